Background: an optimization exercise with open tools, aiming at small area, a short achievable clock period and few clock cycles. Do not read the settings as production practice.
Only simulation tests tie the RTL to the original design; equivalence was not proved.
Runs are listed by start time; runs that overlapped did not see each other's results, and the first one shown may already differ from the original design.
The series may have gaps, and a smaller design here may also do less where the tests do not look.
Power figures rest on the tool's default switching activity, not on a simulated workload.

**design/flow/design.v**
```verilog
`timescale 1ns / 1ps
`default_nettype none
package bsa_pkg;
    localparam int SLOTS_DEFAULT = 512;
    localparam int BASE_W       = 48;
    localparam int SIZE_W       = 16;
    localparam int ADDR_W       = 49;
    localparam int OFFSET_W     = 49;
    localparam int STATUS_W     = 3;
    localparam int SLOT_FIELD_W = 9;
    localparam int FREE_FIELD_W = 10;
    localparam int IN_TDATA_W   = 72;
    localparam int IN_SIZE_LSB  = 0;
    localparam int IN_ADDR_LSB  = IN_SIZE_LSB + SIZE_W;
    localparam int IN_USED_W    = IN_ADDR_LSB + ADDR_W;
    localparam int OUT_TDATA_W    = 72;
    localparam int OUT_STATUS_LSB = 0;
    localparam int OUT_GRANT_LSB  = OUT_STATUS_LSB + STATUS_W;
    localparam int OUT_SLOT_LSB   = OUT_GRANT_LSB + ADDR_W;
    localparam int OUT_FREE_LSB   = OUT_SLOT_LSB + SLOT_FIELD_W;
    localparam int OUT_USED_W     = OUT_FREE_LSB + FREE_FIELD_W;
    localparam int CFG_INDEX_W = 1;
    localparam int CFG_DATA_W  = 48;
    localparam logic [CFG_INDEX_W-1:0] CFG_BASE_ADDRESS = 1'd0;
    localparam logic [CFG_INDEX_W-1:0] CFG_SLOT_BYTES   = 1'd1;
    localparam logic [SIZE_W-1:0]      SLOT_BYTES_RESET = 16'd64;
    localparam logic OP_ALLOC = 1'b0;
    localparam logic OP_FREE  = 1'b1;
    localparam logic [STATUS_W-1:0] ST_OK       = 3'd0;
    localparam logic [STATUS_W-1:0] ST_FULL     = 3'd1;
    localparam logic [STATUS_W-1:0] ST_MISMATCH = 3'd2;
    localparam logic [STATUS_W-1:0] ST_INVALID  = 3'd3;
    localparam logic [STATUS_W-1:0] ST_DOUBLE   = 3'd4;
    localparam int QUEUE_DEPTH = 2;
    typedef enum logic [1:0] {
        CMD_ALLOC,
        CMD_FREE,
        CMD_MISMATCH,
        CMD_INVALID
    } cmd_kind_t;
    typedef struct packed {
        cmd_kind_t             kind;
        logic [OFFSET_W-1:0]   offset;
    } cmd_t;
    localparam int CMD_W = 2 + OFFSET_W;
    typedef struct packed {
        logic full;
        logic empty;
    } queue_status_t;
    localparam logic [31:0] MASK_ODD  = 32'h55555555;
    localparam logic [31:0] MASK_PAIR = 32'h33333333;
    localparam logic [31:0] MASK_NIB  = 32'h0F0F0F0F;
    localparam logic [31:0] MASK_BYTE = 32'h00FF00FF;
    localparam logic [31:0] MASK_HALF = 32'h0000FFFF;
    function automatic logic [4:0] lowest_set_bit(input logic [31:0] map_word);
        logic [31:0] iso;
        logic [4:0]  idx;
        iso    = map_word & (~map_word + 32'd1);
        idx[0] = |(iso & ~MASK_ODD);
        idx[1] = |(iso & ~MASK_PAIR);
        idx[2] = |(iso & ~MASK_NIB);
        idx[3] = |(iso & ~MASK_BYTE);
        idx[4] = |(iso & ~MASK_HALF);
        lowest_set_bit = idx;
    endfunction
endpackage
`default_nettype wire
`timescale 1ns / 1ps
`default_nettype none
module bsa_front
(
    input  wire logic                          s_tvalid,
    output logic                               s_tready,
    input  wire logic                          operation,
    input  wire logic [bsa_pkg::SIZE_W-1:0]    request_size,
    input  wire logic [bsa_pkg::ADDR_W-1:0]    release_address,
    input  wire logic [bsa_pkg::BASE_W-1:0]    base_address,
    input  wire logic [bsa_pkg::SIZE_W-1:0]    slot_bytes,
    input  wire bsa_pkg::queue_status_t        queue_status,
    output logic                               push,
    output bsa_pkg::cmd_t                      cmd
);
    logic [bsa_pkg::OFFSET_W:0] offset;
    assign offset = {1'b0, release_address} - {2'b00, base_address};
    assign s_tready = !queue_status.full;
    assign push     = s_tvalid && s_tready;
    always_comb
    begin
        cmd.offset = offset[bsa_pkg::OFFSET_W-1:0];
        if (operation == bsa_pkg::OP_ALLOC)
        begin
            cmd.kind = (request_size == slot_bytes) ? bsa_pkg::CMD_ALLOC
                                                    : bsa_pkg::CMD_MISMATCH;
        end
        else
        begin
            cmd.kind = offset[bsa_pkg::OFFSET_W] ? bsa_pkg::CMD_INVALID
                                                 : bsa_pkg::CMD_FREE;
        end
    end
endmodule
`default_nettype wire
`timescale 1ns / 1ps
`default_nettype none
module bsa_queue
(
    input  wire logic                   clk,
    input  wire logic                   rst_n,
    input  wire logic                   push,
    input  wire bsa_pkg::cmd_t          cmd_in,
    input  wire logic                   pop,
    output bsa_pkg::cmd_t               cmd_out,
    output bsa_pkg::queue_status_t      queue_status
);
    localparam int DEPTH = bsa_pkg::QUEUE_DEPTH;
    localparam int PTR_W = (DEPTH > 1) ? $clog2(DEPTH) : 1;
    localparam int CNT_W = $clog2(DEPTH + 1);
    localparam logic [PTR_W-1:0] LAST_PTR = PTR_W'(DEPTH - 1);
    localparam logic [CNT_W-1:0] FULL_CNT = CNT_W'(DEPTH);
    logic [bsa_pkg::CMD_W-1:0] entries [DEPTH];
    logic [PTR_W-1:0]   wr_ptr_reg;
    logic [PTR_W-1:0]   rd_ptr_reg;
    logic [CNT_W-1:0]   count_reg;
    assign queue_status.full  = (count_reg == FULL_CNT);
    assign queue_status.empty = (count_reg == '0);
    assign cmd_out            = entries[rd_ptr_reg];
    always_ff @(posedge clk)
    begin
        if (push)
        begin
            entries[wr_ptr_reg] <= cmd_in;
        end
    end
    always_ff @(posedge clk or negedge rst_n)
    begin
        if (!rst_n)
        begin
            wr_ptr_reg <= '0;
            rd_ptr_reg <= '0;
            count_reg  <= '0;
        end
        else
        begin
            if (push)
            begin
                wr_ptr_reg <= (wr_ptr_reg == LAST_PTR) ? '0 : wr_ptr_reg + 1'b1;
            end
            if (pop)
            begin
                rd_ptr_reg <= (rd_ptr_reg == LAST_PTR) ? '0 : rd_ptr_reg + 1'b1;
            end
            if (push && !pop)
            begin
                count_reg <= count_reg + 1'b1;
            end
            else if (pop && !push)
            begin
                count_reg <= count_reg - 1'b1;
            end
        end
    end
endmodule
`default_nettype wire
`timescale 1ns / 1ps
`default_nettype none
module bsa_back
#(
    parameter int SLOTS = bsa_pkg::SLOTS_DEFAULT
)
(
    input  wire logic                                clk,
    input  wire logic                                rst_n,
    input  wire logic [bsa_pkg::BASE_W-1:0]          base_address,
    input  wire logic [bsa_pkg::SIZE_W-1:0]          slot_bytes,
    input  wire bsa_pkg::queue_status_t              queue_status,
    input  wire bsa_pkg::cmd_t                       cmd,
    output logic                                     pop,
    output logic                                     out_valid,
    input  wire logic                                out_ready,
    output logic [bsa_pkg::STATUS_W-1:0]             status,
    output logic [bsa_pkg::ADDR_W-1:0]               granted_address,
    output logic [bsa_pkg::SLOT_FIELD_W-1:0]         slot_index,
    output logic [bsa_pkg::FREE_FIELD_W-1:0]         free_slots
);
    localparam int MAP_WORDS = (SLOTS + 31) / 32;
    localparam int WORD_W    = (MAP_WORDS > 1) ? $clog2(MAP_WORDS) : 1;
    localparam int SLOT_W    = $clog2(SLOTS);
    localparam int CNT_W     = $clog2(SLOTS + 1);
    localparam int DIV_W     = bsa_pkg::SIZE_W + SLOT_W;
    localparam int STEP_W    = $clog2(SLOT_W);
    localparam int TAIL_BITS = SLOTS % 32;
    localparam logic [31:0] LAST_MASK =
        (TAIL_BITS == 0) ? 32'hFFFFFFFF : ((32'd1 << TAIL_BITS) - 32'd1);
    localparam logic [WORD_W-1:0] LAST_WORD = WORD_W'(MAP_WORDS - 1);
    localparam logic [CNT_W-1:0]  CNT_RESET = CNT_W'(SLOTS);
    localparam logic [STEP_W-1:0] LAST_STEP = STEP_W'(SLOT_W - 1);
    localparam logic [DIV_W-1:0]  SLOTS_EXT = DIV_W'(SLOTS);
    typedef enum logic [3:0] {
        S_IDLE,
        S_FCHECK,
        S_DIV,
        S_FREAD,
        S_FUPD,
        S_SCAN,
        S_AMUL,
        S_AADD,
        S_RESP
    } state_t;
    state_t                          state_reg;
    logic [bsa_pkg::OFFSET_W-1:0]    offset_reg;
    logic [DIV_W-1:0]                span_reg;
    logic [DIV_W-1:0]                rem_reg;
    logic [DIV_W-1:0]                div_reg;
    logic [SLOT_W-1:0]               quo_reg;
    logic [STEP_W-1:0]               step_reg;
    logic [WORD_W-1:0]               iss_reg;
    logic                            iss_done_reg;
    logic                            rdv_reg;
    logic [SLOT_W-1:0]               slot_reg;
    logic [DIV_W-1:0]                prod_reg;
    logic [bsa_pkg::STATUS_W-1:0]    res_status_reg;
    logic [bsa_pkg::ADDR_W-1:0]      res_granted_reg;
    logic [CNT_W-1:0]                free_total_reg;
    logic [MAP_WORDS-1:0]            word_valid_reg;
    logic                            out_valid_reg;
    logic [bsa_pkg::STATUS_W-1:0]    out_status_reg;
    logic [bsa_pkg::ADDR_W-1:0]      out_granted_reg;
    logic [bsa_pkg::SLOT_FIELD_W-1:0] out_slot_reg;
    logic [bsa_pkg::FREE_FIELD_W-1:0] out_free_reg;
    logic [31:0]        map_mem [MAP_WORDS];
    logic [31:0]        rd_data_reg;
    logic               rd_vld_reg;
    logic [WORD_W-1:0]  rd_tag_reg;
    logic [31:0]        map_word;
    logic [4:0]         bit_sel;
    logic [4:0]         found_bit;
    logic [WORD_W-1:0]  quo_word;
    logic               mem_re;
    logic [WORD_W-1:0]  mem_raddr;
    logic               mem_we;
    logic [31:0]        mem_wdata;
    logic               rem_ge;
    logic               out_free;
    logic               load_out;
    assign map_word  = rd_vld_reg ? rd_data_reg
                                  : ((rd_tag_reg == LAST_WORD) ? LAST_MASK : 32'hFFFFFFFF);
    assign bit_sel   = quo_reg[4:0];
    assign found_bit = bsa_pkg::lowest_set_bit(map_word);
    assign quo_word  = WORD_W'(quo_reg >> 5);
    assign rem_ge    = (rem_reg >= div_reg);
    assign out_free  = !out_valid_reg || out_ready;
    assign load_out  = (state_reg == S_RESP) && out_free;
    assign pop       = (state_reg == S_IDLE) && !queue_status.empty;
    assign mem_re    = ((state_reg == S_SCAN) && !iss_done_reg) || (state_reg == S_FREAD);
    assign mem_raddr = (state_reg == S_FREAD) ? quo_word : iss_reg;
    always_comb
    begin
        mem_we    = 1'b0;
        mem_wdata = map_word;
        if ((state_reg == S_SCAN) && rdv_reg && (map_word != '0))
        begin
            mem_we    = 1'b1;
            mem_wdata = map_word & ~(32'd1 << found_bit);
        end
        else if ((state_reg == S_FUPD) && !map_word[bit_sel])
        begin
            mem_we    = 1'b1;
            mem_wdata = map_word | (32'd1 << bit_sel);
        end
    end
    always_ff @(posedge clk)
    begin
        if (mem_we)
        begin
            map_mem[rd_tag_reg] <= mem_wdata;
        end
        if (mem_re)
        begin
            rd_data_reg <= map_mem[mem_raddr];
            rd_vld_reg  <= word_valid_reg[mem_raddr];
            rd_tag_reg  <= mem_raddr;
        end
    end
    always_ff @(posedge clk or negedge rst_n)
    begin
        if (!rst_n)
        begin
            state_reg       <= S_IDLE;
            offset_reg      <= '0;
            span_reg        <= '0;
            rem_reg         <= '0;
            div_reg         <= '0;
            quo_reg         <= '0;
            step_reg        <= '0;
            iss_reg         <= '0;
            iss_done_reg    <= 1'b0;
            rdv_reg         <= 1'b0;
            slot_reg        <= '0;
            prod_reg        <= '0;
            res_status_reg  <= bsa_pkg::ST_OK;
            res_granted_reg <= '0;
            free_total_reg  <= CNT_RESET;
            word_valid_reg  <= '0;
            out_valid_reg   <= 1'b0;
            out_status_reg  <= bsa_pkg::ST_OK;
            out_granted_reg <= '0;
            out_slot_reg    <= '0;
            out_free_reg    <= '0;
        end
        else
        begin
            span_reg <= DIV_W'(slot_bytes) * SLOTS_EXT;
            if (mem_we)
            begin
                word_valid_reg[rd_tag_reg] <= 1'b1;
            end
            if (load_out)
            begin
                out_valid_reg <= 1'b1;
            end
            else if (out_valid_reg && out_ready)
            begin
                out_valid_reg <= 1'b0;
            end
            unique case (state_reg)
                S_IDLE:
                begin
                    if (pop)
                    begin
                        offset_reg      <= cmd.offset;
                        iss_reg         <= '0;
                        iss_done_reg    <= 1'b0;
                        rdv_reg         <= 1'b0;
                        quo_reg         <= '0;
                        slot_reg        <= '0;
                        res_granted_reg <= '0;
                        unique case (cmd.kind)
                            bsa_pkg::CMD_ALLOC:    state_reg <= S_SCAN;
                            bsa_pkg::CMD_FREE:     state_reg <= S_FCHECK;
                            bsa_pkg::CMD_MISMATCH:
                            begin
                                res_status_reg <= bsa_pkg::ST_MISMATCH;
                                state_reg      <= S_RESP;
                            end
                            bsa_pkg::CMD_INVALID:
                            begin
                                res_status_reg <= bsa_pkg::ST_INVALID;
                                state_reg      <= S_RESP;
                            end
                        endcase
                    end
                end
                S_FCHECK:
                begin
                    if (offset_reg < bsa_pkg::OFFSET_W'(span_reg))
                    begin
                        rem_reg   <= DIV_W'(offset_reg);
                        div_reg   <= DIV_W'(slot_bytes) << (SLOT_W - 1);
                        step_reg  <= LAST_STEP;
                        state_reg <= S_DIV;
                    end
                    else
                    begin
                        res_status_reg <= bsa_pkg::ST_INVALID;
                        state_reg      <= S_RESP;
                    end
                end
                S_DIV:
                begin
                    if (rem_ge)
                    begin
                        rem_reg <= rem_reg - div_reg;
                    end
                    quo_reg <= {quo_reg[SLOT_W-2:0], rem_ge};
                    div_reg <= div_reg >> 1;
                    if (step_reg == '0)
                    begin
                        state_reg <= S_FREAD;
                    end
                    else
                    begin
                        step_reg <= step_reg - 1'b1;
                    end
                end
                S_FREAD:
                begin
                    state_reg <= S_FUPD;
                end
                S_FUPD:
                begin
                    if (map_word[bit_sel])
                    begin
                        res_status_reg <= bsa_pkg::ST_DOUBLE;
                    end
                    else
                    begin
                        res_status_reg <= bsa_pkg::ST_OK;
                        slot_reg       <= quo_reg;
                        free_total_reg <= free_total_reg + 1'b1;
                    end
                    state_reg <= S_RESP;
                end
                S_SCAN:
                begin
                    if (!iss_done_reg)
                    begin
                        rdv_reg <= 1'b1;
                        if (iss_reg == LAST_WORD)
                        begin
                            iss_done_reg <= 1'b1;
                        end
                        else
                        begin
                            iss_reg <= iss_reg + 1'b1;
                        end
                    end
                    else
                    begin
                        rdv_reg <= 1'b0;
                    end
                    if (rdv_reg)
                    begin
                        if (map_word != '0)
                        begin
                            slot_reg       <= SLOT_W'({rd_tag_reg, found_bit});
                            free_total_reg <= free_total_reg - 1'b1;
                            res_status_reg <= bsa_pkg::ST_OK;
                            state_reg      <= S_AMUL;
                        end
                        else if (rd_tag_reg == LAST_WORD)
                        begin
                            res_status_reg <= bsa_pkg::ST_FULL;
                            state_reg      <= S_RESP;
                        end
                    end
                end
                S_AMUL:
                begin
                    prod_reg  <= DIV_W'(slot_reg) * DIV_W'(slot_bytes);
                    state_reg <= S_AADD;
                end
                S_AADD:
                begin
                    res_granted_reg <= {1'b0, base_address} + bsa_pkg::ADDR_W'(prod_reg);
                    state_reg       <= S_RESP;
                end
                S_RESP:
                begin
                    if (out_free)
                    begin
                        out_status_reg  <= res_status_reg;
                        out_granted_reg <= res_granted_reg;
                        out_slot_reg    <= bsa_pkg::SLOT_FIELD_W'(slot_reg);
                        out_free_reg    <= bsa_pkg::FREE_FIELD_W'(free_total_reg);
                        state_reg       <= S_IDLE;
                    end
                end
                default:
                begin
                    state_reg <= S_IDLE;
                end
            endcase
        end
    end
    assign out_valid       = out_valid_reg;
    assign status          = out_status_reg;
    assign granted_address = out_granted_reg;
    assign slot_index      = out_slot_reg;
    assign free_slots      = out_free_reg;
endmodule
`default_nettype wire
`timescale 1ns / 1ps
`default_nettype none
module bitmap_slot_allocator_core
#(
    parameter int SLOTS = bsa_pkg::SLOTS_DEFAULT
)
(
    input  wire logic                                 clk,
    input  wire logic                                 rst_n,
    input  wire logic                                 s_tvalid,
    output logic                                      s_tready,
    input  wire logic [bsa_pkg::IN_TDATA_W-1:0]       s_tdata,
    input  wire logic                                 s_tuser,
    output logic                                      m_tvalid,
    input  wire logic                                 m_tready,
    output logic [bsa_pkg::OUT_TDATA_W-1:0]           m_tdata,
    input  wire logic                                 cfg_we,
    input  wire logic [bsa_pkg::CFG_INDEX_W-1:0]      cfg_index,
    input  wire logic [bsa_pkg::CFG_DATA_W-1:0]       cfg_data
);
    logic [bsa_pkg::BASE_W-1:0]        base_address_reg;
    logic [bsa_pkg::SIZE_W-1:0]        slot_bytes_reg;
    bsa_pkg::queue_status_t            queue_status;
    bsa_pkg::cmd_t                     front_cmd;
    bsa_pkg::cmd_t                     back_cmd;
    logic                              push;
    logic                              pop;
    logic [bsa_pkg::STATUS_W-1:0]      status;
    logic [bsa_pkg::ADDR_W-1:0]        granted_address;
    logic [bsa_pkg::SLOT_FIELD_W-1:0]  slot_index;
    logic [bsa_pkg::FREE_FIELD_W-1:0]  free_slots;
    always_ff @(posedge clk or negedge rst_n)
    begin
        if (!rst_n)
        begin
            base_address_reg <= '0;
            slot_bytes_reg   <= bsa_pkg::SLOT_BYTES_RESET;
        end
        else if (cfg_we)
        begin
            if (cfg_index == bsa_pkg::CFG_BASE_ADDRESS)
            begin
                base_address_reg <= cfg_data[bsa_pkg::BASE_W-1:0];
            end
            else if (cfg_index == bsa_pkg::CFG_SLOT_BYTES)
            begin
                slot_bytes_reg <= cfg_data[bsa_pkg::SIZE_W-1:0];
            end
        end
    end
    bsa_front u_front
    (
        .s_tvalid        (s_tvalid),
        .s_tready        (s_tready),
        .operation       (s_tuser),
        .request_size    (s_tdata[bsa_pkg::IN_ADDR_LSB-1:bsa_pkg::IN_SIZE_LSB]),
        .release_address (s_tdata[bsa_pkg::IN_USED_W-1:bsa_pkg::IN_ADDR_LSB]),
        .base_address    (base_address_reg),
        .slot_bytes      (slot_bytes_reg),
        .queue_status    (queue_status),
        .push            (push),
        .cmd             (front_cmd)
    );
    bsa_queue u_queue
    (
        .clk             (clk),
        .rst_n           (rst_n),
        .push            (push),
        .cmd_in          (front_cmd),
        .pop             (pop),
        .cmd_out         (back_cmd),
        .queue_status    (queue_status)
    );
    bsa_back
    #(
        .SLOTS           (SLOTS)
    )
    u_back
    (
        .clk             (clk),
        .rst_n           (rst_n),
        .base_address    (base_address_reg),
        .slot_bytes      (slot_bytes_reg),
        .queue_status    (queue_status),
        .cmd             (back_cmd),
        .pop             (pop),
        .out_valid       (m_tvalid),
        .out_ready       (m_tready),
        .status          (status),
        .granted_address (granted_address),
        .slot_index      (slot_index),
        .free_slots      (free_slots)
    );
    assign m_tdata = {
        {(bsa_pkg::OUT_TDATA_W - bsa_pkg::OUT_USED_W){1'b0}},
        free_slots,
        slot_index,
        granted_address,
        status
    };
endmodule
`default_nettype wire
```
**design/flow/run.sh**
```bash
#!/bin/bash
# synth_recipe.tcl (not shown) runs the flow's synth.tcl, then flattens the netlist and writes it again
# the make line also repeats each setting of config.mk as NAME=value (left out here)
make -C /OpenROAD-flow-scripts/flow DESIGN_CONFIG=/design/flow/config.mk WORK_HOME=/design/flow/orfs CLKGATE_MAP_FILE= SYNTH_SCRIPT=/design/flow/synth_recipe.tcl finish
```
**design/flow/config.mk**
```make
export PLATFORM = sky130hd
export DESIGN_NAME = bitmap_slot_allocator_core
export DESIGN_NICKNAME = bitmap_slot_allocator_core
export VERILOG_FILES = /design/flow/design.v
export SDC_FILE = /design/flow/constraint.sdc
export NUM_CORES = 4
export LEC_CHECK = 0
export CAP_MARGIN = 20
export CORE_MARGIN = 2
export CORE_UTILIZATION = 40
export SLEW_MARGIN = 20
```
**design/flow/constraint.sdc**
```tcl
create_clock -name core_clock -period 7.0 [get_ports {clk}]
set_input_delay 1.4000 -clock core_clock [delete_from_list [all_inputs] [get_ports {clk}]]
set_output_delay 1.4000 -clock core_clock [all_outputs]
set_load 0.01 [all_outputs]
```
==> results of run 1 <==
[synth_stat cells, types with 6 or more instances]
master,n
a21oi_1,218
o211ai_1,18
and4_1,6
nand2b_1,56
nor3b_1,9
a2111oi_0,7
nor2_1,148
clkbuf_1,219
and2_1,105
a311oi_1,71
inv_1,271
a31oi_1,100
and3_1,120
o21a_1,19
nand4_1,20
o31ai_1,10
a21o_1,71
xor2_1,69
o22ai_1,24
nor3_1,42
a21boi_0,6
a22oi_1,12
buf_1,23
nand3_1,129
o2111ai_1,11
or3_1,13
a31o_2,9
a211o_1,6
nor2b_1,25
nand2_1,883
o21ai_0,284
o31a_1,7
o21bai_1,17
mux4_2,10
ha_1,174
mux2_2,95
or2_2,6
nor4_1,19
xnor2_1,86
dfrtp_1,387
fa_1,103
edfxtp_1,651
mux2i_1,61
a211oi_1,53
[power groups by stage]
stage | logic [mW] | clock network [mW] | registers (mW)
CTS | 10.1 | 6.39 | 7.81
detailed placement | 10.1 | 0 | 7.92
finish | 10.1 | 6.27 | 7.82
floorplan | 7.45 | 0 | 7.54
global route | 11.4 | 6.63 | 7.88
global placement | 9.99 | 0 | 7.91
[cell type report]
class,count,share of cell area
antenna,1,0.00004132
multi-input combinational,3204,0.3561
clock inverter,68,0.01359
sequential,1040,0.4836
clock buffer,144,0.05163
timing repair buffer,266,0.04194
inverter,273,0.01711
tap,1742,0.03599
[metrics by stage]
| stage | power, mW | instance area [sq um] | setup slack [ps] | cells | util |
|---|---|---|---|---|---|
| after floorplan | 14.99 | 52560 | 1436 | 4770 | - |
| after global placement | 17.89 | 56520 | 936.8 | 6521 | 0.4348 |
| after detailed placement | 17.98 | 56550 | 952.9 | 6523 | 0.4350 |
| after CTS | 24.33 | 60500 | 928.1 | 6735 | 0.4654 |
| after global routing | 25.96 | 60560 | 413.0 | 6737 | 0.4659 |
| final | 24.16 | 60560 | 883.3 | 6738 | 0.4660 |
[worst min-delay path by stage]
stage | slack (ps) | cells after the start | startpoint | to
floorplan | 400 | 0 | slot_bytes_reg[15] | u_back.span_reg[24]
global placement | 440 | 1 | u_back.word_valid_reg[9] | u_back.word_valid_reg[9]
detailed placement | 440 | 1 | u_back.word_valid_reg[3] | u_back.word_valid_reg[3]
CTS | 460 | 1 | u_back.word_valid_reg[3] | u_back.word_valid_reg[3]
global route | 470 | 1 | u_back.word_valid_reg[3] | u_back.word_valid_reg[3]
finish | 460 | 1 | u_back.word_valid_reg[3] | u_back.word_valid_reg[3]
[cells by family (layout without fill, tap and decap cells)]
family | count (synthesis) | count (layout)
AO/OA/AOI/OAI | 980 | 980
XOR/XNOR | 155 | 155
adder cells (fa/ha/maj) | 277 | 277
buffers and inverters | 526 | 751
flip-flops | 1040 | 1040
multiplexers | 171 | 171
other | 1 | 2
AND/OR/NAND/NOR | 1620 | 1620
[per-layer routing]
| metal | global-route usage | vias to the layer above |
|---|---|---|
| met5 | 0 | - |
| met4 | 0.06711 | 0 |
| met3 | 0.03315 | 204 |
| met2 | 0.3693 | 1031 |
| met1 | 0.3009 | 18593 |
| li1 | - | 17232 |
==> flow_metrics.py, run 1 <==
metrics = {
    "status": {
        "outcome": "timing/DRC/antenna clean",
    },
    "floorplanning": {
        "fp-row-count": 132,
        "core_area_sq_um": 130000,
        "io_pins": 201,
        "die_w_um": 366.5,
        "start_util": 0.4043,
        "die-area_sq_um": 134300,
        "die_h_um": 366.5,
    },
    "synth": {
        "yosysSeqAreaShare": 0.5572,
        "async_reset_ff_frac": 0.3740,
        "synth_flop_cell": "edfxtp_1",
        "synthCells": 4770,
        "synth_fa_ha_area_frac": 0.08066,
        "yosys.area.top_type": "edfxtp_1",
        "ys_seq_elements": 1040,
        "ys_types": 93,
        "synth.avg_cell_area_sq_um": 11.02,
        "synth-simple-area-share": 0.1429,
        "synth_area_leaders": "edfxtp_1, dfrtp_1, nand2_1, ha_1, fa_1",
        "synthMuxAreaShare": 0.03769,
        "synth_edf_count": 651,
        "syn_area_sq_um": 52560,
        "synth_xor_xnor_area_share": 0.02583,
        "synth_compound_area_frac": 0.1173,
        "synth_warnings": 4,
        "synth_comb_area_leader": "simple AND/OR/NAND/NOR gates",
        "netlist.area_leader.share": 0.3720,
        "synth_nets": 5174,
    },
    "worst_setup_path": {
        "critPathCaptureType": "flip-flop",
        "path_delay_family": "adder cells",
        "path_cells": "nand2_1 -> fa_1 -> inv_1 -> fa_1 -> ha_1 -> inv_1 -> fa_1 -> inv_1 -> ha_1 -> nor2b_1 -> o21ai_1 -> o211ai_1 -> a41o_1 -> a2111oi_0 -> nor3_1 -> o41a_1 -> o21ai_0 -> or3b_1",
        "start_kind": "flip-flop",
        "cp.depth": 18,
        "r2r_end": "u_back.prod_reg[24]",
        "cpPeakStageDelay_ps": 830,
        "critPathSlowestCell": "dfrtp_1",
        "arrival_ps": 6750,
        "critPathBufInv": 3,
        "ff2ff_path_depth": 18,
        "setup.worst_path.end": "u_back.prod_reg[24]",
        "cp.required_ps": 7630,
        "r2r_start": "u_back.slot_reg[2]",
        "r2r_setup_slack_ps": 880,
        "worstSetupPathType": "flip-flop to flip-flop",
        "critPathMaxFanout": 18,
        "critPathLaunch": "u_back.slot_reg[2]",
    },
    "timing": {
        "hold_violations": 0,
        "hold-worst-slack_ps": 456.8,
        "finalMaxSlewViolations": 0,
        "fmax_mhz": 163.5,
        "finalCriticalPeriod_ps": 6117,
        "tightest_slew_ps": 1161,
        "finalSetupViolCount": 0,
        "slew_headroom": 0.2233,
        "fin_setup_tns_ps": 0,
        "period_share": 0.8738,
        "grt_setup_unrepaired": "no",
        "skew_ps": 72.24,
    },
    "layout": {
        "multi_input_area_sq_um": 21570,
        "layout_commonest_cell": "nand2_1",
        "fin_nets": 5301,
        "area_delta_synth_final_pct": 15.24,
        "largest_register": "u_back.map_mem",
        "final_cell_mix": "nand2_1, edfxtp_1, dfrtp_1",
        "drive_above_1_share": 0.09089,
        "largest_register_ffs": 512,
        "regArea_sq_um": 29290,
        "nFillCells": 11931,
    },
    "routing": {
        "met1_length_um": 65980,
        "num_vias": 37060,
        "routed_wl_um": 151300,
        "wl_met2_um": 72880,
        "ant_nets": 0,
        "drc_errors": 0,
        "wl_met3_um": 8115,
        "dr.pass1.iters": 5,
        "top_layer_used": "met4",
        "drtIter0Drc": 3407,
        "viasPerCell": 5.500,
        "wl_per_cell_um": 22.45,
    },
    "clocking": {
        "cts_resized": 0,
        "insertion_delay_ps": 750,
        "cts_root_buf": "clkbuf_16",
        "clockBufferDepth": 3,
        "clock-sinks": 1040,
        "tritoncts": "built",
        "numCtsBuffers": 112,
        "hold_buffers": 0,
        "htreeDepth": 3,
        "path_clk_slew_ps": 60,
        "post_cts_buffers": 0,
    },
    "pwr": {
        "p_seq_frac": 0.324,
        "pwr-share-clk": 0.260,
        "p_leak_nw": 24.39,
        "combPwrFrac": 0.417,
        "p_sw_frac": 0.3848,
        "p_switching_mw": 9.298,
        "p_int_mw": 14.87,
        "ir_drop_v": 0.0007780,
        "power_density_nw_per_um2": 399.0,
    },
    "global_route": {
        "grt_usage": 0.2224,
        "grt_pass1_vias": 36496,
        "grt_max_degree": 144,
        "antenna_found_initial": 4,
        "grt_remaining_overflow": 0,
        "grt_pass1_wl_um": 229100,
    },
    "placed_design": {
        "gp_congestion": 0.9098,
        "hpwlAfterDp_um": 99200,
        "port_buffers": 192,
    },
    "job": {
        "timing.max_cap.violations": 0,
    },
    "min_path": {
        "hold_class": "flip-flop to flip-flop",
    },
}
Testbench counts, summed over its fixed seeds: cycles 146,544.
==> inputs of run 2 (changes only) <==
==> design/flow/design.v (replaced) <==
`timescale 1ns / 1ps
`default_nettype none
package bsa_pkg;
    localparam int SLOTS_DEFAULT = 512;
    localparam int BASE_W       = 48;
    localparam int SIZE_W       = 16;
    localparam int ADDR_W       = 49;
    localparam int STATUS_W     = 3;
    localparam int SLOT_FIELD_W = 9;
    localparam int FREE_FIELD_W = 10;
    localparam int IN_TDATA_W   = 72;
    localparam int OUT_TDATA_W  = 72;
    localparam int CFG_INDEX_W  = 1;
    localparam int CFG_DATA_W   = 48;
    localparam logic [SIZE_W-1:0] SLOT_BYTES_RESET = 16'd64;
    localparam logic [STATUS_W-1:0] ST_OK       = 3'd0;
    localparam logic [STATUS_W-1:0] ST_FULL     = 3'd1;
    localparam logic [STATUS_W-1:0] ST_MISMATCH = 3'd2;
    localparam logic [STATUS_W-1:0] ST_INVALID  = 3'd3;
    localparam logic [STATUS_W-1:0] ST_DOUBLE   = 3'd4;
    localparam logic [1:0] K_ALLOC    = 2'd0;
    localparam logic [1:0] K_FREE     = 2'd1;
    localparam logic [1:0] K_MISMATCH = 2'd2;
    localparam logic [1:0] K_INVALID  = 2'd3;
endpackage
`default_nettype wire
`timescale 1ns / 1ps
`default_nettype none
module bitmap_slot_allocator_core
#(
    parameter int SLOTS = bsa_pkg::SLOTS_DEFAULT
)
(
    input  wire logic                                 clk,
    input  wire logic                                 rst_n,
    input  wire logic                                 s_tvalid,
    output logic                                      s_tready,
    input  wire logic [bsa_pkg::IN_TDATA_W-1:0]       s_tdata,
    input  wire logic                                 s_tuser,
    output logic                                      m_tvalid,
    input  wire logic                                 m_tready,
    output logic [bsa_pkg::OUT_TDATA_W-1:0]           m_tdata,
    input  wire logic                                 cfg_we,
    input  wire logic [bsa_pkg::CFG_INDEX_W-1:0]      cfg_index,
    input  wire logic [bsa_pkg::CFG_DATA_W-1:0]       cfg_data
);
    localparam logic [8:0] DIV_CUT = 9'b0_1010_1010;
    logic [47:0] base_q;
    logic [15:0] sb_q;
    always_ff @(posedge clk or negedge rst_n)
    begin
        if (!rst_n)
        begin
            base_q <= '0;
            sb_q   <= bsa_pkg::SLOT_BYTES_RESET;
        end
        else if (cfg_we)
        begin
            if (cfg_index == 1'b0)
                base_q <= cfg_data[47:0];
            else
                sb_q <= cfg_data[15:0];
        end
    end
    logic o_v;
    logic en;
    assign en = !o_v || m_tready;
    logic        a_v;
    logic [1:0]  a_k;
    logic [24:0] a_lo;
    logic        a_b;
    logic        a_eq0;
    logic        a_eq1;
    logic        a_load;
    logic [48:0] in_addr;
    logic [25:0] in_diff;
    logic [23:0] base_hi;
    logic [23:0] base_hi1;
    assign in_addr  = s_tdata[64:16];
    assign in_diff  = {1'b0, in_addr[24:0]} - {1'b0, base_q[24:0]};
    assign base_hi  = {1'b0, base_q[47:25]};
    assign base_hi1 = base_hi + 24'd1;
    assign a_load   = en || !a_v;
    assign s_tready = a_load;
    always_ff @(posedge clk or negedge rst_n)
    begin
        if (!rst_n)
            a_v <= 1'b0;
        else if (a_load)
            a_v <= s_tvalid;
    end
    always_ff @(posedge clk)
    begin
        if (a_load)
        begin
            if (s_tuser)
                a_k <= bsa_pkg::K_FREE;
            else if (s_tdata[15:0] == sb_q)
                a_k <= bsa_pkg::K_ALLOC;
            else
                a_k <= bsa_pkg::K_MISMATCH;
            a_lo  <= in_diff[24:0];
            a_b   <= in_diff[25];
            a_eq0 <= (in_addr[48:25] == base_hi);
            a_eq1 <= (in_addr[48:25] == base_hi1);
        end
    end
    logic        d_vi [0:8];
    logic [1:0]  d_ki [0:8];
    logic [24:0] d_ri [0:8];
    logic [8:0]  d_qi [0:8];
    logic        d_vo [0:8];
    logic [1:0]  d_ko [0:8];
    logic [24:0] d_ro [0:8];
    logic [8:0]  d_qo [0:8];
    always_comb
    begin
        d_vi[8] = a_v;
        d_ri[8] = a_lo;
        d_qi[8] = '0;
        d_ki[8] = a_k;
        if (a_k == bsa_pkg::K_FREE)
        begin
            if (!(a_b ? a_eq1 : a_eq0) || !(a_lo[24:9] < sb_q))
                d_ki[8] = bsa_pkg::K_INVALID;
        end
    end
    genvar k;
    generate
        for (k = 8; k >= 0; k--)
        begin : g_row
            logic [16:0] hi;
            logic [17:0] diff;
            logic        ge;
            assign hi   = d_ri[k][k+16:k];
            assign diff = {1'b0, hi} - {2'b0, sb_q};
            assign ge   = !diff[17];
            always_comb
            begin
                d_vo[k] = d_vi[k];
                d_ko[k] = d_ki[k];
                d_qo[k] = d_qi[k];
                d_qo[k][k] = ge;
                d_ro[k] = d_ri[k];
                if (ge)
                    d_ro[k][k+16:k] = diff[16:0];
            end
            if (k > 0)
            begin : g_link
                if (DIV_CUT[k])
                begin : g_reg
                    logic        v_q;
                    logic [1:0]  k_q;
                    logic [24:0] r_q;
                    logic [8:0]  q_q;
                    always_ff @(posedge clk or negedge rst_n)
                    begin
                        if (!rst_n)
                            v_q <= 1'b0;
                        else if (en)
                            v_q <= d_vo[k];
                    end
                    always_ff @(posedge clk)
                    begin
                        if (en)
                        begin
                            k_q <= d_ko[k];
                            r_q <= d_ro[k];
                            q_q <= d_qo[k];
                        end
                    end
                    assign d_vi[k-1] = v_q;
                    assign d_ki[k-1] = k_q;
                    assign d_ri[k-1] = r_q;
                    assign d_qi[k-1] = q_q;
                end
                else
                begin : g_wire
                    assign d_vi[k-1] = d_vo[k];
                    assign d_ki[k-1] = d_ko[k];
                    assign d_ri[k-1] = d_ro[k];
                    assign d_qi[k-1] = d_qo[k];
                end
            end
        end
    endgenerate
    logic        b_v;
    logic [1:0]  b_k;
    logic [8:0]  b_q;
    always_ff @(posedge clk or negedge rst_n)
    begin
        if (!rst_n)
            b_v <= 1'b0;
        else if (en)
            b_v <= d_vo[0];
    end
    always_ff @(posedge clk)
    begin
        if (en)
        begin
            b_k <= d_ko[0];
            b_q <= d_qo[0];
        end
    end
    logic [31:0] used_q [16];
    logic [15:0] wvld_q;
    logic [15:0] wfree;
    logic        full;
    logic [15:0] fw;
    logic [3:0]  fw_idx;
    logic        is_alloc;
    logic        is_free;
    logic [15:0] qw_dec;
    logic [31:0] qb_dec;
    logic [15:0] sel;
    logic [31:0] word;
    logic [31:0] lz;
    logic [4:0]  lz_idx;
    logic [31:0] bsel;
    logic        used_bit;
    logic        do_alloc;
    logic        do_free;
    logic [15:0] wa;
    logic [15:0] wc;
    logic [31:0] word_new;
    assign is_alloc = (b_k == bsa_pkg::K_ALLOC);
    assign is_free  = (b_k == bsa_pkg::K_FREE);
    always_comb
    begin
        for (int w = 0; w < 16; w++)
            wfree[w] = !wvld_q[w] || !(&used_q[w]);
    end
    assign full = !(|wfree);
    always_comb
    begin
        logic none;
        none = 1'b1;
        for (int w = 0; w < 16; w++)
        begin
            fw[w] = wfree[w] && none;
            none  = none && !wfree[w];
        end
    end
    always_comb
    begin
        fw_idx = '0;
        for (int w = 0; w < 16; w++)
            if (fw[w]) fw_idx = fw_idx | 4'(w);
    end
    assign qw_dec = 16'd1 << b_q[8:5];
    assign qb_dec = 32'd1 << b_q[4:0];
    assign sel    = is_alloc ? fw : qw_dec;
    always_comb
    begin
        word = '0;
        for (int w = 0; w < 16; w++)
            if (sel[w] && wvld_q[w]) word = word | used_q[w];
    end
    always_comb
    begin
        logic none;
        none = 1'b1;
        for (int b = 0; b < 32; b++)
        begin
            lz[b] = !word[b] && none;
            none  = none && word[b];
        end
    end
    always_comb
    begin
        lz_idx = '0;
        for (int b = 0; b < 32; b++)
            if (lz[b]) lz_idx = lz_idx | 5'(b);
    end
    assign used_bit = word[b_q[4:0]];
    assign bsel     = is_alloc ? lz : qb_dec;
    assign do_alloc = en && b_v && is_alloc && !full;
    assign do_free  = en && b_v && is_free;
    assign wa       = {16{do_alloc || do_free}} & sel;
    assign wc       = wvld_q & ~wa;
    assign word_new = is_alloc ? (word | bsel) : (word & ~bsel);
    always_ff @(posedge clk)
    begin
        for (int w = 0; w < 16; w++)
            used_q[w] <= ({32{wa[w]}} & word_new) | ({32{wc[w]}} & used_q[w]);
    end
    always_ff @(posedge clk or negedge rst_n)
    begin
        if (!rst_n)
            wvld_q <= '0;
        else
            wvld_q <= wvld_q | wa;
    end
    logic        c_v;
    logic [2:0]  c_st;
    logic [8:0]  c_slot;
    logic        c_inc;
    logic        c_dec;
    always_ff @(posedge clk or negedge rst_n)
    begin
        if (!rst_n)
            c_v <= 1'b0;
        else if (en)
            c_v <= b_v;
    end
    always_ff @(posedge clk)
    begin
        if (en)
        begin
            c_inc  <= 1'b0;
            c_dec  <= 1'b0;
            c_slot <= '0;
            unique case (b_k)
                bsa_pkg::K_ALLOC:
                begin
                    if (full)
                        c_st <= bsa_pkg::ST_FULL;
                    else
                    begin
                        c_st   <= bsa_pkg::ST_OK;
                        c_slot <= {fw_idx, lz_idx};
                        c_dec  <= 1'b1;
                    end
                end
                bsa_pkg::K_FREE:
                begin
                    if (used_bit)
                    begin
                        c_st   <= bsa_pkg::ST_OK;
                        c_slot <= b_q;
                        c_inc  <= 1'b1;
                    end
                    else
                        c_st <= bsa_pkg::ST_DOUBLE;
                end
                bsa_pkg::K_MISMATCH: c_st <= bsa_pkg::ST_MISMATCH;
                default:             c_st <= bsa_pkg::ST_INVALID;
            endcase
        end
    end
    logic [9:0]  cnt_q;
    logic [9:0]  cnt_next;
    logic [2:0]  o_st;
    logic [48:0] o_addr;
    logic [8:0]  o_slot;
    logic [9:0]  o_free;
    assign cnt_next = cnt_q + {9'd0, c_inc} - {9'd0, c_dec};
    always_ff @(posedge clk or negedge rst_n)
    begin
        if (!rst_n)
        begin
            cnt_q <= 10'd512;
            o_v   <= 1'b0;
        end
        else if (en)
        begin
            o_v <= c_v;
            if (c_v)
                cnt_q <= cnt_next;
        end
    end
    always_ff @(posedge clk)
    begin
        if (en)
        begin
            o_st   <= c_st;
            o_slot <= c_slot;
            o_free <= cnt_next;
            o_addr <= c_dec ? ({1'b0, base_q} + 49'(c_slot) * 49'(sb_q)) : '0;
        end
    end
    assign m_tvalid = o_v;
    assign m_tdata  = {1'b0, o_free, o_slot, o_addr, o_st};
endmodule
`default_nettype wire
==> run 2 against run 1 <==
  * Register-to-register slack worse by 470 ps
  * Critical endpoint is now used_q[1][25]
  * Final area up 6.5%
  * First-iteration DRC count up 89%
  * Clock power down 14%
==> flow_metrics.py, run 2 <==
metrics = {
    "synth": {
        "async_reset_ff_frac": 0.1161,
        "synth_nets": 6713,
        "synth_area_leaders": "dfxtp_1, edfxtp_1, ha_1, nand3_1, o21ai_0",
        "netlist.area_leader.share": 0.1925,
        "synth.most_common_cell": "nand2_1",
        "yosysSeqAreaShare": 0.3705,
        "synth_top_cells_by_count": "nand2_1, nand3_1, o21ai_0, dfxtp_1, clkbuf_1",
        "synth.avg_cell_area_sq_um": 8.590,
        "synth_edf_count": 234,
        "synth_warnings": 42,
        "syn_area_sq_um": 53250,
        "synthCells": 6199,
        "synth_flop_cell": "dfxtp_1",
        "yosys.area.top_type": "dfxtp_1",
        "ys_seq_elements": 844,
        "ys_types": 108,
    },
    "layout": {
        "largest_register": "used_q",
        "largest_register_ffs": 512,
        "fin_nets": 7146,
        "multi_input_area_sq_um": 31140,
        "final_cell_mix": "nand2_1, nand3_1, dfxtp_1",
        "area_delta_synth_final_pct": 21.10,
        "layout_commonest_cell": "nand2_1",
        "drive_above_1_share": 0.1427,
        "final_area_sq_um": 64490,
        "regArea_sq_um": 19740,
        "nFillCells": 12617,
    },
    "clocking": {
        "cts_root_buf": "clkbuf_16",
        "path_clk_slew_ps": 60,
        "numCtsBuffers": 101,
        "htreeDepth": 3,
        "insertion_delay_ps": 740,
        "hold_buffers": 0,
        "clock-sinks": 844,
        "clockBufferDepth": 3,
        "tritoncts": "built",
    },
    "timing": {
        "finalCriticalPeriod_ps": 6589,
        "setup_ws_ps": 411.4,
        "skew_ps": 38.30,
        "slew_headroom": 0.2276,
        "finalSetupViolCount": 0,
        "fmax_mhz": 151.8,
        "period_share": 0.9412,
        "tightest_slew_ps": 1148,
        "hold_violations": 0,
        "finalMaxSlewViolations": 0,
    },
    "routing": {
        "drtIter0Drc": 6452,
        "drc_errors": 0,
        "met1_length_um": 102800,
        "dr.pass1.iters": 8,
        "routed_wl_um": 267900,
        "wl_per_cell_um": 31.61,
        "top_layer_used": "met5",
        "wl_met3_um": 21600,
        "ant_nets": 0,
        "viasPerCell": 6.250,
        "wl_met2_um": 122000,
        "num_vias": 52971,
    },
    "status": {
        "outcome": "timing/DRC/antenna clean",
    },
    "floorplanning": {
        "fp-row-count": 133,
        "core_area_sq_um": 131800,
        "die_w_um": 368.9,
        "io_pins": 201,
        "die-area_sq_um": 136100,
        "start_util": 0.4040,
        "die_h_um": 368.9,
    },
    "global_route": {
        "grt_remaining_overflow": 0,
        "grt_pass1_wl_um": 375100,
        "grt_pass1_vias": 50485,
        "grt_usage": 0.3835,
        "antenna_found_initial": 16,
        "grt_max_degree": 133,
    },
    "worst_setup_path": {
        "critPathMaxFanout": 16,
        "crit_top_cell": "nor3_1",
        "critPathBufInv": 1,
        "path_delay_family": "compound AO/OA/AOI/OAI gates",
        "cpPeakStageDelay_ps": 850,
        "critPathCaptureType": "flip-flop",
        "start_kind": "flip-flop",
        "path_cells": "nand4_1 -> nor3_1 -> nand3_2 -> nand3_1 -> nor3_1 -> buf_4 -> a32o_1 -> a211oi_1 -> o2111ai_1 -> o31ai_1 -> or4_4 -> nor3_4 -> and4_4 -> a21oi_4 -> o21ai_0",
        "arrival_ps": 7160,
        "critPathSlowestCell": "a21oi_4",
        "cp.required_ps": 7570,
        "worstSetupPathType": "flip-flop to flip-flop",
    },
    "pwr": {
        "power_density_nw_per_um2": 465.0,
        "p_leak_nw": 24.74,
        "ir_drop_v": 0.0004057,
    },
    "placed_design": {
        "dp_slack_ps": 55.05,
        "gp_congestion": 1.033,
        "hpwlAfterDp_um": 207300,
        "port_buffers": 192,
        "placed_cell_area_sq_um": 61020,
    },
    "min_path": {
        "hold_class": "flip-flop to flip-flop",
    },
    "job": {
        "timing.max_cap.violations": 0,
    },
}
run 2: final timing paths:
| kind | depth (start not counted) | slack, ps | endpoint | startpoint |
|---|---|---|---|---|
| min | 0 | 410 | g_row[1].g_link.g_reg.q_q[3] | g_row[3].g_link.g_reg.q_q[3] |
| max reg2reg | 15 | 410 | used_q[1][25] | used_q[6][21] |
| min in group asynchronous | 1 | 720 | base_q[25] | rst_n |
| max in group asynchronous | 2 | 5120 | wvld_q[6] | rst_n |
| max | 15 | 410 | used_q[1][25] | used_q[6][21] |
| min reg2reg | 0 | 410 | g_row[1].g_link.g_reg.q_q[3] | g_row[3].g_link.g_reg.q_q[3] |
run 2: logic make-up (layout without fill, tap and decap cells):
| logic type | after synthesis | after routing | synth area share |
|---|---|---|---|
| and+or+nand+nor | 2400 | 2400 | 0.2240 |
| buffers and inverters | 721 | 1241 | 0.05244 |
| DFF | 844 | 844 | 0.3705 |
| adders and majority gates | 387 | 387 | 0.1093 |
| other | 1 | 3 | 0.00007042 |
| muxes | 114 | 114 | 0.02406 |
| xor gates and xnor gates | 173 | 173 | 0.02845 |
| AOI/OAI and AO/OA | 1559 | 1559 | 0.1912 |
run 2: final cells by class:
cell class              count  share of cell area
inverters                 317             0.01863
multi-input cells        4634              0.4828
diodes                      2          0.00007761
clock inverters            44            0.006499
well taps                1755             0.03405
repair buffers            734              0.1066
clock buffers             146             0.04524
flip-flops and latches    844              0.3061
run 2: per-stage QoR:
stage                     power (mW)    util  hold WS, ps  instances  TNS, ps
final                          29.99  0.4893        410.0       8476        0
after global routing           32.14  0.4893        416.8       8474   -4.068
after CTS                      29.76  0.4883        412.1       8468        0
after detailed placement       24.14  0.4630        404.5       8278        0
after global placement         23.93  0.4630        401.2       8278        0
after floorplan                18.73       -        400.3       6199        0
run 2: layer usage:
layer	vias to the layer above	GRT usage
li1	23599	-
met1	25886	0.4616
met2	2697	0.6199
met3	775	0.07364
met4	14	0.2610
met5	-	0
run 2: timing repair:
action                                 CTS  global route
resized for setup                        0            46
setup buffers                            0             5
setup endpoints to repair                0            70
endpoints found under the hold margin    0             0
run 2: report_power, final:
part	switching (mW)	total (mW)	internal, mW
logic	9.93	17.3	7.33
registers	0.788	7.31	6.52
clock network	2.36	5.42	3.05
Testbench counts for the RTL of run 2, summed over its fixed seeds: cycles 12,292.
==> inputs of run 3 (changes only) <==
--- a/design/flow/design.v
+++ b/design/flow/design.v
@@ -23,4 +23,66 @@
     localparam logic [1:0] K_MISMATCH = 2'd2;
     localparam logic [1:0] K_INVALID  = 2'd3;
+    function automatic logic [17:0] cmp_sub(input logic [16:0] a, input logic [16:0] b);
+        logic [16:0] g;
+        logic [16:0] e;
+        logic [16:0] d;
+        logic        ge_lo;
+        for (int i = 0; i < 17; i++)
+        begin
+            g[i] = a[i] & ~b[i];
+            e[i] = ~(a[i] ^ b[i]);
+        end
+        for (int l = 0; l < 5; l++)
+        begin
+            for (int i = 0; i < 17; i++)
+            begin
+                if ((i >> l) % 2 == 1)
+                begin
+                    g[i] = g[i] | (e[i] & g[((i >> l) << l) - 1]);
+                    e[i] = e[i] & e[((i >> l) << l) - 1];
+                end
+            end
+        end
+        for (int i = 0; i < 17; i++)
+        begin
+            ge_lo = (i == 0) ? 1'b1 : (g[i-1] | e[i-1]);
+            d[i]  = a[i] ^ b[i] ^ ~ge_lo;
+        end
+        cmp_sub = {g[16] | e[16], d};
+    endfunction
+    function automatic logic [26:0] add26(input logic [25:0] a, input logic [25:0] b, input logic cin);
+        logic [25:0] g;
+        logic [25:0] p;
+        logic [25:0] pp;
+        logic [25:0] s;
+        for (int i = 0; i < 26; i++)
+        begin
+            g[i] = a[i] & b[i];
+            p[i] = a[i] ^ b[i];
+        end
+        pp   = p;
+        g[0] = g[0] | (p[0] & cin);
+        for (int l = 0; l < 5; l++)
+        begin
+            for (int i = 0; i < 26; i++)
+            begin
+                if ((i >> l) % 2 == 1)
+                begin
+                    g[i]  = g[i] | (pp[i] & g[((i >> l) << l) - 1]);
+                    pp[i] = pp[i] & pp[((i >> l) << l) - 1];
+                end
+            end
+        end
+        for (int i = 0; i < 26; i++)
+            s[i] = p[i] ^ ((i == 0) ? cin : g[i-1]);
+        add26 = {g[25], s};
+    endfunction
+    function automatic logic [51:0] csa26(input logic [25:0] a, input logic [25:0] b, input logic [25:0] c);
+        logic [25:0] sm;
+        logic [25:0] cy;
+        sm = a ^ b ^ c;
+        cy = (a & b) | (a & c) | (b & c);
+        csa26 = {cy[24:0], 1'b0, sm};
+    endfunction
 endpackage
 `default_nettype wire
@@ -45,18 +107,23 @@
     input  wire logic [bsa_pkg::CFG_DATA_W-1:0]       cfg_data
 );
-    localparam logic [8:0] DIV_CUT = 9'b0_1010_1010;
+    localparam logic [8:0] DIV_CUT = 9'b1_1111_1110;
     logic [47:0] base_q;
     logic [15:0] sb_q;
+    logic [23:0] base_hi1_q;     
     always_ff @(posedge clk or negedge rst_n)
     begin
         if (!rst_n)
         begin
-            base_q <= '0;
-            sb_q   <= bsa_pkg::SLOT_BYTES_RESET;
+            base_q     <= '0;
+            base_hi1_q <= 24'd1;
+            sb_q       <= bsa_pkg::SLOT_BYTES_RESET;
         end
         else if (cfg_we)
         begin
             if (cfg_index == 1'b0)
-                base_q <= cfg_data[47:0];
+            begin
+                base_q     <= cfg_data[47:0];
+                base_hi1_q <= {1'b0, cfg_data[47:25]} + 24'd1;
+            end
             else
                 sb_q <= cfg_data[15:0];
@@ -75,18 +142,47 @@
     logic [48:0] in_addr;
     logic [25:0] in_diff;
+    logic [26:0] in_diff_c;
     logic [23:0] base_hi;
     logic [23:0] base_hi1;
     assign in_addr  = s_tdata[64:16];
-    assign in_diff  = {1'b0, in_addr[24:0]} - {1'b0, base_q[24:0]};
+    assign in_diff_c = bsa_pkg::add26({1'b0, in_addr[24:0]}, ~{1'b0, base_q[24:0]}, 1'b1);
+    assign in_diff  = in_diff_c[25:0];
     assign base_hi  = {1'b0, base_q[47:25]};
-    assign base_hi1 = base_hi + 24'd1;
+    assign base_hi1 = base_hi1_q;
+    logic [1:0]  in_k;
+    logic [27:0] in_f;
+    assign in_k = s_tuser ? bsa_pkg::K_FREE
+                          : ((s_tdata[15:0] == sb_q) ? bsa_pkg::K_ALLOC : bsa_pkg::K_MISMATCH);
+    assign in_f = {in_diff[24:0], in_diff[25], (in_addr[48:25] == base_hi), (in_addr[48:25] == base_hi1)};
+    logic        rdy_q;
+    logic        accept;
+    logic        sk_v;
+    logic [1:0]  sk_k;
+    logic [27:0] sk_f;
+    assign accept   = s_tvalid && rdy_q;
     assign a_load   = en || !a_v;
-    assign s_tready = a_load;
+    assign s_tready = rdy_q;
     always_ff @(posedge clk or negedge rst_n)
     begin
         if (!rst_n)
-            a_v <= 1'b0;
-        else if (a_load)
-            a_v <= s_tvalid;
+        begin
+            a_v   <= 1'b0;
+            sk_v  <= 1'b0;
+            rdy_q <= 1'b1;
+        end
+        else
+        begin
+            if (a_load)
+            begin
+                a_v   <= sk_v || accept;
+                sk_v  <= 1'b0;
+                rdy_q <= 1'b1;
+            end
+            else if (accept)
+            begin
+                sk_v  <= 1'b1;
+                rdy_q <= 1'b0;
+            end
+        end
     end
     always_ff @(posedge clk)
@@ -94,14 +190,13 @@
         if (a_load)
         begin
-            if (s_tuser)
-                a_k <= bsa_pkg::K_FREE;
-            else if (s_tdata[15:0] == sb_q)
-                a_k <= bsa_pkg::K_ALLOC;
+            if (sk_v)
+                {a_k, a_lo, a_b, a_eq0, a_eq1} <= {sk_k, sk_f};
             else
-                a_k <= bsa_pkg::K_MISMATCH;
-            a_lo  <= in_diff[24:0];
-            a_b   <= in_diff[25];
-            a_eq0 <= (in_addr[48:25] == base_hi);
-            a_eq1 <= (in_addr[48:25] == base_hi1);
+                {a_k, a_lo, a_b, a_eq0, a_eq1} <= {in_k, in_f};
+        end
+        if (!sk_v)
+        begin
+            sk_k <= in_k;
+            sk_f <= in_f;
         end
     end
@@ -134,6 +229,6 @@
             logic        ge;
             assign hi   = d_ri[k][k+16:k];
-            assign diff = {1'b0, hi} - {2'b0, sb_q};
-            assign ge   = !diff[17];
+            assign diff = bsa_pkg::cmp_sub(hi, {1'b0, sb_q});
+            assign ge   = diff[17];
             always_comb
             begin
@@ -205,102 +300,195 @@
     logic [31:0] used_q [16];
     logic [15:0] wvld_q;
-    logic [15:0] wfree;
-    logic        full;
-    logic [15:0] fw;
-    logic [3:0]  fw_idx;
+    logic [15:0] wfull_q;
+    logic [3:0]  cand_w;
+    logic [4:0]  cand_b;
+    logic        cfull;
+    logic [31:0] cand_word;
     logic        is_alloc;
     logic        is_free;
-    logic [15:0] qw_dec;
-    logic [31:0] qb_dec;
-    logic [15:0] sel;
-    logic [31:0] word;
-    logic [31:0] lz;
-    logic [4:0]  lz_idx;
-    logic [31:0] bsel;
-    logic        used_bit;
+    logic        alloc_ok;
     logic        do_alloc;
     logic        do_free;
-    logic [15:0] wa;
-    logic [15:0] wc;
+    logic [3:0]  qw;
+    logic [4:0]  qb;
+    logic [31:0] word_q;
+    logic [31:0] word;
     logic [31:0] word_new;
+    logic [3:0]  rw;
+    logic [4:0]  rb;
+    logic [31:0] rb_dec;
+    logic        used_bit;
+    logic [15:0] upd;
+    logic [15:0] keep;
     assign is_alloc = (b_k == bsa_pkg::K_ALLOC);
     assign is_free  = (b_k == bsa_pkg::K_FREE);
+    assign alloc_ok = b_v && is_alloc && !cfull;
+    assign do_alloc = en && alloc_ok;
+    assign do_free  = en && b_v && is_free;
+    assign qw       = b_q[8:5];
+    assign qb       = b_q[4:0];
     always_comb
     begin
+        word_q = '0;
         for (int w = 0; w < 16; w++)
-            wfree[w] = !wvld_q[w] || !(&used_q[w]);
+            if ((qw == 4'(w)) && wvld_q[w]) word_q = used_q[w];
     end
-    assign full = !(|wfree);
+    assign used_bit = word_q[qb];
+    assign word     = is_alloc ? cand_word : word_q;
+    assign rw       = is_alloc ? cand_w : qw;
+    assign rb       = is_alloc ? cand_b : qb;
+    assign rb_dec   = 32'd1 << rb;
+    assign word_new = is_alloc ? (word | rb_dec) : (word & ~rb_dec);
     always_comb
     begin
-        logic none;
-        none = 1'b1;
         for (int w = 0; w < 16; w++)
-        begin
-            fw[w] = wfree[w] && none;
-            none  = none && !wfree[w];
-        end
+            upd[w] = (do_alloc || do_free) && (rw == 4'(w));
     end
-    always_comb
+    assign keep = wvld_q & ~upd;
+    always_ff @(posedge clk)
     begin
-        fw_idx = '0;
         for (int w = 0; w < 16; w++)
-            if (fw[w]) fw_idx = fw_idx | 4'(w);
+            used_q[w] <= ({32{upd[w]}} & word_new) | ({32{keep[w]}} & used_q[w]);
     end
-    assign qw_dec = 16'd1 << b_q[8:5];
-    assign qb_dec = 32'd1 << b_q[4:0];
-    assign sel    = is_alloc ? fw : qw_dec;
+    logic [31:0] wa_new;
+    logic        za;
+    logic [4:0]  lz_a_idx;
+    assign wa_new = cand_word | (32'd1 << cand_b);
     always_comb
     begin
-        word = '0;
-        for (int w = 0; w < 16; w++)
-            if (sel[w] && wvld_q[w]) word = word | used_q[w];
+        logic all1;
+        all1     = 1'b1;
+        lz_a_idx = '0;
+        for (int b = 0; b < 32; b++)
+        begin
+            if (!wa_new[b] && all1) lz_a_idx = lz_a_idx | 5'(b);
+            all1 = all1 && wa_new[b];
+        end
+        za = !all1;
     end
+    logic [15:0] nf;
+    logic [15:0] fw;
+    logic        none_b;
+    logic [3:0]  fw_idx;
+    logic [31:0] word_b;
+    logic [4:0]  lz_b_idx;
     always_comb
     begin
         logic none;
-        none = 1'b1;
-        for (int b = 0; b < 32; b++)
+        none   = 1'b1;
+        fw_idx = '0;
+        for (int w = 0; w < 16; w++)
         begin
-            lz[b] = !word[b] && none;
-            none  = none && word[b];
+            nf[w] = !wfull_q[w] && (cand_w != 4'(w));
+            fw[w] = nf[w] && none;
+            none  = none && !nf[w];
+            if (fw[w]) fw_idx = fw_idx | 4'(w);
         end
+        none_b = none;
     end
     always_comb
     begin
-        lz_idx = '0;
-        for (int b = 0; b < 32; b++)
-            if (lz[b]) lz_idx = lz_idx | 5'(b);
-    end
-    assign used_bit = word[b_q[4:0]];
-    assign bsel     = is_alloc ? lz : qb_dec;
-    assign do_alloc = en && b_v && is_alloc && !full;
-    assign do_free  = en && b_v && is_free;
-    assign wa       = {16{do_alloc || do_free}} & sel;
-    assign wc       = wvld_q & ~wa;
-    assign word_new = is_alloc ? (word | bsel) : (word & ~bsel);
-    always_ff @(posedge clk)
-    begin
+        logic all1;
+        word_b = '0;
         for (int w = 0; w < 16; w++)
-            used_q[w] <= ({32{wa[w]}} & word_new) | ({32{wc[w]}} & used_q[w]);
+            if (fw[w] && wvld_q[w]) word_b = word_b | used_q[w];
+        all1     = 1'b1;
+        lz_b_idx = '0;
+        for (int b = 0; b < 32; b++)
+        begin
+            if (!word_b[b] && all1) lz_b_idx = lz_b_idx | 5'(b);
+            all1 = all1 && word_b[b];
+        end
     end
     always_ff @(posedge clk or negedge rst_n)
     begin
         if (!rst_n)
-            wvld_q <= '0;
+        begin
+            wvld_q    <= '0;
+            wfull_q   <= '0;
+            cand_w    <= '0;
+            cand_b    <= '0;
+            cfull     <= 1'b0;
+            cand_word <= '0;
+        end
         else
-            wvld_q <= wvld_q | wa;
+        begin
+            wvld_q <= wvld_q | upd;
+            for (int w = 0; w < 16; w++)
+                if (upd[w]) wfull_q[w] <= is_alloc && !za;
+            if (do_alloc)
+            begin
+                if (za)
+                begin
+                    cand_b    <= lz_a_idx;
+                    cand_word <= wa_new;
+                end
+                else
+                begin
+                    cand_w    <= fw_idx;
+                    cand_b    <= lz_b_idx;
+                    cfull     <= none_b;
+                    cand_word <= word_b;
+                end
+            end
+            else if (do_free)
+            begin
+                if (cfull || (b_q < {cand_w, cand_b}))
+                begin
+                    {cand_w, cand_b} <= b_q;
+                    cfull            <= 1'b0;
+                    cand_word        <= word_new;
+                end
+                else if (qw == cand_w)
+                begin
+                    cand_word <= word_new;
+                end
+            end
+        end
+    end
+    logic [25:0] pp [9];
+    logic [51:0] l1a, l1b, l1c, l2a, l2b, l3, l4, l5;
+    always_comb
+    begin
+        for (int i = 0; i < 9; i++)
+            pp[i] = ({cand_w, cand_b} >> i) & 9'd1 ? (26'(sb_q) << i) : 26'd0;
     end
+    assign l1a    = bsa_pkg::csa26(pp[0], pp[1], pp[2]);
+    assign l1b    = bsa_pkg::csa26(pp[3], pp[4], pp[5]);
+    assign l1c    = bsa_pkg::csa26(pp[6], pp[7], pp[8]);
+    assign l2a    = bsa_pkg::csa26(l1a[25:0], l1a[51:26], l1b[25:0]);
+    assign l2b    = bsa_pkg::csa26(l1b[51:26], l1c[25:0], l1c[51:26]);
+    assign l3     = bsa_pkg::csa26(l2a[25:0], l2a[51:26], l2b[25:0]);
+    assign l4     = bsa_pkg::csa26(l3[25:0], l3[51:26], l2b[51:26]);
+    assign l5     = bsa_pkg::csa26(l4[25:0], l4[51:26], {1'b0, base_q[24:0]});
+    logic [9:0]  cnt_q;
+    logic [9:0]  cnt_p1;
+    logic [9:0]  cnt_m1;
+    logic [9:0]  cnt_next;
+    logic        f_ok;
+    assign f_ok     = is_free && used_bit;
+    assign cnt_p1   = cnt_q + 10'd1;
+    assign cnt_m1   = cnt_q - 10'd1;
+    assign cnt_next = f_ok ? cnt_p1 : (alloc_ok ? cnt_m1 : cnt_q);
     logic        c_v;
     logic [2:0]  c_st;
     logic [8:0]  c_slot;
-    logic        c_inc;
+    logic [9:0]  c_free;
     logic        c_dec;
+    logic [25:0] c_s;
+    logic [25:0] c_c;
     always_ff @(posedge clk or negedge rst_n)
     begin
         if (!rst_n)
-            c_v <= 1'b0;
+        begin
+            cnt_q <= 10'd512;
+            c_v   <= 1'b0;
+        end
         else if (en)
+        begin
             c_v <= b_v;
+            if (b_v)
+                cnt_q <= cnt_next;
+        end
     end
     always_ff @(posedge clk)
@@ -308,17 +496,18 @@
         if (en)
         begin
-            c_inc  <= 1'b0;
-            c_dec  <= 1'b0;
+            c_free <= cnt_next;
+            c_dec  <= alloc_ok;
+            c_s    <= l5[25:0];
+            c_c    <= l5[51:26];
             c_slot <= '0;
             unique case (b_k)
                 bsa_pkg::K_ALLOC:
                 begin
-                    if (full)
+                    if (cfull)
                         c_st <= bsa_pkg::ST_FULL;
                     else
                     begin
                         c_st   <= bsa_pkg::ST_OK;
-                        c_slot <= {fw_idx, lz_idx};
-                        c_dec  <= 1'b1;
+                        c_slot <= {cand_w, cand_b};
                     end
                 end
@@ -329,5 +518,4 @@
                         c_st   <= bsa_pkg::ST_OK;
                         c_slot <= b_q;
-                        c_inc  <= 1'b1;
                     end
                     else
@@ -339,24 +527,18 @@
         end
     end
-    logic [9:0]  cnt_q;
-    logic [9:0]  cnt_next;
+    logic [26:0] lo_sum;
     logic [2:0]  o_st;
-    logic [48:0] o_addr;
+    logic [24:0] o_addr;
+    logic        o_c;
+    logic        o_dec;
     logic [8:0]  o_slot;
     logic [9:0]  o_free;
-    assign cnt_next = cnt_q + {9'd0, c_inc} - {9'd0, c_dec};
+    assign lo_sum = bsa_pkg::add26(c_s, c_c, 1'b0);
     always_ff @(posedge clk or negedge rst_n)
     begin
         if (!rst_n)
-        begin
-            cnt_q <= 10'd512;
-            o_v   <= 1'b0;
-        end
+            o_v <= 1'b0;
         else if (en)
-        begin
             o_v <= c_v;
-            if (c_v)
-                cnt_q <= cnt_next;
-        end
     end
     always_ff @(posedge clk)
@@ -366,10 +548,14 @@
             o_st   <= c_st;
             o_slot <= c_slot;
-            o_free <= cnt_next;
-            o_addr <= c_dec ? ({1'b0, base_q} + 49'(c_slot) * 49'(sb_q)) : '0;
+            o_free <= c_free;
+            o_dec  <= c_dec;
+            o_c    <= lo_sum[25];
+            o_addr <= c_dec ? lo_sum[24:0] : '0;
         end
     end
+    logic [23:0] o_hi;
+    assign o_hi     = o_dec ? (o_c ? base_hi1 : base_hi) : '0;
     assign m_tvalid = o_v;
-    assign m_tdata  = {1'b0, o_free, o_slot, o_addr, o_st};
+    assign m_tdata  = {1'b0, o_free, o_slot, o_hi, o_addr, o_st};
 endmodule
 `default_nettype wire
--- a/design/flow/config.mk
+++ b/design/flow/config.mk
@@ -9,3 +9,4 @@
 export CORE_MARGIN = 2
 export CORE_UTILIZATION = 40
+export SETUP_SLACK_MARGIN = 3.0
 export SLEW_MARGIN = 20
==> run 3 against run 2 <==
  * Highest routed layer unchanged
  * Maximum frequency grew 47%
  * Count of clock-buffer cells in the layout grew 40
  * Clock power grew 32%
  * Largest power group unchanged
  * Sequential power grew 48%
  * Sequential share of layout area grew 5.5 points
  * Critical path depth grew 1
  * Power grew 20%
  * Final area grew 17%
  * Area after synthesis grew 17%
  * Flip-flop and latch count grew 263
  * Utilization is essentially flat
  * Cell count grew 7.4%
==> flow_metrics.py, run 3 <==
metrics = {
    "status": {
        "outcome": "timing/DRC/antenna clean",
    },
    "timing": {
        "finalCriticalPeriod_ps": 4483,
        "finalSetupViolCount": 0,
        "finalMaxSlewViolations": 0,
        "grt_setup_unrepaired": "yes",
        "fmax_mhz": 223.1,
        "skew_ps": 42.09,
        "setup_ws_ps": 2517,
        "period_share": 0.6404,
        "hold-worst-slack_ps": 409.3,
        "tightest_slew_ps": 1221,
        "fin_setup_tns_ps": 0,
        "slew_headroom": 0.1771,
        "hold_violations": 0,
    },
    "synth": {
        "synthCells": 6661,
        "ys_types": 112,
        "synth_warnings": 43,
        "synth.avg_cell_area_sq_um": 9.317,
        "ys_seq_elements": 1107,
        "synth_nets": 7169,
        "netlist.area_leader.share": 0.1969,
        "synth_top_cells_by_count": "o21ai_0, nand3_1, nand2_1, dfxtp_1, nor2_1",
        "async_reset_ff_frac": 0.1680,
        "synth_area_leaders": "edfxtp_1, dfxtp_1, dfrtp_1, o21ai_0, nand3_1",
        "synth_edf_count": 407,
        "synth_flop_cell": "dfxtp_1",
        "yosys.area.top_type": "edfxtp_1",
        "syn_area_sq_um": 62060,
        "yosysSeqAreaShare": 0.4378,
        "synth.most_common_cell": "o21ai_0",
    },
    "worst_setup_path": {
        "critPathLaunch": "cand_w[0]",
        "r2r_setup_slack_ps": 2520,
        "setup.worst_path.end": "cand_b[2]",
        "critPathCaptureType": "flip-flop",
        "start_kind": "flip-flop",
        "ff2ff_path_depth": 16,
        "r2r_end": "cand_b[2]",
        "r2r_start": "cand_w[0]",
        "critPathMaxFanout": 10,
        "cp.required_ps": 7690,
        "arrival_ps": 5170,
        "worstSetupPathType": "flip-flop to flip-flop",
    },
    "clocking": {
        "path_clk_slew_ps": 60,
        "clockBufferDepth": 3,
        "cts_root_buf": "clkbuf_16",
        "clock-sinks": 1107,
        "insertion_delay_ps": 800,
        "numCtsBuffers": 132,
        "htreeDepth": 4,
        "tritoncts": "built",
    },
    "layout": {
        "nFillCells": 14191,
        "final_cell_mix": "o21ai_0, nand3_1, dfxtp_1",
        "layout_commonest_cell": "o21ai_0",
        "largest_register_ffs": 512,
        "fin_nets": 7456,
        "drive_above_1_share": 0.1601,
        "largest_register": "used_q",
        "regArea_sq_um": 27200,
        "multi_input_area_sq_um": 33880,
        "area_delta_synth_final_pct": 21.43,
    },
    "pwr": {
        "p_int_mw": 20.86,
        "p_leak_nw": 29.23,
        "ir_drop_v": 0.0002396,
        "combPwrFrac": 0.502,
        "p_seq_frac": 0.300,
        "p_sw_frac": 0.4219,
        "power_mw": 36.07,
        "power_density_nw_per_um2": 478.7,
        "p_switching_mw": 15.22,
        "pwr-share-clk": 0.198,
    },
    "global_route": {
        "grt_remaining_overflow": 0,
        "grt_pass1_vias": 54606,
        "grt_usage": 0.3138,
        "antenna_found_initial": 14,
        "grt_max_degree": 140,
        "grt_pass1_wl_um": 367600,
    },
    "floorplanning": {
        "die_h_um": 397.9,
        "die_w_um": 397.9,
        "core_area_sq_um": 154000,
        "fp-row-count": 144,
        "die-area_sq_um": 158300,
        "io_pins": 201,
        "start_util": 0.4029,
    },
    "placed_design": {
        "dp_slack_ps": 1215,
        "port_buffers": 192,
        "gp_congestion": 1.021,
        "hpwlAfterDp_um": 177100,
    },
    "min_path": {
        "hold_class": "flip-flop to flip-flop",
        "holdCritStartpoint": "g_row[1].g_link.g_reg.k_q[1]",
    },
    "routing": {
        "viasPerCell": 6.237,
        "routed_wl_um": 255200,
        "wl_per_cell_um": 28.03,
        "drc_errors": 0,
        "num_vias": 56768,
        "drtIter0Drc": 7643,
        "ant_nets": 0,
        "dr.pass1.iters": 11,
    },
    "job": {
        "timing.max_cap.violations": 0,
    },
}
-- run 3: cell types whose count changed in the layout (fill, tap and decap cells not counted), moves of 79 or more --
cell / delta
buf_4: -155
o21ai_0: +194
o21ai_1: -94
dfrtp_1: +79
nand2_1: -217
edfxtp_1: +173
nand3_1: +93
nor2_1: +147
nand4_1: -147
-- run 3: critical path, cell delays in order (launching register included) --
cell and delay, ps:
dfrtp_4 560, mux2i_4 220, o41a_1 430, a211oi_4 280, buf_12 160, buf_6 160, buf_12 160, buf_4 150
nor4bb_1 350, a211oi_1 100, nand3_1 290, o21ai_2 170, or3_4 400, or3_4 380, nand3b_1 210, a31oi_1 190
a2bb2oi_1 180
-- run 3: power by group through the flow --
stage / logic, mW / clock network, mW / registers, mW
2_1_floorplan: 10.9 / 0 / 10.3
3_3_place_gp: 15.9 / 0 / 10.9
3_5_place_dp: 16.2 / 0 / 11.0
4_1_cts: 17.4 / 7.22 / 10.8
5_1_grt: 19.7 / 7.45 / 11.0
6_report: 18.1 / 7.15 / 10.8
-- run 3: through the flow --
stage | instance area, sq um | instances | utilization
after detailed placement | 66980 | 8669 | 0.4348
final | 75360 | 9102 | 0.4892
after global routing | 75350 | 9096 | 0.4891
after global placement | 66960 | 8669 | 0.4347
after CTS | 74450 | 9061 | 0.4833
after floorplan | 62120 | 6661 | -
-- run 3: how the worst min path moves through the flow --
| stage | to | cells past startpoint | slack [ps] |
|---|---|---|---|
| global placement | d_ri[6][5] | 0 | 400 |
| global route | d_ri[6][2] | 0 | 420 |
| detailed placement | b_q[5] | 0 | 400 |
| floorplan | b_k[0] | 0 | 400 |
| finish | b_k[1] | 0 | 410 |
| CTS | b_k[1] | 0 | 400 |
-- run 3: timing repair --
item / CTS / global route
setup endpoints to repair: 525 / 375
setup buffers: 145 / 31
hold endpoints to repair: 0 / 0
hold buffers: 0 / 0
gates cloned: 10 / 3
gates resized for setup: 364 / 129
pin swaps: 94 / 45
-- run 3: metal layers --
layer	global-route usage	part of all wire	vias up
met5	0	0.00023	-
met2	0.4478	0.41	3412
met3	0.1002	0.12	741
li1	-	-	24955
met1	0.4250	0.41	27652
met4	0.1576	0.055	8
-- run 3: cells by family (layout without fill, tap and decap cells) --
family                   count (synthesis)  in the layout  share of synthesized area
XOR/XNOR                               203            203                    0.02865
other                                    1              8                 0.00006043
adder cells (fa/ha/maj)                381            381                    0.09242
AND/OR/NAND/NOR                       2315           2317                     0.1822
buffers and inverters                  744           1132                    0.04599
AO/OA/AOI/OAI                         1718           1718                     0.1790
flip-flops                            1107           1107                     0.4378
multiplexers                           192            192                    0.03387
-- run 3: cell type report --
class,instances,area share
Clock inverter,51,0.008584
Multi-Input combinational cell,4812,0.4496
Tap cell,2044,0.03394
Clock buffer,186,0.05007
Antenna cell,7,0.0002324
Sequential cell,1107,0.3609
Timing Repair Buffer,626,0.08237
Inverter,269,0.01431
Testbench counts for the RTL of run 3, summed over its fixed seeds: cycles 12,324.
==> inputs of run 4 (changes only) <==
--- a/design/flow/design.v
+++ b/design/flow/design.v
@@ -305,4 +305,7 @@
     logic        cfull;
     logic [31:0] cand_word;
+    logic [15:0] wnf_q;          
+    logic [15:0] wfull_next;
+    logic [15:0] cw_next;
     logic        is_alloc;
     logic        is_free;
@@ -380,5 +383,5 @@
         for (int w = 0; w < 16; w++)
         begin
-            nf[w] = !wfull_q[w] && (cand_w != 4'(w));
+            nf[w] = wnf_q[w];
             fw[w] = nf[w] && none;
             none  = none && !nf[w];
@@ -401,4 +404,17 @@
         end
     end
+    always_comb
+    begin
+        for (int w = 0; w < 16; w++)
+            wfull_next[w] = upd[w] ? (is_alloc && !za) : wfull_q[w];
+        cw_next = 16'd1 << cand_w;
+        if (do_alloc)
+        begin
+            if (!za)
+                cw_next = fw;
+        end
+        else if (do_free && (cfull || (b_q < {cand_w, cand_b})))
+            cw_next = 16'd1 << qw;
+    end
     always_ff @(posedge clk or negedge rst_n)
     begin
@@ -411,10 +427,11 @@
             cfull     <= 1'b0;
             cand_word <= '0;
+            wnf_q     <= 16'hFFFE;
         end
         else
         begin
-            wvld_q <= wvld_q | upd;
-            for (int w = 0; w < 16; w++)
-                if (upd[w]) wfull_q[w] <= is_alloc && !za;
+            wvld_q  <= wvld_q | upd;
+            wfull_q <= wfull_next;
+            wnf_q   <= ~wfull_next & ~cw_next;
             if (do_alloc)
             begin
@@ -462,18 +479,9 @@
     assign l4     = bsa_pkg::csa26(l3[25:0], l3[51:26], l2b[51:26]);
     assign l5     = bsa_pkg::csa26(l4[25:0], l4[51:26], {1'b0, base_q[24:0]});
-    logic [9:0]  cnt_q;
-    logic [9:0]  cnt_p1;
-    logic [9:0]  cnt_m1;
-    logic [9:0]  cnt_next;
-    logic        f_ok;
-    assign f_ok     = is_free && used_bit;
-    assign cnt_p1   = cnt_q + 10'd1;
-    assign cnt_m1   = cnt_q - 10'd1;
-    assign cnt_next = f_ok ? cnt_p1 : (alloc_ok ? cnt_m1 : cnt_q);
     logic        c_v;
-    logic [2:0]  c_st;
+    logic [1:0]  c_k;
+    logic        c_full;
+    logic        c_used;
     logic [8:0]  c_slot;
-    logic [9:0]  c_free;
-    logic        c_dec;
     logic [25:0] c_s;
     logic [25:0] c_c;
@@ -481,14 +489,7 @@
     begin
         if (!rst_n)
-        begin
-            cnt_q <= 10'd512;
-            c_v   <= 1'b0;
-        end
+            c_v <= 1'b0;
         else if (en)
-        begin
             c_v <= b_v;
-            if (b_v)
-                cnt_q <= cnt_next;
-        end
     end
     always_ff @(posedge clk)
@@ -496,35 +497,40 @@
         if (en)
         begin
-            c_free <= cnt_next;
-            c_dec  <= alloc_ok;
+            c_k    <= b_k;
+            c_full <= cfull;
+            c_used <= used_bit;
+            c_slot <= is_alloc ? {cand_w, cand_b} : b_q;
             c_s    <= l5[25:0];
             c_c    <= l5[51:26];
-            c_slot <= '0;
-            unique case (b_k)
-                bsa_pkg::K_ALLOC:
-                begin
-                    if (cfull)
-                        c_st <= bsa_pkg::ST_FULL;
-                    else
-                    begin
-                        c_st   <= bsa_pkg::ST_OK;
-                        c_slot <= {cand_w, cand_b};
-                    end
-                end
-                bsa_pkg::K_FREE:
-                begin
-                    if (used_bit)
-                    begin
-                        c_st   <= bsa_pkg::ST_OK;
-                        c_slot <= b_q;
-                    end
-                    else
-                        c_st <= bsa_pkg::ST_DOUBLE;
-                end
-                bsa_pkg::K_MISMATCH: c_st <= bsa_pkg::ST_MISMATCH;
-                default:             c_st <= bsa_pkg::ST_INVALID;
-            endcase
         end
     end
+    logic        c_aok;
+    logic        c_fok;
+    logic [2:0]  c_st;
+    logic [9:0]  cnt_q;
+    logic [9:0]  cnt_p1;
+    logic [9:0]  cnt_m1;
+    logic [9:0]  cnt_next;
+    assign c_aok    = (c_k == bsa_pkg::K_ALLOC) && !c_full;
+    assign c_fok    = (c_k == bsa_pkg::K_FREE) && c_used;
+    assign cnt_p1   = cnt_q + 10'd1;
+    assign cnt_m1   = cnt_q - 10'd1;
+    assign cnt_next = c_fok ? cnt_p1 : (c_aok ? cnt_m1 : cnt_q);
+    always_comb
+    begin
+        unique case (c_k)
+            bsa_pkg::K_ALLOC:    c_st = c_full ? bsa_pkg::ST_FULL : bsa_pkg::ST_OK;
+            bsa_pkg::K_FREE:     c_st = c_used ? bsa_pkg::ST_OK : bsa_pkg::ST_DOUBLE;
+            bsa_pkg::K_MISMATCH: c_st = bsa_pkg::ST_MISMATCH;
+            default:             c_st = bsa_pkg::ST_INVALID;
+        endcase
+    end
+    always_ff @(posedge clk or negedge rst_n)
+    begin
+        if (!rst_n)
+            cnt_q <= 10'd512;
+        else if (en && c_v)
+            cnt_q <= cnt_next;
+    end
     logic [26:0] lo_sum;
     logic [2:0]  o_st;
@@ -547,9 +553,9 @@
         begin
             o_st   <= c_st;
-            o_slot <= c_slot;
-            o_free <= c_free;
-            o_dec  <= c_dec;
+            o_slot <= (c_aok || c_fok) ? c_slot : '0;
+            o_free <= cnt_next;
+            o_dec  <= c_aok;
             o_c    <= lo_sum[25];
-            o_addr <= c_dec ? lo_sum[24:0] : '0;
+            o_addr <= c_aok ? lo_sum[24:0] : '0;
         end
     end
--- a/design/flow/config.mk
+++ b/design/flow/config.mk
@@ -8,5 +8,5 @@
 export CAP_MARGIN = 20
 export CORE_MARGIN = 2
-export CORE_UTILIZATION = 40
+export CORE_UTILIZATION = 65
 export SETUP_SLACK_MARGIN = 3.0
 export SLEW_MARGIN = 20
==> run 4 against run 3 <==
  * Area after synthesis down 1.8%
  * Maximum frequency increased by 6.7%
  * First-iteration DRC count up 9.5%
  * Still clean
  * Synthesized cell count fell by 4.4%
  * Global-route usage rose by 11 points
  * Critical path depth down 3
==> flow_metrics.py, run 4 <==
metrics = {
    "status": {
        "outcome": "timing/DRC/antenna clean",
    },
    "worst_setup_path": {
        "worstSetupPathType": "flip-flop to flip-flop",
        "arrival_ps": 4850,
        "r2r_end": "cand_b[0]",
        "start_kind": "flip-flop",
        "r2r_start": "wnf_q[0]",
        "critPathSlowestCell": "or3_1",
        "ff2ff_path_depth": 13,
        "cpPeakStageDelay_ps": 770,
        "cp.required_ps": 7650,
        "critPathMaxFanout": 7,
        "path_cells": "buf_12 -> or4_4 -> buf_12 -> or3_1 -> o2111a_1 -> nand4_1 -> buf_4 -> a41oi_2 -> or3_4 -> nor4_4 -> a311oi_4 -> nand4b_1 -> a31o_1",
        "crit_top_cell": "buf_12",
        "critPathCaptureType": "flip-flop",
        "r2r_setup_slack_ps": 2800,
    },
    "synth": {
        "async_reset_ff_frac": 0.1815,
        "yosysSeqAreaShare": 0.4479,
        "synth_edf_count": 397,
        "yosys.area.top_type": "edfxtp_1",
        "synth_area_leaders": "edfxtp_1, dfxtp_1, dfrtp_1, o21ai_0, nand3_1",
        "synth_flop_cell": "dfxtp_1",
        "synth_nets": 6873,
        "ys_types": 100,
        "ys_seq_elements": 1113,
        "synth_warnings": 43,
        "syn_area_sq_um": 60930,
        "synth_top_cells_by_count": "o21ai_0, nand3_1, dfxtp_1, nor2_1, clkbuf_1",
        "synthCells": 6365,
        "synth.avg_cell_area_sq_um": 9.573,
        "synth.most_common_cell": "o21ai_0",
        "netlist.area_leader.share": 0.1957,
    },
    "timing": {
        "finalCriticalPeriod_ps": 4202,
        "fmax_mhz": 238.0,
        "skew_ps": 47.21,
        "hold_violations": 0,
        "period_share": 0.6002,
        "slew_headroom": 0.2820,
        "finalMaxSlewViolations": 0,
        "fin_setup_tns_ps": 0,
        "tightest_slew_ps": 1077,
        "grt_setup_unrepaired": "yes",
        "setup_ws_ps": 2798,
        "finalSetupViolCount": 0,
        "hold-worst-slack_ps": 389.0,
    },
    "min_path": {
        "min_to": "b_q[1]",
        "hold_class": "flip-flop to flip-flop",
        "hold_depth": 0,
        "holdCritStartpoint": "g_row[1].g_link.g_reg.q_q[1]",
    },
    "global_route": {
        "grt_pass1_wl_um": 308300,
        "grt_usage": 0.4266,
        "grt_pass1_vias": 51039,
        "grt_max_degree": 152,
        "grt_remaining_overflow": 0,
        "antenna_found_initial": 8,
    },
    "routing": {
        "routed_wl_um": 214200,
        "top_layer_used": "met5",
        "viasPerCell": 6.908,
        "drtIter0Drc": 8367,
        "drc_errors": 0,
        "wl_met3_um": 26920,
        "wl_per_cell_um": 27.15,
        "dr.pass1.iters": 14,
        "ant_nets": 0,
        "num_vias": 54508,
        "met1_length_um": 74320,
        "wl_met2_um": 92100,
    },
    "pwr": {
        "p_leak_nw": 27.65,
        "ir_drop_v": 0.0003827,
        "power_density_nw_per_um2": 450.6,
    },
    "clocking": {
        "tritoncts": "built",
        "hold_buffers": 0,
        "cts_root_buf": "clkbuf_16",
        "htreeDepth": 3,
        "numCtsBuffers": 117,
        "insertion_delay_ps": 750,
        "path_clk_slew_ps": 60,
        "clock-sinks": 1113,
        "clockBufferDepth": 3,
    },
    "layout": {
        "area_delta_synth_final_pct": 16.22,
        "layout_commonest_cell": "o21ai_0",
        "largest_register_ffs": 512,
        "fin_nets": 7034,
        "drive_above_1_share": 0.1471,
        "largest_register": "used_q",
        "final_cell_mix": "o21ai_0, nand3_1, dfxtp_1",
    },
    "placed_design": {
        "hpwlAfterDp_um": 133600,
        "gp_congestion": 1.019,
        "dp_slack_ps": 1638,
        "port_buffers": 192,
    },
    "floorplanning": {
        "die_w_um": 310.2,
        "start_util": 0.6548,
        "fp-row-count": 112,
        "die-area_sq_um": 96210,
        "core_area_sq_um": 93050,
        "io_pins": 201,
        "die_h_um": 310.2,
    },
    "job": {
        "timing.max_cap.violations": 0,
    },
}
-- run 4: how the worst max path moves through the flow --
stage                         start  slack (ps)  cells after the start       endpoint
after floorplan           cand_b[0]        3000                     14        c_s[10]
after global placement     m_tready        1730                     13  used_q[5][17]
after detailed placement   m_tready        1640                     13   used_q[9][8]
after CTS                 cand_b[1]        2810                     11         c_s[7]
after global routing       wnf_q[0]        2790                     13      cand_b[0]
final                      wnf_q[0]        2800                     13      cand_b[0]
-- run 4: per-layer routing --
layer / track usage / vias to the layer above
li1: - / 23687
met1: 0.5099 / 25563
met2: 0.6521 / 3910
met3: 0.1265 / 1346
met4: 0.3206 / 2
met5: 0.001517 / -
-- run 4: report_power, final --
part,switching (mW),total [mW],internal [mW]
clock,2.74,6.59,3.86
sequential,1.15,10.4,9.21
combinational,9.03,15.0,5.92
-- run 4: logic make-up (layout without fill, tap and decap cells) --
kind of cell | count (synthesis) | count (layout) | share of synthesized area
flip-flops | 1113 | 1113 | 0.4479
XOR/XNOR | 172 | 172 | 0.02472
adder cells (fa/ha/maj) | 381 | 381 | 0.09413
multiplexers | 274 | 274 | 0.05056
AND/OR/NAND/NOR | 2098 | 2103 | 0.1693
AO/OA/AOI/OAI | 1608 | 1608 | 0.1675
other | 1 | 9 | 0.00006155
buffers and inverters | 718 | 976 | 0.04583
-- run 4: critical path, delay by kind of cell, from the launching register on --
| family | cells | cell delay (ps) |
|---|---|---|
| buf+inv | 3 | 450 |
| flops | 1 | 420 |
| compound gates | 4 | 870 |
| simple gates | 6 | 2350 |
-- run 4: layout make-up --
cell class | count | area, sq um
Inverter | 259 | 1066
Sequential cell | 1113 | 27330
Multi-Input combinational cell | 4539 | 31850
Tap cell | 1254 | 1569
Clock buffer | 150 | 3246
Timing Repair Buffer | 496 | 4928
Antenna cell | 8 | 20.02
Fill cell | 6561 | 22240
Clock inverter | 71 | 805.8
-- run 4: what timing repair did --
item | CTS | global route
endpoints found under the setup margin | 608 | 462
cloned | 1 | 10
setup buffers | 64 | 89
resized for setup | 164 | 189
pin swaps | 16 | 51
-- run 4: per-stage QoR --
step             util  power [mW]  cells  instance area (sq um)
5_1_grt        0.7609       33.56   7884                  70800
3_5_place_dp   0.6875       23.97   7496                  63980
4_1_cts        0.7441       30.96   7782                  69240
3_3_place_gp   0.6874       23.53   7496                  63960
6_report       0.7610       31.91   7890                  70810
2_1_floorplan       -       19.41   6365                  60960
Testbench counts for the RTL of run 4, summed over its fixed seeds: cycles 12,324.
==> inputs of run 5 (changes only) <==
--- a/design/flow/design.v
+++ b/design/flow/design.v
@@ -348,5 +348,5 @@
             upd[w] = (do_alloc || do_free) && (rw == 4'(w));
     end
-    assign keep = wvld_q & ~upd;
+    assign keep = ~upd;
     always_ff @(posedge clk)
     begin
==> run 5 against run 4 <==
  * Maximum frequency up 1.3%
  * Area after synthesis decreased by 1.2%
  * Cell count fell by 13%
  * Combinational power rose by 8%
  * Register-to-register slack improved by 50 ps
  * Via count decreased by 12%
==> flow_metrics.py, run 5 <==
metrics = {
    "clocking": {
        "path_clk_slew_ps": 60,
        "tritoncts": "built",
        "hold_buffers": 0,
        "cts_root_buf": "clkbuf_16",
        "htreeDepth": 3,
        "clock-sinks": 1113,
        "numCtsBuffers": 113,
        "clockBufferDepth": 3,
        "insertion_delay_ps": 750,
    },
    "routing": {
        "num_vias": 48155,
        "viasPerCell": 7.046,
        "routed_wl_um": 204100,
        "dr.pass1.iters": 10,
        "drc_errors": 0,
        "wl_per_cell_um": 29.86,
        "ant_nets": 0,
        "drtIter0Drc": 7556,
    },
    "synth": {
        "synth_area_leaders": "edfxtp_1, dfrtp_1, ha_1, fa_1, mux2_2",
        "netlist.area_leader.share": 0.4534,
        "synth_edf_count": 909,
        "synth_top_cells_by_count": "edfxtp_1, nor2_1, nand2_1, inv_1, ha_1",
        "async_reset_ff_frac": 0.1815,
        "ys_types": 106,
        "synthCells": 5136,
        "yosys.area.top_type": "edfxtp_1",
        "synth_warnings": 43,
        "synth_flop_cell": "edfxtp_1",
        "synth_nets": 5644,
        "syn_area_sq_um": 60200,
        "synth.avg_cell_area_sq_um": 11.72,
        "ys_seq_elements": 1113,
        "yosysSeqAreaShare": 0.5384,
        "synth.most_common_cell": "edfxtp_1",
    },
    "layout": {
        "fin_cells": 6834,
        "layout_commonest_cell": "edfxtp_1",
        "drive_above_1_share": 0.1926,
        "fin_nets": 6048,
        "final_util": 0.7847,
        "area_delta_synth_final_pct": 19.48,
        "final_cell_mix": "edfxtp_1, nor2_1, nand2_1",
    },
    "pwr": {
        "p_leak_nw": 27.82,
        "power_mw": 34.54,
        "power_density_nw_per_um2": 480.2,
        "ir_drop_v": 0.0003122,
    },
    "timing": {
        "slew_headroom": 0.3138,
        "finalSetupViolCount": 0,
        "finalMaxSlewViolations": 0,
        "finalCriticalPeriod_ps": 4148,
        "grt_setup_unrepaired": "yes",
        "period_share": 0.5926,
        "skew_ps": 45.21,
        "fin_setup_tns_ps": 0,
        "fmax_mhz": 241.1,
        "hold_violations": 0,
        "tightest_slew_ps": 1022,
    },
    "worst_setup_path": {
        "critPathCaptureType": "flip-flop",
        "arrival_ps": 4730,
        "cp.required_ps": 7580,
        "critPathMaxFanout": 38,
        "start_kind": "flip-flop",
        "worstSetupPathType": "flip-flop to flip-flop",
    },
    "placed_design": {
        "place_inst": 6368,
        "gp_congestion": 1.048,
        "port_buffers": 192,
        "hpwlAfterDp_um": 125200,
    },
    "min_path": {
        "hold_class": "flip-flop to flip-flop",
    },
    "floorplanning": {
        "die_w_um": 308.3,
        "start_util": 0.6568,
        "fp-row-count": 111,
        "die_h_um": 308.3,
        "core_area_sq_um": 91660,
        "io_pins": 201,
        "die-area_sq_um": 95070,
    },
    "global_route": {
        "grt-busiest-layer": "met2",
        "grt_max_degree": 148,
        "grt_remaining_overflow": 0,
        "antenna_found_initial": 6,
        "grt_usage": 0.4180,
        "globalRouteMet2Util": 0.6398,
        "met3_usage": 0.1231,
        "use_met1": 0.5123,
        "grt_pass1_vias": 46704,
        "grt_pass1_wl_um": 290800,
    },
    "job": {
        "timing.max_cap.violations": 0,
    },
    "status": {
        "outcome": "timing/DRC/antenna clean",
    },
}
## run 5: path summary, 6_finish.rpt
check                      cells after the start  slack [ps]                         start                            to
setup reg to reg                               9        2850                        b_k[0]                     flip-flop
max in group asynchronous                      2        4850                         rst_n                       sb_q[0]
setup / recovery                               9        2850                        b_k[0]                     flip-flop
min in group asynchronous                      1         590                         rst_n                 cand_word[11]
hold reg to reg                                0         420  g_row[5].g_link.g_reg.k_q[0]  g_row[4].g_link.g_reg.k_q[0]
hold / removal                                 0         420  g_row[5].g_link.g_reg.k_q[0]  g_row[4].g_link.g_reg.k_q[0]
## run 5: cell families after synthesis
group,Yosys count,synth area share
flops,1113,0.5384
mux,238,0.04547
xor+xnor,186,0.02706
other cells,1,0.00006229
buf+inv,544,0.03573
compound gates,1145,0.1349
simple gates,1528,0.1231
fa+ha+maj,381,0.09527
## run 5: layout make-up
cell class | count | area (sq um)
sequential | 1113 | 32450
multi-input combinational | 3486 | 27400
fill | 5575 | 19740
timing repair buffer | 541 | 5414
clock buffer | 143 | 3042
tap | 1186 | 1484
inverter | 283 | 1210
clock inverter | 71 | 884.6
antenna | 9 | 22.52
timing repair inverter | 2 | 17.52
## run 5: per-layer routing
layer	part of all wire	wire length, um	vias to the layer above
li1	-	-	20146
met2	0.45	91580	3701
met5	0.00014	29	-
met3	0.13	26180	1030
met1	0.34	68970	23274
met4	0.085	17310	4
## run 5: worst max-delay path: stages (launching register included)
cell and delay, ps:
edfxtp_1 590, or2_2 460, buf_4 310, nand2_1 130, a21boi_0 490, inv_1 290, nor2_1 630, nand2_1 230
a21oi_1 530, buf_4 300
## run 5: what timing repair did
action / 4_1_cts / 5_1_grt
setup endpoints to repair: 1233 / 707
pin swaps: 41 / 88
endpoints found under the hold margin: 0 / 0
gates cloned: 12 / 13
gates resized for setup: 250 / 214
setup buffers: 105 / 111
## run 5: stage by stage
step	instance area, sq um	hold WS [ps]	setup WS (ps)
3_3_place_gp	63650	400.2	1380
4_1_cts	69670	416.9	3003
6_report	71930	417.0	2852
3_5_place_dp	63670	404.5	1444
5_1_grt	71910	422.9	2838
2_1_floorplan	60320	400.3	2715
## run 5: where the power goes
part	switching, mW	internal [mW]	total (mW)
registers	1.28	10.6	11.9
clock network	2.72	3.72	6.43
logic	9.56	6.65	16.2
total	13.6	21.0	34.5
Testbench counts for the RTL of run 5, summed over its fixed seeds: cycles 12,324.
==> inputs of run 6 (changes only) <==
--- a/design/flow/design.v
+++ b/design/flow/design.v
@@ -335,5 +335,5 @@
         word_q = '0;
         for (int w = 0; w < 16; w++)
-            if ((qw == 4'(w)) && wvld_q[w]) word_q = used_q[w];
+            if ((is_alloc ? fw[w] : (qw == 4'(w))) && wvld_q[w]) word_q = word_q | used_q[w];
     end
     assign used_bit = word_q[qb];
@@ -393,7 +393,5 @@
     begin
         logic all1;
-        word_b = '0;
-        for (int w = 0; w < 16; w++)
-            if (fw[w] && wvld_q[w]) word_b = word_b | used_q[w];
+        word_b = word_q;
         all1     = 1'b1;
         lz_b_idx = '0;
==> run 6 against run 5 <==
  * Still clean
  * Power is 2.6% higher
  * Combinational power is 7% higher
  * Maximum frequency is 4.3% lower
  * Clock power is 2% lower
  * Critical path depth is 6 higher
  * Count of clock-buffer cells in the layout stayed put
  * Largest power group unchanged
==> flow_metrics.py, run 6 <==
metrics = {
    "status": {
        "outcome": "timing/DRC/antenna clean",
    },
    "synth": {
        "yosysSeqAreaShare": 0.5396,
        "synth_top_cells_by_count": "edfxtp_1, nand2_1, nor2_1, inv_1, ha_1",
        "synth-simple-area-share": 0.1376,
        "syn_area_sq_um": 60070,
        "synth_nets": 5620,
        "synth_area_leaders": "edfxtp_1, dfrtp_1, ha_1, fa_1, mux2_2",
        "synthCells": 5112,
        "synth_comb_area_leader": "simple AND/OR/NAND/NOR gates",
        "synth_flop_cell": "edfxtp_1",
        "synth_edf_count": 909,
        "ys_seq_elements": 1113,
        "async_reset_ff_frac": 0.1815,
        "synth_xor_xnor_area_share": 0.03018,
        "synth_warnings": 43,
        "synth_fa_ha_area_frac": 0.09548,
        "synth.most_common_cell": "edfxtp_1",
        "yosys.area.top_type": "edfxtp_1",
        "synthMuxAreaShare": 0.04968,
        "ys_types": 118,
        "synth_compound_area_frac": 0.1120,
        "netlist.area_leader.share": 0.4544,
        "synth.avg_cell_area_sq_um": 11.75,
    },
    "global_route": {
        "grt_pass1_vias": 45727,
        "grt_usage": 0.4097,
        "grt_max_degree": 97,
        "grt_remaining_overflow": 0,
        "grt_pass1_wl_um": 286000,
        "antenna_found_initial": 12,
    },
    "clocking": {
        "clock-sinks": 1113,
        "path_clk_slew_ps": 60,
        "insertion_delay_ps": 750,
        "tritoncts": "built",
        "cts_root_buf": "clkbuf_16",
        "clockBufferDepth": 3,
        "hold_buffers": 0,
        "htreeDepth": 3,
        "numCtsBuffers": 114,
    },
    "routing": {
        "drc_errors": 0,
        "ant_nets": 0,
        "dr.pass1.iters": 13,
        "viasPerCell": 6.822,
        "drtIter0Drc": 6723,
        "num_vias": 47130,
        "routed_wl_um": 197700,
        "wl_per_cell_um": 28.62,
    },
    "pwr": {
        "p_leak_nw": 27.76,
        "power_density_nw_per_um2": 492.0,
        "ir_drop_v": 0.0003413,
    },
    "layout": {
        "nFillCells": 5679,
        "final_util": 0.7858,
        "area_delta_synth_final_pct": 19.91,
        "fin_cells": 6909,
        "layout_commonest_cell": "edfxtp_1",
        "drive_above_1_share": 0.2063,
        "multi_input_area_sq_um": 27170,
        "regArea_sq_um": 32450,
        "final_area_sq_um": 72030,
        "fin_nets": 6124,
        "final_cell_mix": "edfxtp_1, nand2_1, nor2_1",
    },
    "min_path": {
        "hold_depth": 0,
        "hold_class": "flip-flop to flip-flop",
    },
    "worst_setup_path": {
        "start_kind": "flip-flop",
        "arrival_ps": 4980,
        "critPathCaptureType": "flip-flop",
        "critPathMaxFanout": 7,
        "worstSetupPathType": "flip-flop to flip-flop",
        "cp.required_ps": 7650,
        "ff2ff_path_depth": 15,
        "r2r_setup_slack_ps": 2670,
    },
    "timing": {
        "fin_setup_tns_ps": 0,
        "finalMaxSlewViolations": 0,
        "fmax_mhz": 230.8,
        "period_share": 0.6190,
        "hold_violations": 0,
        "skew_ps": 48.05,
        "grt_setup_unrepaired": "yes",
        "finalSetupViolCount": 0,
        "finalCriticalPeriod_ps": 4333,
        "slew_headroom": 0.3213,
        "hold-worst-slack_ps": 411.4,
        "tightest_slew_ps": 1013,
    },
    "placed_design": {
        "place_inst": 6426,
        "placed_cell_area_sq_um": 64120,
        "gp_congestion": 0.9759,
        "hpwlAfterDp_um": 125900,
        "port_buffers": 192,
    },
    "floorplanning": {
        "fp-row-count": 111,
        "start_util": 0.6553,
        "die_w_um": 308,
        "die-area_sq_um": 94860,
        "die_h_um": 308,
        "io_pins": 201,
        "core_area_sq_um": 91660,
    },
    "job": {
        "timing.max_cap.violations": 0,
    },
}
run 6: kinds of logic (layout without fill, tap and decap cells):
kind of cell,Yosys count,in the layout
DFF,1113,1113
buffers and inverters,522,1114
adders and majority gates,381,381
other,1,10
AOI/OAI and AO/OA,966,969
muxes,262,262
xor gates and xnor gates,207,207
and+or+nand+nor,1660,1667
run 6: layout make-up:
cell class              instances  share of cell area
clock inverters                71             0.01143
flip-flops and latches       1113              0.4505
repair inverters                4           0.0004169
diodes                          9           0.0003127
well taps                    1186             0.02060
multi-input cells            3487              0.3773
repair buffers                615             0.08144
clock buffers                 143             0.04183
inverters                     281             0.01617
run 6: final timing paths:
path | startpoint | to
min in group asynchronous | rst_n | wvld_q[6]
setup reg to reg | wnf_q[6] | cand_b[2]
setup / recovery | wnf_q[6] | cand_b[2]
hold / removal | d_ri[7][2] | d_ri[6][2]
max in group asynchronous | rst_n | sb_q[0]
hold reg to reg | d_ri[7][2] | d_ri[6][2]
run 6: what timing repair did:
item | in CTS | in global routing
resized for setup | 310 | 111
setup endpoints to repair | 1378 | 553
pin swaps | 95 | 46
setup buffers | 176 | 66
cloned | 7 | 10
run 6: report_power, final:
group | internal [mW] | total [mW] | switching, mW
clock | 3.58 | 6.28 | 2.70
sequential | 10.6 | 11.8 | 1.26
combinational | 7.03 | 17.3 | 10.3
total | 21.2 | 35.4 | 14.2
run 6: worst max-delay path: stages (launching register included):
cell	delay, ps
dfstp_4	490
or4_4	650
buf_12	200
nor2_2	610
a31oi_1	180
o2111ai_1	390
a2111oi_4	140
nand3_2	160
a41oi_4	130
nor4_4	220
buf_4	200
nand4_4	170
buf_6	160
a211o_1	230
and4_1	200
a21oi_2	110
run 6: stage by stage:
stage / power (mW) / setup slack (ps)
detailed placement: 27.07 / 1463
global placement: 26.58 / 1493
finish: 35.44 / 2667
global route: 37.29 / 2494
floorplan: 21.76 / 2530
CTS: 34.38 / 2855
run 6: layer usage:
layer,GRT usage,share of wire,vias up
li1,-,-,20027
met1,0.5020,0.34,22604
met2,0.6373,0.45,3428
met3,0.1073,0.12,1063
met4,0.2855,0.089,8
met5,0,0.00026,-
Testbench counts for the RTL of run 6, summed over its fixed seeds: cycles 12,324.
==> inputs of run 7 (changes only) <==
--- a/design/flow/config.mk
+++ b/design/flow/config.mk
@@ -9,4 +9,4 @@
 export CORE_MARGIN = 2
 export CORE_UTILIZATION = 65
-export SETUP_SLACK_MARGIN = 3.0
+export SETUP_SLACK_MARGIN = 3.4
 export SLEW_MARGIN = 20
==> run 7 against run 6 <==
  * Still clean on timing, DRC and antenna
  * Register-to-register slack got worse by 120 ps
  * Routed wire length increased by 9.2%
  * Maximum frequency decreased by 2.6%
  * Clock skew decreased by 12 ps
  * First-iteration DRC count increased by 24%
  * Clock power decreased by 1%
  * Critical path depth increased by 1
  * Count of clock-buffer cells in the layout increased by 9
  * Synthesized cell count unchanged
  * Combinational power increased by 19%
  * Power increased by 9.0%
  * Area after synthesis unchanged
  * Critical path type unchanged
  * Highest routed layer unchanged
==> flow_metrics.py, run 7 <==
metrics = {
    "status": {
        "outcome": "timing/DRC/antenna clean",
    },
    "pwr": {
        "p_leak_nw": 30.25,
        "ir_drop_v": 0.0006102,
        "power_density_nw_per_um2": 502.8,
        "power_mw": 38.64,
    },
    "layout": {
        "layout_commonest_cell": "edfxtp_1",
        "area_delta_synth_final_pct": 27.94,
        "final_cell_mix": "edfxtp_1, buf_4, nand2_1",
        "fin_nets": 6443,
        "drive_above_1_share": 0.2867,
        "final_util": 0.8384,
    },
    "worst_setup_path": {
        "arrival_ps": 5050,
        "worstSetupPathType": "flip-flop to flip-flop",
        "critPathCaptureType": "flip-flop",
        "ff2ff_path_depth": 16,
        "cp.required_ps": 7600,
        "critPathMaxFanout": 10,
        "start_kind": "flip-flop",
    },
    "global_route": {
        "grt_remaining_overflow": 0,
        "antenna_found_initial": 12,
        "grt_pass1_vias": 47826,
        "grt_usage": 0.4339,
        "grt_pass1_wl_um": 301900,
        "grt_max_degree": 171,
    },
    "timing": {
        "grt_setup_unrepaired": "yes",
        "finalCriticalPeriod_ps": 4449,
        "period_share": 0.6355,
        "finalMaxSlewViolations": 0,
        "skew_ps": 36.31,
        "slew_headroom": 0.2746,
        "finalSetupViolCount": 0,
        "hold-worst-slack_ps": 415.3,
        "fmax_mhz": 224.8,
        "tightest_slew_ps": 1088,
        "fin_setup_tns_ps": 0,
        "hold_violations": 0,
    },
    "synth": {
        "synth_area_leaders": "edfxtp_1, dfrtp_1, ha_1, fa_1, mux2_2",
        "synth_flop_cell": "edfxtp_1",
        "synth_top_cells_by_count": "edfxtp_1, nand2_1, nor2_1, inv_1, ha_1",
        "synthCells": 5112,
        "yosys.area.top_type": "edfxtp_1",
        "syn_area_sq_um": 60070,
        "synth.avg_cell_area_sq_um": 11.75,
        "ys_seq_elements": 1113,
        "yosysSeqAreaShare": 0.5396,
        "synth.most_common_cell": "edfxtp_1",
        "synth_edf_count": 909,
        "synth_warnings": 43,
        "async_reset_ff_frac": 0.1815,
        "netlist.area_leader.share": 0.4544,
        "ys_types": 118,
        "synth_nets": 5620,
    },
    "clocking": {
        "path_clk_slew_ps": 60,
        "htreeDepth": 3,
        "numCtsBuffers": 113,
        "tritoncts": "built",
        "insertion_delay_ps": 750,
        "hold_buffers": 0,
        "clock-sinks": 1113,
        "clockBufferDepth": 3,
        "cts_root_buf": "clkbuf_16",
    },
    "floorplanning": {
        "io_pins": 201,
        "fp-row-count": 111,
        "die_w_um": 308,
        "die-area_sq_um": 94860,
        "core_area_sq_um": 91660,
        "die_h_um": 308,
        "start_util": 0.6553,
    },
    "min_path": {
        "hold_depth": 0,
        "hold_class": "flip-flop to flip-flop",
    },
    "routing": {
        "viasPerCell": 6.914,
        "dr.pass1.iters": 17,
        "wl_per_cell_um": 29.89,
        "num_vias": 49929,
        "drc_errors": 0,
        "ant_nets": 0,
        "routed_wl_um": 215900,
        "drtIter0Drc": 8314,
    },
    "placed_design": {
        "hpwlAfterDp_um": 128000,
        "port_buffers": 192,
        "gp_congestion": 1.002,
    },
    "job": {
        "timing.max_cap.violations": 0,
    },
}
-- run 7: per-stage QoR --
stage / area (sq um) / std cells / setup slack, ps
2_1_floorplan: 60720 / 5112 / 2887
3_3_place_gp: 64530 / 6444 / 1108
3_5_place_dp: 64530 / 6444 / 1325
4_1_cts: 73450 / 7014 / 2965
5_1_grt: 76840 / 7218 / 2523
6_report: 76850 / 7221 / 2551
-- run 7: final cells by class --
cell class                 instances  area, sq um
antenna                            4        10.01
clock buffer                     152         3087
clock inverter                    59        683.2
fill                            4848        14810
inverter                         281         1192
multi-input combinational       3490        28750
sequential                      1113        32460
tap                             1186         1484
timing repair buffer             932         9131
timing repair inverter             4        52.55
-- run 7: metal layers --
metal  vias up  share of wire  wire [um]  track usage
met4        16           0.10      21890       0.3037
met2      3911           0.44      95200       0.6773
li1      20653              -          -            -
met5         -        0.00057        124     0.006718
met1     23917           0.33      71180       0.5223
met3      1432           0.13      27470       0.1225
-- run 7: cells by family (layout without fill, tap and decap cells) --
group,count (synthesis),count (layout),share of synthesized area
and+or+nand+nor,1660,1669,0.1376
DFF,1113,1113,0.5396
AOI/OAI and AO/OA,966,970,0.1120
buffers and inverters,522,1428,0.03537
adders and majority gates,381,381,0.09548
muxes,262,262,0.04968
xor gates and xnor gates,207,207,0.03018
other,1,5,0.00006243
-- run 7: critical path, cell delays in order, from the launching register on --
cell and delay [ps]:
edfxtp_1 380, buf_6 160, buf_4 150, or2_2 330, and3_4 290, a2111oi_1 590
nand4_1 320, a2111oi_4 300, buf_4 210, nand3_2 160, nor2b_1 230, o21ai_2 150
nand2_1 60, a211o_1 350, a2111oi_4 320, buf_4 200, o21ai_2 60
-- run 7: report_power, final --
group | internal (mW) | switching (mW) | leakage, nW | total [mW]
Clock | 3.52 | 2.69 | 1.83 | 6.21
Sequential | 10.6 | 1.25 | 11.2 | 11.8
Combinational | 8.96 | 11.6 | 17.2 | 20.6
Total | 23.1 | 15.6 | 30.2 | 38.6
-- run 7: worst paths after layout --
path	from	to	slack [ps]
worst min register to register	a_lo[3]	d_ri[7][3]	420
max in group asynchronous	rst_n	sb_q[14]	4970
min in group asynchronous	rst_n	wvld_q[6]	680
worst max register to register	b_k[1]	cand_b[4]	2550
worst max-delay path	b_k[1]	cand_b[4]	2550
worst min-delay path	a_lo[3]	d_ri[7][3]	420
-- run 7: what timing repair did --
action | CTS | global route
gates cloned | 22 | 11
pin swaps | 155 | 168
gates resized for setup | 501 | 412
setup endpoints to repair | 1330 | 1020
setup buffers | 337 | 192
endpoints found under the hold margin | 0 | 0

-- afterwards: timing with drivers on the ports --
Ports are ideal in the flow. The routed layouts listed here were re-timed in OpenROAD.
Step 1 sets driving cells, clkbuf_16 on the clock port and buf_2 on the other inputs (assumed; they add their load-dependent delay and slew).
Step 2 moves the port delays by t, midway between the first and last clock arrival at a register: inputs arrive t later, outputs are due t later. That takes back most of the time a late clock gives input paths.
Slacks: no drivers / after step 1 / after step 2; pairs: no drivers / after step 1.
run	shift t [ns]	slack for setup (ns)	hold WS [ns]	worst setup path after step 2	clock arrival spread, ns
run 1	0.791	0.883 / 0.883 / 0.883	0.457 / 0.457 / 0.457	register to register	0.074 / 0.073
run 2	0.805	0.411 / 0.411 / 0.411	0.410 / 0.410 / 0.410	register to register	0.039 / 0.040
run 3	0.867	2.517 / 2.517 / 2.297	0.409 / 0.409 / 0.409	input to register	0.044 / 0.044
run 4	0.805	2.798 / 2.798 / 2.367	0.389 / 0.389 / 0.389	input to register	0.049 / 0.050
run 5	0.802	2.852 / 2.852 / 2.253	0.417 / 0.417 / 0.417	input to register	0.046 / 0.045
run 6	0.796	2.667 / 2.667 / 2.273	0.411 / 0.411 / 0.411	input to register	0.054 / 0.053
run 7	0.809	2.551 / 2.551 / 2.449	0.415 / 0.415 / 0.415	input to register	0.038 / 0.038
After both steps every run listed still meets setup and hold. For run 5, which loses most, drivers alone change the setup slack by 0.000 ns; drivers and shift together by -0.599 ns.
